This design comes from an exercise in tuning for a short achievable clock period and few clock cycles on the open sky130 flow, not from production work. In this exercise RTL edits were held to simulation tests only and were not proved equivalent to the original. The runs stand in the order in which they began. Some may have run side by side, so a run need not build on the results above it, and the first need not be the original design. Some runs may be left out. An edit can pass the tests and still lose a function that they never use. Power is estimated from default activity; no workload was simulated.

===== flow/config.mk =====
export PLATFORM = sky130hd
export DESIGN_NAME = rv32i_core
export DESIGN_NICKNAME = rv32i_core
export VERILOG_FILES = /design/flow/design.v
export SDC_FILE = /design/flow/constraint.sdc
export NUM_CORES = 4
export LEC_CHECK = 0
export CAP_MARGIN = 20
export CORE_MARGIN = 2
export CORE_UTILIZATION = 40
export SLEW_MARGIN = 20

===== flow/design.v =====
localparam [6:0] OP_LUI   = 7'b0110111;
localparam [6:0] OP_AUIPC = 7'b0010111;
localparam [6:0] OP_JAL   = 7'b1101111;
localparam [6:0] OP_JALR  = 7'b1100111;
localparam [6:0] OP_BR    = 7'b1100011;
localparam [6:0] OP_LOAD  = 7'b0000011;
localparam [6:0] OP_STORE = 7'b0100011;
localparam [6:0] OP_IMM   = 7'b0010011;
localparam [6:0] OP_REG   = 7'b0110011;
localparam [2:0] BEQ  = 3'b000;
localparam [2:0] BNE  = 3'b001;
localparam [2:0] BLT  = 3'b100;
localparam [2:0] BGE  = 3'b101;
localparam [2:0] BLTU = 3'b110;
localparam [2:0] BGEU = 3'b111;
localparam [2:0] LB  = 3'b000;
localparam [2:0] LH  = 3'b001;
localparam [2:0] LW  = 3'b010;
localparam [2:0] LBU = 3'b100;
localparam [2:0] LHU = 3'b101;
localparam [2:0] SB = 3'b000;
localparam [2:0] SH = 3'b001;
localparam [2:0] SW = 3'b010;
localparam [2:0] F3_ADD  = 3'b000;
localparam [2:0] F3_SLL  = 3'b001;
localparam [2:0] F3_SLT  = 3'b010;
localparam [2:0] F3_SLTU = 3'b011;
localparam [2:0] F3_XOR  = 3'b100;
localparam [2:0] F3_SR   = 3'b101;  
localparam [2:0] F3_OR   = 3'b110;
localparam [2:0] F3_AND  = 3'b111;
localparam [2:0] ALU_ADD = 3'd0;
localparam [2:0] ALU_SLL = 3'd1;
localparam [2:0] ALU_SRA = 3'd2;
localparam [2:0] ALU_SUB = 3'd3;
localparam [2:0] ALU_XOR = 3'd4;
localparam [2:0] ALU_SRL = 3'd5;
localparam [2:0] ALU_OR  = 3'd6;
localparam [2:0] ALU_AND = 3'd7;
localparam [1:0] PCMUX_PC_PLUS4 = 2'd0;
localparam [1:0] PCMUX_ALU_OUT  = 2'd1;
localparam [1:0] PCMUX_ALU_MOD2 = 2'd2;  
localparam ALUMUX_RS1_OUT = 1'b0;
localparam ALUMUX_PC_OUT  = 1'b1;
localparam [2:0] ALUMUX_I_IMM   = 3'd0;
localparam [2:0] ALUMUX_U_IMM   = 3'd1;
localparam [2:0] ALUMUX_B_IMM   = 3'd2;
localparam [2:0] ALUMUX_S_IMM   = 3'd3;
localparam [2:0] ALUMUX_J_IMM   = 3'd4;
localparam [2:0] ALUMUX_RS2_OUT = 3'd5;
localparam CMPMUX_RS2_OUT = 1'b0;
localparam CMPMUX_I_IMM   = 1'b1;
localparam [3:0] RFMUX_ALU_OUT  = 4'd0;
localparam [3:0] RFMUX_BR_EN    = 4'd1;
localparam [3:0] RFMUX_U_IMM    = 4'd2;
localparam [3:0] RFMUX_LW       = 4'd3;
localparam [3:0] RFMUX_PC_PLUS4 = 4'd4;
localparam [3:0] RFMUX_LB       = 4'd5;
localparam [3:0] RFMUX_LBU      = 4'd6;
localparam [3:0] RFMUX_LH       = 4'd7;
localparam [3:0] RFMUX_LHU      = 4'd8;
`timescale 1ns/1ps
module control_rom (
    input  logic [6:0] opcode,
    input  logic [2:0] funct3,
    input  logic [6:0] funct7,
    output logic [2:0] aluop,
    output logic [2:0] cmpop,
    output logic [1:0] pcmux_sel,
    output logic       alumux1_sel,
    output logic [2:0] alumux2_sel,
    output logic       cmpmux_sel,
    output logic [3:0] regfilemux_sel,
    output logic       load_regfile,
    output logic       mem_read,
    output logic       mem_write
);
localparam [6:0] OP_LUI   = 7'b0110111;
localparam [6:0] OP_AUIPC = 7'b0010111;
localparam [6:0] OP_JAL   = 7'b1101111;
localparam [6:0] OP_JALR  = 7'b1100111;
localparam [6:0] OP_BR    = 7'b1100011;
localparam [6:0] OP_LOAD  = 7'b0000011;
localparam [6:0] OP_STORE = 7'b0100011;
localparam [6:0] OP_IMM   = 7'b0010011;
localparam [6:0] OP_REG   = 7'b0110011;
localparam [2:0] BEQ  = 3'b000;
localparam [2:0] BNE  = 3'b001;
localparam [2:0] BLT  = 3'b100;
localparam [2:0] BGE  = 3'b101;
localparam [2:0] BLTU = 3'b110;
localparam [2:0] BGEU = 3'b111;
localparam [2:0] LB  = 3'b000;
localparam [2:0] LH  = 3'b001;
localparam [2:0] LW  = 3'b010;
localparam [2:0] LBU = 3'b100;
localparam [2:0] LHU = 3'b101;
localparam [2:0] SB = 3'b000;
localparam [2:0] SH = 3'b001;
localparam [2:0] SW = 3'b010;
localparam [2:0] F3_ADD  = 3'b000;
localparam [2:0] F3_SLL  = 3'b001;
localparam [2:0] F3_SLT  = 3'b010;
localparam [2:0] F3_SLTU = 3'b011;
localparam [2:0] F3_XOR  = 3'b100;
localparam [2:0] F3_SR   = 3'b101;  
localparam [2:0] F3_OR   = 3'b110;
localparam [2:0] F3_AND  = 3'b111;
localparam [2:0] ALU_ADD = 3'd0;
localparam [2:0] ALU_SLL = 3'd1;
localparam [2:0] ALU_SRA = 3'd2;
localparam [2:0] ALU_SUB = 3'd3;
localparam [2:0] ALU_XOR = 3'd4;
localparam [2:0] ALU_SRL = 3'd5;
localparam [2:0] ALU_OR  = 3'd6;
localparam [2:0] ALU_AND = 3'd7;
localparam [1:0] PCMUX_PC_PLUS4 = 2'd0;
localparam [1:0] PCMUX_ALU_OUT  = 2'd1;
localparam [1:0] PCMUX_ALU_MOD2 = 2'd2;  
localparam ALUMUX_RS1_OUT = 1'b0;
localparam ALUMUX_PC_OUT  = 1'b1;
localparam [2:0] ALUMUX_I_IMM   = 3'd0;
localparam [2:0] ALUMUX_U_IMM   = 3'd1;
localparam [2:0] ALUMUX_B_IMM   = 3'd2;
localparam [2:0] ALUMUX_S_IMM   = 3'd3;
localparam [2:0] ALUMUX_J_IMM   = 3'd4;
localparam [2:0] ALUMUX_RS2_OUT = 3'd5;
localparam CMPMUX_RS2_OUT = 1'b0;
localparam CMPMUX_I_IMM   = 1'b1;
localparam [3:0] RFMUX_ALU_OUT  = 4'd0;
localparam [3:0] RFMUX_BR_EN    = 4'd1;
localparam [3:0] RFMUX_U_IMM    = 4'd2;
localparam [3:0] RFMUX_LW       = 4'd3;
localparam [3:0] RFMUX_PC_PLUS4 = 4'd4;
localparam [3:0] RFMUX_LB       = 4'd5;
localparam [3:0] RFMUX_LBU      = 4'd6;
localparam [3:0] RFMUX_LH       = 4'd7;
localparam [3:0] RFMUX_LHU      = 4'd8;
    always_comb begin
        aluop = ALU_ADD;
        cmpop = BEQ;
        pcmux_sel = PCMUX_PC_PLUS4;
        alumux1_sel = ALUMUX_RS1_OUT;
        alumux2_sel = ALUMUX_I_IMM;
        cmpmux_sel = CMPMUX_RS2_OUT;
        regfilemux_sel = RFMUX_ALU_OUT;
        load_regfile = 1'b0;
        mem_read = 1'b0;
        mem_write = 1'b0;
        case (opcode)
            OP_LUI: begin
                load_regfile = 1'b1;
                regfilemux_sel = RFMUX_U_IMM;
            end
            OP_AUIPC: begin
                alumux1_sel = ALUMUX_PC_OUT;
                alumux2_sel = ALUMUX_U_IMM;
                load_regfile = 1'b1;
            end
            OP_JAL: begin
                alumux1_sel = ALUMUX_PC_OUT;
                alumux2_sel = ALUMUX_J_IMM;
                pcmux_sel = PCMUX_ALU_OUT;
                load_regfile = 1'b1;
                regfilemux_sel = RFMUX_PC_PLUS4;  
            end
            OP_JALR: begin
                pcmux_sel = PCMUX_ALU_MOD2;
                load_regfile = 1'b1;
                regfilemux_sel = RFMUX_PC_PLUS4;
            end
            OP_BR: begin
                cmpop = funct3;
                alumux1_sel = ALUMUX_PC_OUT;
                alumux2_sel = ALUMUX_B_IMM;
                pcmux_sel = PCMUX_ALU_OUT;  
            end
            OP_LOAD: begin
                load_regfile = 1'b1;
                mem_read = 1'b1;
                case (funct3)
                    LB:      regfilemux_sel = RFMUX_LB;
                    LBU:     regfilemux_sel = RFMUX_LBU;
                    LH:      regfilemux_sel = RFMUX_LH;
                    LHU:     regfilemux_sel = RFMUX_LHU;
                    default: regfilemux_sel = RFMUX_LW;
                endcase
            end
            OP_STORE: begin
                alumux2_sel = ALUMUX_S_IMM;
                mem_write = 1'b1;
            end
            OP_IMM: begin
                load_regfile = 1'b1;
                case (funct3)
                    F3_SR: begin
                        aluop = funct7[5] ? ALU_SRA : ALU_SRL;
                    end
                    F3_SLT: begin
                        cmpmux_sel = CMPMUX_I_IMM;
                        cmpop = BLT;
                        regfilemux_sel = RFMUX_BR_EN;
                    end
                    F3_SLTU: begin
                        cmpmux_sel = CMPMUX_I_IMM;
                        cmpop = BLTU;
                        regfilemux_sel = RFMUX_BR_EN;
                    end
                    default: begin
                        aluop = funct3;  
                    end
                endcase
            end
            OP_REG: begin
                alumux2_sel = ALUMUX_RS2_OUT;
                load_regfile = 1'b1;
                case (funct3)
                    F3_ADD: begin
                        aluop = funct7[5] ? ALU_SUB : ALU_ADD;
                    end
                    F3_SR: begin
                        aluop = funct7[5] ? ALU_SRA : ALU_SRL;
                    end
                    F3_SLT: begin
                        cmpop = BLT;
                        regfilemux_sel = RFMUX_BR_EN;
                    end
                    F3_SLTU: begin
                        cmpop = BLTU;
                        regfilemux_sel = RFMUX_BR_EN;
                    end
                    default: begin
                        aluop = funct3;
                    end
                endcase
            end
            default: ;  
        endcase
    end
endmodule
`timescale 1ns/1ps
module regfile (
    input  logic        clk,
    input  logic        rst_n,
    input  logic        load,
    input  logic [4:0]  rs1,
    input  logic [4:0]  rs2,
    input  logic [4:0]  rd,
    input  logic [31:0] wdata,
    output logic [31:0] rs1_data,
    output logic [31:0] rs2_data
);
    logic [31:0] regs [32];
    always_ff @(posedge clk) begin
        if (!rst_n) begin
            for (int i = 0; i < 32; i++) begin
                regs[i] <= '0;
            end
        end else if (load && rd != 5'd0) begin  
            regs[rd] <= wdata;
        end
    end
    assign rs1_data = regs[rs1];
    assign rs2_data = regs[rs2];
endmodule
`timescale 1ns/1ps
module alu (
    input  logic [2:0]  aluop,
    input  logic [31:0] a,
    input  logic [31:0] b,
    output logic [31:0] f
);
localparam [6:0] OP_LUI   = 7'b0110111;
localparam [6:0] OP_AUIPC = 7'b0010111;
localparam [6:0] OP_JAL   = 7'b1101111;
localparam [6:0] OP_JALR  = 7'b1100111;
localparam [6:0] OP_BR    = 7'b1100011;
localparam [6:0] OP_LOAD  = 7'b0000011;
localparam [6:0] OP_STORE = 7'b0100011;
localparam [6:0] OP_IMM   = 7'b0010011;
localparam [6:0] OP_REG   = 7'b0110011;
localparam [2:0] BEQ  = 3'b000;
localparam [2:0] BNE  = 3'b001;
localparam [2:0] BLT  = 3'b100;
localparam [2:0] BGE  = 3'b101;
localparam [2:0] BLTU = 3'b110;
localparam [2:0] BGEU = 3'b111;
localparam [2:0] LB  = 3'b000;
localparam [2:0] LH  = 3'b001;
localparam [2:0] LW  = 3'b010;
localparam [2:0] LBU = 3'b100;
localparam [2:0] LHU = 3'b101;
localparam [2:0] SB = 3'b000;
localparam [2:0] SH = 3'b001;
localparam [2:0] SW = 3'b010;
localparam [2:0] F3_ADD  = 3'b000;
localparam [2:0] F3_SLL  = 3'b001;
localparam [2:0] F3_SLT  = 3'b010;
localparam [2:0] F3_SLTU = 3'b011;
localparam [2:0] F3_XOR  = 3'b100;
localparam [2:0] F3_SR   = 3'b101;  
localparam [2:0] F3_OR   = 3'b110;
localparam [2:0] F3_AND  = 3'b111;
localparam [2:0] ALU_ADD = 3'd0;
localparam [2:0] ALU_SLL = 3'd1;
localparam [2:0] ALU_SRA = 3'd2;
localparam [2:0] ALU_SUB = 3'd3;
localparam [2:0] ALU_XOR = 3'd4;
localparam [2:0] ALU_SRL = 3'd5;
localparam [2:0] ALU_OR  = 3'd6;
localparam [2:0] ALU_AND = 3'd7;
localparam [1:0] PCMUX_PC_PLUS4 = 2'd0;
localparam [1:0] PCMUX_ALU_OUT  = 2'd1;
localparam [1:0] PCMUX_ALU_MOD2 = 2'd2;  
localparam ALUMUX_RS1_OUT = 1'b0;
localparam ALUMUX_PC_OUT  = 1'b1;
localparam [2:0] ALUMUX_I_IMM   = 3'd0;
localparam [2:0] ALUMUX_U_IMM   = 3'd1;
localparam [2:0] ALUMUX_B_IMM   = 3'd2;
localparam [2:0] ALUMUX_S_IMM   = 3'd3;
localparam [2:0] ALUMUX_J_IMM   = 3'd4;
localparam [2:0] ALUMUX_RS2_OUT = 3'd5;
localparam CMPMUX_RS2_OUT = 1'b0;
localparam CMPMUX_I_IMM   = 1'b1;
localparam [3:0] RFMUX_ALU_OUT  = 4'd0;
localparam [3:0] RFMUX_BR_EN    = 4'd1;
localparam [3:0] RFMUX_U_IMM    = 4'd2;
localparam [3:0] RFMUX_LW       = 4'd3;
localparam [3:0] RFMUX_PC_PLUS4 = 4'd4;
localparam [3:0] RFMUX_LB       = 4'd5;
localparam [3:0] RFMUX_LBU      = 4'd6;
localparam [3:0] RFMUX_LH       = 4'd7;
localparam [3:0] RFMUX_LHU      = 4'd8;
    logic [4:0] shamt;
    assign shamt = b[4:0];
    always_comb begin
        case (aluop)
            ALU_ADD: f = a + b;
            ALU_SUB: f = a - b;
            ALU_SLL: f = a << shamt;
            ALU_SRL: f = a >> shamt;
            ALU_SRA: f = $unsigned($signed(a) >>> shamt);
            ALU_XOR: f = a ^ b;
            ALU_OR:  f = a | b;
            ALU_AND: f = a & b;
            default: f = a + b;
        endcase
    end
endmodule
`timescale 1ns/1ps
module cmp (
    input  logic [2:0]  cmpop,
    input  logic [31:0] a,
    input  logic [31:0] b,
    output logic        br_en
);
localparam [6:0] OP_LUI   = 7'b0110111;
localparam [6:0] OP_AUIPC = 7'b0010111;
localparam [6:0] OP_JAL   = 7'b1101111;
localparam [6:0] OP_JALR  = 7'b1100111;
localparam [6:0] OP_BR    = 7'b1100011;
localparam [6:0] OP_LOAD  = 7'b0000011;
localparam [6:0] OP_STORE = 7'b0100011;
localparam [6:0] OP_IMM   = 7'b0010011;
localparam [6:0] OP_REG   = 7'b0110011;
localparam [2:0] BEQ  = 3'b000;
localparam [2:0] BNE  = 3'b001;
localparam [2:0] BLT  = 3'b100;
localparam [2:0] BGE  = 3'b101;
localparam [2:0] BLTU = 3'b110;
localparam [2:0] BGEU = 3'b111;
localparam [2:0] LB  = 3'b000;
localparam [2:0] LH  = 3'b001;
localparam [2:0] LW  = 3'b010;
localparam [2:0] LBU = 3'b100;
localparam [2:0] LHU = 3'b101;
localparam [2:0] SB = 3'b000;
localparam [2:0] SH = 3'b001;
localparam [2:0] SW = 3'b010;
localparam [2:0] F3_ADD  = 3'b000;
localparam [2:0] F3_SLL  = 3'b001;
localparam [2:0] F3_SLT  = 3'b010;
localparam [2:0] F3_SLTU = 3'b011;
localparam [2:0] F3_XOR  = 3'b100;
localparam [2:0] F3_SR   = 3'b101;  
localparam [2:0] F3_OR   = 3'b110;
localparam [2:0] F3_AND  = 3'b111;
localparam [2:0] ALU_ADD = 3'd0;
localparam [2:0] ALU_SLL = 3'd1;
localparam [2:0] ALU_SRA = 3'd2;
localparam [2:0] ALU_SUB = 3'd3;
localparam [2:0] ALU_XOR = 3'd4;
localparam [2:0] ALU_SRL = 3'd5;
localparam [2:0] ALU_OR  = 3'd6;
localparam [2:0] ALU_AND = 3'd7;
localparam [1:0] PCMUX_PC_PLUS4 = 2'd0;
localparam [1:0] PCMUX_ALU_OUT  = 2'd1;
localparam [1:0] PCMUX_ALU_MOD2 = 2'd2;  
localparam ALUMUX_RS1_OUT = 1'b0;
localparam ALUMUX_PC_OUT  = 1'b1;
localparam [2:0] ALUMUX_I_IMM   = 3'd0;
localparam [2:0] ALUMUX_U_IMM   = 3'd1;
localparam [2:0] ALUMUX_B_IMM   = 3'd2;
localparam [2:0] ALUMUX_S_IMM   = 3'd3;
localparam [2:0] ALUMUX_J_IMM   = 3'd4;
localparam [2:0] ALUMUX_RS2_OUT = 3'd5;
localparam CMPMUX_RS2_OUT = 1'b0;
localparam CMPMUX_I_IMM   = 1'b1;
localparam [3:0] RFMUX_ALU_OUT  = 4'd0;
localparam [3:0] RFMUX_BR_EN    = 4'd1;
localparam [3:0] RFMUX_U_IMM    = 4'd2;
localparam [3:0] RFMUX_LW       = 4'd3;
localparam [3:0] RFMUX_PC_PLUS4 = 4'd4;
localparam [3:0] RFMUX_LB       = 4'd5;
localparam [3:0] RFMUX_LBU      = 4'd6;
localparam [3:0] RFMUX_LH       = 4'd7;
localparam [3:0] RFMUX_LHU      = 4'd8;
    always_comb begin
        case (cmpop)
            BEQ:     br_en = (a == b);
            BNE:     br_en = (a != b);
            BLT:     br_en = ($signed(a) < $signed(b));
            BGE:     br_en = ($signed(a) >= $signed(b));
            BLTU:    br_en = (a < b);
            BGEU:    br_en = (a >= b);
            default: br_en = 1'b0;
        endcase
    end
endmodule
`timescale 1ns/1ps
module datapath #(
    parameter logic [31:0] RESET_PC = 32'h0000_0000
) (
    input  logic        clk,
    input  logic        rst_n,
    input  logic [2:0]  aluop,
    input  logic [2:0]  cmpop,
    input  logic [1:0]  pcmux_sel,
    input  logic        alumux1_sel,
    input  logic [2:0]  alumux2_sel,
    input  logic        cmpmux_sel,
    input  logic [3:0]  regfilemux_sel,
    input  logic        load_regfile,
    input  logic        mem_read,
    input  logic        mem_write,
    output logic [6:0]  opcode,
    output logic [2:0]  funct3,
    output logic [6:0]  funct7,
    output logic [31:0] imem_addr,
    input  logic [31:0] imem_rdata,
    output logic [31:0] dmem_addr,
    output logic        dmem_read,
    output logic        dmem_write,
    output logic [3:0]  dmem_byte_enable,
    output logic [31:0] dmem_wdata,
    input  logic [31:0] dmem_rdata
);
localparam [6:0] OP_LUI   = 7'b0110111;
localparam [6:0] OP_AUIPC = 7'b0010111;
localparam [6:0] OP_JAL   = 7'b1101111;
localparam [6:0] OP_JALR  = 7'b1100111;
localparam [6:0] OP_BR    = 7'b1100011;
localparam [6:0] OP_LOAD  = 7'b0000011;
localparam [6:0] OP_STORE = 7'b0100011;
localparam [6:0] OP_IMM   = 7'b0010011;
localparam [6:0] OP_REG   = 7'b0110011;
localparam [2:0] BEQ  = 3'b000;
localparam [2:0] BNE  = 3'b001;
localparam [2:0] BLT  = 3'b100;
localparam [2:0] BGE  = 3'b101;
localparam [2:0] BLTU = 3'b110;
localparam [2:0] BGEU = 3'b111;
localparam [2:0] LB  = 3'b000;
localparam [2:0] LH  = 3'b001;
localparam [2:0] LW  = 3'b010;
localparam [2:0] LBU = 3'b100;
localparam [2:0] LHU = 3'b101;
localparam [2:0] SB = 3'b000;
localparam [2:0] SH = 3'b001;
localparam [2:0] SW = 3'b010;
localparam [2:0] F3_ADD  = 3'b000;
localparam [2:0] F3_SLL  = 3'b001;
localparam [2:0] F3_SLT  = 3'b010;
localparam [2:0] F3_SLTU = 3'b011;
localparam [2:0] F3_XOR  = 3'b100;
localparam [2:0] F3_SR   = 3'b101;  
localparam [2:0] F3_OR   = 3'b110;
localparam [2:0] F3_AND  = 3'b111;
localparam [2:0] ALU_ADD = 3'd0;
localparam [2:0] ALU_SLL = 3'd1;
localparam [2:0] ALU_SRA = 3'd2;
localparam [2:0] ALU_SUB = 3'd3;
localparam [2:0] ALU_XOR = 3'd4;
localparam [2:0] ALU_SRL = 3'd5;
localparam [2:0] ALU_OR  = 3'd6;
localparam [2:0] ALU_AND = 3'd7;
localparam [1:0] PCMUX_PC_PLUS4 = 2'd0;
localparam [1:0] PCMUX_ALU_OUT  = 2'd1;
localparam [1:0] PCMUX_ALU_MOD2 = 2'd2;  
localparam ALUMUX_RS1_OUT = 1'b0;
localparam ALUMUX_PC_OUT  = 1'b1;
localparam [2:0] ALUMUX_I_IMM   = 3'd0;
localparam [2:0] ALUMUX_U_IMM   = 3'd1;
localparam [2:0] ALUMUX_B_IMM   = 3'd2;
localparam [2:0] ALUMUX_S_IMM   = 3'd3;
localparam [2:0] ALUMUX_J_IMM   = 3'd4;
localparam [2:0] ALUMUX_RS2_OUT = 3'd5;
localparam CMPMUX_RS2_OUT = 1'b0;
localparam CMPMUX_I_IMM   = 1'b1;
localparam [3:0] RFMUX_ALU_OUT  = 4'd0;
localparam [3:0] RFMUX_BR_EN    = 4'd1;
localparam [3:0] RFMUX_U_IMM    = 4'd2;
localparam [3:0] RFMUX_LW       = 4'd3;
localparam [3:0] RFMUX_PC_PLUS4 = 4'd4;
localparam [3:0] RFMUX_LB       = 4'd5;
localparam [3:0] RFMUX_LBU      = 4'd6;
localparam [3:0] RFMUX_LH       = 4'd7;
localparam [3:0] RFMUX_LHU      = 4'd8;
    logic [31:0] pc;
    logic [31:0] pc_plus4;
    logic [31:0] pc_next;
    logic [31:0] instr;
    logic [31:0] i_imm;
    logic [31:0] s_imm;
    logic [31:0] b_imm;
    logic [31:0] u_imm;
    logic [31:0] j_imm;
    logic [31:0] rs1_data;
    logic [31:0] rs2_data;
    logic [31:0] alu_a;
    logic [31:0] alu_b;
    logic [31:0] alu_f;
    logic [31:0] cmp_b;
    logic        br_en;
    logic [31:0] load_shifted;
    logic [31:0] rd_wdata;
    assign instr = imem_rdata;
    assign opcode = instr[6:0];
    assign funct3 = instr[14:12];
    assign funct7 = instr[31:25];
    assign i_imm = {{21{instr[31]}}, instr[30:20]};
    assign s_imm = {{21{instr[31]}}, instr[30:25], instr[11:7]};
    assign b_imm = {{20{instr[31]}}, instr[7], instr[30:25], instr[11:8], 1'b0};
    assign u_imm = {instr[31:12], 12'h000};
    assign j_imm = {{12{instr[31]}}, instr[19:12], instr[20], instr[30:21], 1'b0};
    always_ff @(posedge clk) begin
        if (!rst_n) begin
            pc <= RESET_PC;
        end else begin
            pc <= pc_next;
        end
    end
    assign pc_plus4 = pc + 32'd4;
    assign imem_addr = pc;
    always_comb begin
        case (pcmux_sel)
            PCMUX_ALU_OUT:  pc_next = alu_f;
            PCMUX_ALU_MOD2: pc_next = {alu_f[31:1], 1'b0};
            default:        pc_next = pc_plus4;
        endcase
        if (opcode == OP_BR && !br_en) begin
            pc_next = pc_plus4;  
        end
    end
    regfile regfile_i (
        .clk      (clk),
        .rst_n    (rst_n),
        .load     (load_regfile),
        .rs1      (instr[19:15]),
        .rs2      (instr[24:20]),
        .rd       (instr[11:7]),
        .wdata    (rd_wdata),
        .rs1_data (rs1_data),
        .rs2_data (rs2_data)
    );
    assign alu_a = (alumux1_sel == ALUMUX_PC_OUT) ? pc : rs1_data;
    always_comb begin
        case (alumux2_sel)
            ALUMUX_U_IMM:   alu_b = u_imm;
            ALUMUX_B_IMM:   alu_b = b_imm;
            ALUMUX_S_IMM:   alu_b = s_imm;
            ALUMUX_J_IMM:   alu_b = j_imm;
            ALUMUX_RS2_OUT: alu_b = rs2_data;
            default:        alu_b = i_imm;
        endcase
    end
    alu alu_i (
        .aluop (aluop),
        .a     (alu_a),
        .b     (alu_b),
        .f     (alu_f)
    );
    assign cmp_b = (cmpmux_sel == CMPMUX_I_IMM) ? i_imm : rs2_data;
    cmp cmp_i (
        .cmpop (cmpop),
        .a     (rs1_data),
        .b     (cmp_b),
        .br_en (br_en)
    );
    assign dmem_addr = {alu_f[31:2], 2'b00};
    assign dmem_read = mem_read & rst_n;
    assign dmem_write = mem_write & rst_n;
    assign dmem_wdata = rs2_data << {alu_f[1:0], 3'b000};  
    always_comb begin
        dmem_byte_enable = 4'b1111;
        if (mem_write) begin
            case (funct3)
                SB:      dmem_byte_enable = 4'b0001 << alu_f[1:0];
                SH:      dmem_byte_enable = 4'b0011 << alu_f[1:0];
                SW:      dmem_byte_enable = 4'b1111;
                default: dmem_byte_enable = 4'b0000;
            endcase
        end
    end
    assign load_shifted = dmem_rdata >> {alu_f[1:0], 3'b000};
    always_comb begin
        case (regfilemux_sel)
            RFMUX_BR_EN:    rd_wdata = {31'd0, br_en};
            RFMUX_U_IMM:    rd_wdata = u_imm;
            RFMUX_LW:       rd_wdata = dmem_rdata;
            RFMUX_PC_PLUS4: rd_wdata = pc_plus4;
            RFMUX_LB:       rd_wdata = {{24{load_shifted[7]}}, load_shifted[7:0]};
            RFMUX_LBU:      rd_wdata = {24'd0, load_shifted[7:0]};
            RFMUX_LH:       rd_wdata = {{16{load_shifted[15]}}, load_shifted[15:0]};
            RFMUX_LHU:      rd_wdata = {16'd0, load_shifted[15:0]};
            default:        rd_wdata = alu_f;
        endcase
    end
endmodule
`timescale 1ns/1ps
module rv32i_core #(
    parameter logic [31:0] RESET_PC = 32'h0000_0000
) (
    input  logic        clk,
    input  logic        rst_n,
    output logic [31:0] imem_addr,
    input  logic [31:0] imem_rdata,
    output logic [31:0] dmem_addr,
    output logic        dmem_read,
    output logic        dmem_write,
    output logic [3:0]  dmem_byte_enable,
    output logic [31:0] dmem_wdata,
    input  logic [31:0] dmem_rdata
);
    logic [6:0] opcode;
    logic [2:0] funct3;
    logic [6:0] funct7;
    logic [2:0] aluop;
    logic [2:0] cmpop;
    logic [1:0] pcmux_sel;
    logic       alumux1_sel;
    logic [2:0] alumux2_sel;
    logic       cmpmux_sel;
    logic [3:0] regfilemux_sel;
    logic       load_regfile;
    logic       mem_read;
    logic       mem_write;
    control_rom control_rom_i (
        .opcode         (opcode),
        .funct3         (funct3),
        .funct7         (funct7),
        .aluop          (aluop),
        .cmpop          (cmpop),
        .pcmux_sel      (pcmux_sel),
        .alumux1_sel    (alumux1_sel),
        .alumux2_sel    (alumux2_sel),
        .cmpmux_sel     (cmpmux_sel),
        .regfilemux_sel (regfilemux_sel),
        .load_regfile   (load_regfile),
        .mem_read       (mem_read),
        .mem_write      (mem_write)
    );
    datapath #(
        .RESET_PC (RESET_PC)
    ) datapath_i (
        .clk              (clk),
        .rst_n            (rst_n),
        .aluop            (aluop),
        .cmpop            (cmpop),
        .pcmux_sel        (pcmux_sel),
        .alumux1_sel      (alumux1_sel),
        .alumux2_sel      (alumux2_sel),
        .cmpmux_sel       (cmpmux_sel),
        .regfilemux_sel   (regfilemux_sel),
        .load_regfile     (load_regfile),
        .mem_read         (mem_read),
        .mem_write        (mem_write),
        .opcode           (opcode),
        .funct3           (funct3),
        .funct7           (funct7),
        .imem_addr        (imem_addr),
        .imem_rdata       (imem_rdata),
        .dmem_addr        (dmem_addr),
        .dmem_read        (dmem_read),
        .dmem_write       (dmem_write),
        .dmem_byte_enable (dmem_byte_enable),
        .dmem_wdata       (dmem_wdata),
        .dmem_rdata       (dmem_rdata)
    );
endmodule

===== flow/run.sh =====
#!/bin/bash
# synth_recipe.tcl (not shown) runs the flow's synth.tcl, then flattens the netlist and writes it again
# the make line also repeats each setting of config.mk as NAME=value (left out here)
make -C /OpenROAD-flow-scripts/flow DESIGN_CONFIG=/design/flow/config.mk WORK_HOME=/design/flow/orfs CLKGATE_MAP_FILE= SYNTH_SCRIPT=/design/flow/synth_recipe.tcl finish

===== flow/constraint.sdc =====
create_clock -name core_clock -period 15.0 [get_ports {clk}]
set_input_delay 3.0000 -clock core_clock [delete_from_list [all_inputs] [get_ports {clk}]]
set_output_delay 3.0000 -clock core_clock [all_outputs]
set_load 0.01 [all_outputs]

==> results_dict.tcl, run 1 <==
set metrics [dict create \
    maxSlewHeadroom 0.181 \
    global_route.overflow_total 0 \
    synth_seq_cells 1056 \
    cp.arrival_ps 11220 \
    regToRegStartpoint "datapath_i.regfile_i.regs[15][9]$_SDFFCE_PN0P_" \
    num_rows 151 \
    synthesis.area_sq_um 67800 \
    floorplan.die.width_um 416 \
    pin_count 168 \
    clk_pwr_share 0.308 \
    async_reset_ff_frac 0 \
    synthAdderAreaFrac 0.0254 \
    dpl-instance-area_sq_um 72700 \
    design_area_sq_um 76200 \
    total_leakage_power_uw 0.0285 \
    layout.filler_cells 15700 \
    areaGrowthSynthToFinish_pct 12.5 \
    drv_slew 0 \
    critPathMaxStageDelay_ps 650 \
    internal_power_uw 5730 \
    unrepaired_setup_endpoints_after_global_routing "false" \
    most-common-layout-cells "1024 x sky130_fd_sc_hd__edfxtp_1, 943 x sky130_fd_sc_hd__nor2_1, 663 x sky130_fd_sc_hd__mux2i_1" \
    max_clock_freq_mhz 70.3 \
    multi_input_area_sq_um 33700 \
    synthesis.area_per_instance_sq_um 11.3 \
    comb_power_share 0.312 \
    post-route-period-util 0.948 \
    synth.yosys.warnings 5 \
    worst_r2r_path_depth 26 \
    critPathCaptureType "output pin" \
    global_route.usage.total 0.378 \
    drive_above_1_share 0.174 \
    buffer_ports.inserted 165 \
    maximum_number_of_pins_on_one_net_before_global_route_repair 96 \
    drc 0 \
    initial_utilization 0.401 \
    finalWorstPathRequiredPeriod_ps 14220 \
    grt_antenna_before_repair 15 \
    cap_viol_max_count 0 \
    setup_ws_ps 785 \
    drt_first_pass_iters 7 \
    clock_latency_ps 780 \
    run_status "timing/DRC/antenna clean" \
    cts_tree "built" \
    clkTransAtPathRegs_ps 60 \
    timing.hold.worst_path_depth 2 \
    power.net_switching_uw 3210 \
    timing.setup.tns_ps 0 \
    largest_family_of_logic_cells_by_synthesized_area "multiplexers" \
    post_drt_wl_per_cell_um 39.7 \
    timing.final.setup_violations 0 \
    fp.dieH_um 416 \
    number_of_flops_mapped_to_enable_cells_by_yosys 1024 \
    critical_path_required_ps 12000 \
    fin_worst_skew_ps 57.5 \
    gate_count_post_synth 6014 \
    worst_slew_pin_tran_ps 1220 \
    fp.coreArea_sq_um 169000 \
    nets 6303 \
    min_to "datapath_i.pc[0]$_SDFFE_PN0P_" \
    finalHoldViolations 0 \
    ctsLongestPathBuffers 3 \
    postCtsHoldBufs 0 \
    worst_hold_path_type "flop to flop" \
    worstSetupPathType "input pin to output pin" \
    detailedPlace.worstSlack_ps 1020 \
    cts_repair_resize_count 0 \
    dpl.hpwl_um 224000 \
    wire_length_of_the_first_global_routing_pass_um 457000 \
    fin_worst_hold_slack_ps 574 \
    clock-sinks 1056 \
    grt_pass1_vias 56400 \
    reg2reg_setup_slack_ps 6780 \
    worstHoldStart "datapath_i.pc[0]$_SDFFE_PN0P_" \
    synthSimpleGateAreaFrac 0.118 \
    synth.lib_cells_used.distinct 96 \
    cts_post_setup_buffers_inserted 0 \
    critPathSlowestCell "sky130_fd_sc_hd__mux2i_1" \
    htree_num_levels 3 \
    crit-reg2reg-capture "datapath_i.regfile_i.regs[3][20]$_SDFFCE_PN0P_" \
    globalplace.congestion 1.07 \
    area_taken_by_flip_flops_and_latches_sq_um 31400 \
    drt-total-wl_um 334000 \
    avgViaCountPerCell 6.89 \
    number_of_buffers_created_by_cts 108 \
    start_kind "input pin" \
    maximum_resistive_drop_on_vdd_uv 91.8 \
    clock_tree.root_cell "sky130_fd_sc_hd__clkbuf_16" \
    detail-route-antenna-nets 0 \
    layout.cells.most_common "sky130_fd_sc_hd__edfxtp_1" \
    routed-via-count 58000 \
    ys_seq_area_frac 0.463 \
    cellPowerDensity_nw_per_um2 117 \
    synth-main-ff-cell "sky130_fd_sc_hd__edfxtp_1" \
    synth_compound_gate_area_share 0.123 \
    yosys-mux-area-fraction 0.209 \
    design.die.area_sq_um 173000 \
    swShare 0.359 \
    path_max_fanout 70 \
    synth-xor-area-share 0.0109 \
    sequentialPowerShare 0.380 \
    post-route-util 0.451 \
    initialDrtViolationCount 8656 \
]
-- cell type report --
cell class	count	share of cell area
multi-input combinational	4302	0.442
sequential	1056	0.412
timing repair buffer	523	0.0593
clock buffer	128	0.0370
tap	2218	0.0364
clock inverter	69	0.00834
inverter	109	0.00540
antenna	6	0.000197
-- synth_stat cells, types with 9 or more instances --
master	number	area, sq um
sky130_fd_sc_hd__a211o_1	11	96.3
sky130_fd_sc_hd__a211oi_1	60	450
sky130_fd_sc_hd__a21boi_0	9	67.6
sky130_fd_sc_hd__a21o_1	37	278
sky130_fd_sc_hd__a21oi_1	281	1410
sky130_fd_sc_hd__a221o_1	11	110
sky130_fd_sc_hd__a221oi_1	25	219
sky130_fd_sc_hd__a22o_1	22	193
sky130_fd_sc_hd__a22oi_1	305	2290
sky130_fd_sc_hd__a31oi_1	33	206
sky130_fd_sc_hd__and2_1	34	213
sky130_fd_sc_hd__and3_1	27	169
sky130_fd_sc_hd__buf_1	38	143
sky130_fd_sc_hd__buf_2	116	581
sky130_fd_sc_hd__buf_4	55	413
sky130_fd_sc_hd__buf_6	60	676
sky130_fd_sc_hd__clkbuf_1	308	1160
sky130_fd_sc_hd__dfxtp_1	32	641
sky130_fd_sc_hd__edfxtp_1	1024	30700
sky130_fd_sc_hd__ha_1	136	1700
sky130_fd_sc_hd__inv_1	106	398
sky130_fd_sc_hd__mux2_2	40	450
sky130_fd_sc_hd__mux2i_1	664	6650
sky130_fd_sc_hd__mux4_2	314	7070
sky130_fd_sc_hd__nand2_1	319	1200
sky130_fd_sc_hd__nand2b_1	27	169
sky130_fd_sc_hd__nand3_1	57	285
sky130_fd_sc_hd__nand4_1	24	150
sky130_fd_sc_hd__nor2_1	952	3570
sky130_fd_sc_hd__nor2b_1	19	119
sky130_fd_sc_hd__nor3_1	255	1280
sky130_fd_sc_hd__nor3_2	20	200
sky130_fd_sc_hd__nor4_1	37	231
sky130_fd_sc_hd__o211ai_1	21	158
sky130_fd_sc_hd__o21a_1	26	195
sky130_fd_sc_hd__o21ai_0	163	816
sky130_fd_sc_hd__o221ai_1	23	201
sky130_fd_sc_hd__o22a_1	9	78.8
sky130_fd_sc_hd__o22ai_1	40	250
sky130_fd_sc_hd__o31ai_1	12	90.1
sky130_fd_sc_hd__or3_1	9	56.3
sky130_fd_sc_hd__xnor2_1	59	517
sky130_fd_sc_hd__xor2_1	25	219
-- stage by stage --
step,instances,total power (uW)
floorplan,6047,4950
global placement,8205,6090
detailed placement,8206,6100
CTS,8403,8790
global route,8405,9110
finish,8411,8930
-- worst max-delay path by stage --
stage / slack [ps] / to / cells past startpoint / start
after floorplan: 2700 / dmem_addr[28] / 28 / imem_rdata[21]
after global placement: 850 / dmem_addr[31] / 25 / imem_rdata[20]
after detailed placement: 1020 / dmem_addr[31] / 25 / imem_rdata[20]
after CTS: 930 / dmem_addr[31] / 25 / imem_rdata[20]
after global routing: 430 / dmem_addr[31] / 25 / imem_rdata[20]
final: 780 / dmem_addr[31] / 25 / imem_rdata[20]
-- worst max-delay path: cells and delay by family --
kind	cells	cell delay [ps]
multiplexers	3	1710
AO/OA/AOI/OAI	9	1990
AND/OR/NAND/NOR	5	1480
adder cells (fa/ha/maj)	1	370
XOR/XNOR	3	530
buffers and inverters	4	1970
-- kinds of logic (layout without fill, tap and decap cells) --
| family | count (synthesis) | count (layout) |
|---|---|---|
| buf+inv | 689 | 829 |
| compound gates | 1204 | 1204 |
| fa+ha+maj | 137 | 137 |
| simple gates | 1824 | 1824 |
| flops | 1056 | 1056 |
| other cells | 1 | 40 |
| xor+xnor | 84 | 84 |
| mux | 1019 | 1019 |
-- power groups by stage --
stage / clock network [uW] / logic (uW) / registers, uW
final: 2750 / 2790 / 3390
after floorplan: 0 / 1520 / 3430
after detailed placement: 0 / 2650 / 3450
after CTS: 2740 / 2660 / 3390
after global placement: 0 / 2640 / 3450
after global routing: 2850 / 2850 / 3400
-- state kept, by name, summed over array words and instances (netlist names) --
register,count
datapath_i.pc,32
datapath_i.regfile_i.regs,1024
-- routing by layer --
| layer | wire length, um | share of wire | GRT usage |
|---|---|---|---|
| met1 | 111000 | 0.33 | 0.436 |
| met4 | 35500 | 0.11 | 0.326 |
| met3 | 40700 | 0.12 | 0.108 |
| met2 | 147000 | 0.44 | 0.579 |
| met5 | 90 | 0.00027 | 0 |
Testbench counts, summed over its fixed seeds: cycles 68,537.
==> run 2: changes to the inputs <==
==> flow/design.v (replaced) <==
localparam [6:0] OP_LUI   = 7'b0110111;
localparam [6:0] OP_AUIPC = 7'b0010111;
localparam [6:0] OP_JAL   = 7'b1101111;
localparam [6:0] OP_JALR  = 7'b1100111;
localparam [6:0] OP_BR    = 7'b1100011;
localparam [6:0] OP_LOAD  = 7'b0000011;
localparam [6:0] OP_STORE = 7'b0100011;
localparam [6:0] OP_IMM   = 7'b0010011;
localparam [6:0] OP_REG   = 7'b0110011;
localparam [2:0] F3_ADD  = 3'b000;
localparam [2:0] F3_SLL  = 3'b001;
localparam [2:0] F3_SLT  = 3'b010;
localparam [2:0] F3_SLTU = 3'b011;
localparam [2:0] F3_XOR  = 3'b100;
localparam [2:0] F3_SR   = 3'b101;
localparam [2:0] F3_OR   = 3'b110;
localparam [2:0] F3_AND  = 3'b111;
localparam int R_ADD  = 0;
localparam int R_SLL  = 1;
localparam int R_SLT  = 2;
localparam int R_SLTU = 3;
localparam int R_XOR  = 4;
localparam int R_SR   = 5;
localparam int R_OR   = 6;
localparam int R_AND  = 7;
localparam int R_LINK = 8;
localparam int R_LOAD = 9;
localparam int R_N    = 10;
`timescale 1ns/1ps
module control_rom (
    input  logic [31:0]    instr,
    output logic           is_jal,
    output logic           is_jalr,
    output logic           is_br,
    output logic           is_load,
    output logic           is_store,
    output logic           we,        
    output logic           a_pc,      
    output logic           a_zero,    
    output logic           b_rs2,     
    output logic [31:0]    imm,
    output logic [R_N-1:0] rsel,
    output logic           sub,
    output logic           sra
);
localparam [6:0] OP_LUI   = 7'b0110111;
localparam [6:0] OP_AUIPC = 7'b0010111;
localparam [6:0] OP_JAL   = 7'b1101111;
localparam [6:0] OP_JALR  = 7'b1100111;
localparam [6:0] OP_BR    = 7'b1100011;
localparam [6:0] OP_LOAD  = 7'b0000011;
localparam [6:0] OP_STORE = 7'b0100011;
localparam [6:0] OP_IMM   = 7'b0010011;
localparam [6:0] OP_REG   = 7'b0110011;
localparam [2:0] F3_ADD  = 3'b000;
localparam [2:0] F3_SLL  = 3'b001;
localparam [2:0] F3_SLT  = 3'b010;
localparam [2:0] F3_SLTU = 3'b011;
localparam [2:0] F3_XOR  = 3'b100;
localparam [2:0] F3_SR   = 3'b101;
localparam [2:0] F3_OR   = 3'b110;
localparam [2:0] F3_AND  = 3'b111;
localparam int R_ADD  = 0;
localparam int R_SLL  = 1;
localparam int R_SLT  = 2;
localparam int R_SLTU = 3;
localparam int R_XOR  = 4;
localparam int R_SR   = 5;
localparam int R_OR   = 6;
localparam int R_AND  = 7;
localparam int R_LINK = 8;
localparam int R_LOAD = 9;
localparam int R_N    = 10;
    logic [6:0] opcode;
    logic [2:0] funct3;
    logic [31:0] i_imm, s_imm, b_imm, u_imm, j_imm;
    logic is_lui, is_auipc, is_imm, is_reg;
    logic [R_N-1:0] arith;
    assign opcode = instr[6:0];
    assign funct3 = instr[14:12];
    assign i_imm = {{21{instr[31]}}, instr[30:20]};
    assign s_imm = {{21{instr[31]}}, instr[30:25], instr[11:7]};
    assign b_imm = {{20{instr[31]}}, instr[7], instr[30:25], instr[11:8], 1'b0};
    assign u_imm = {instr[31:12], 12'h000};
    assign j_imm = {{12{instr[31]}}, instr[19:12], instr[20], instr[30:21], 1'b0};
    assign is_lui   = opcode == OP_LUI;
    assign is_auipc = opcode == OP_AUIPC;
    assign is_jal   = opcode == OP_JAL;
    assign is_jalr  = opcode == OP_JALR;
    assign is_br    = opcode == OP_BR;
    assign is_load  = opcode == OP_LOAD;
    assign is_store = opcode == OP_STORE;
    assign is_imm   = opcode == OP_IMM;
    assign is_reg   = opcode == OP_REG;
    assign we = (is_lui | is_auipc | is_jal | is_jalr | is_load | is_imm | is_reg)
              & (instr[11:7] != 5'd0);
    assign a_pc = is_auipc;
    assign a_zero = is_lui;
    assign b_rs2 = is_reg | is_br;
    always_comb begin
        if (is_store)              imm = s_imm;
        else if (is_lui | is_auipc) imm = u_imm;
        else if (is_br)            imm = b_imm;
        else if (is_jal)           imm = j_imm;
        else                       imm = i_imm;
    end
    always_comb begin
        arith = '0;
        case (funct3)
            F3_ADD:  arith[R_ADD]  = 1'b1;
            F3_SLL:  arith[R_SLL]  = 1'b1;
            F3_SLT:  arith[R_SLT]  = 1'b1;
            F3_SLTU: arith[R_SLTU] = 1'b1;
            F3_XOR:  arith[R_XOR]  = 1'b1;
            F3_SR:   arith[R_SR]   = 1'b1;
            F3_OR:   arith[R_OR]   = 1'b1;
            default: arith[R_AND]  = 1'b1;
        endcase
        rsel = '0;
        if (is_imm | is_reg) begin
            rsel = arith;
        end else if (is_jal | is_jalr) begin
            rsel[R_LINK] = 1'b1;
        end else if (is_load) begin
            rsel[R_LOAD] = 1'b1;
        end else begin
            rsel[R_ADD] = 1'b1;
        end
    end
    assign sub = is_reg & (funct3 == F3_ADD) & instr[30];
    assign sra = instr[30];
endmodule
`timescale 1ns/1ps
module regfile (
    input  logic        clk,
    input  logic        rst_n,
    input  logic        we,
    input  logic [4:0]  rd,
    input  logic [31:0] wdata,
    input  logic [4:0]  rs1,
    input  logic [4:0]  rs2,
    output logic [31:0] rs1_data,
    output logic [31:0] rs2_data
);
    logic [31:0] regs [1:31];
    logic [31:0] rv [32];
    always_ff @(posedge clk) begin
        if (!rst_n) begin
            for (int i = 1; i < 32; i++) begin
                regs[i] <= '0;
            end
        end else if (we) begin
            regs[rd] <= wdata;
        end
    end
    assign rv[0] = '0;
    for (genvar i = 1; i < 32; i++) begin : g_rv
        assign rv[i] = regs[i];
    end
    assign rs1_data = (we && rd == rs1) ? wdata : rv[rs1];
    assign rs2_data = (we && rd == rs2) ? wdata : rv[rs2];
endmodule
`timescale 1ns/1ps
module alu (
    input  logic [R_N-1:0] rsel,
    input  logic           sub,
    input  logic           sra,
    input  logic [31:0]    a,
    input  logic [31:0]    b,
    input  logic           lt,
    input  logic           ltu,
    output logic [31:0]    sum,
    output logic [31:0]    f
);
localparam [6:0] OP_LUI   = 7'b0110111;
localparam [6:0] OP_AUIPC = 7'b0010111;
localparam [6:0] OP_JAL   = 7'b1101111;
localparam [6:0] OP_JALR  = 7'b1100111;
localparam [6:0] OP_BR    = 7'b1100011;
localparam [6:0] OP_LOAD  = 7'b0000011;
localparam [6:0] OP_STORE = 7'b0100011;
localparam [6:0] OP_IMM   = 7'b0010011;
localparam [6:0] OP_REG   = 7'b0110011;
localparam [2:0] F3_ADD  = 3'b000;
localparam [2:0] F3_SLL  = 3'b001;
localparam [2:0] F3_SLT  = 3'b010;
localparam [2:0] F3_SLTU = 3'b011;
localparam [2:0] F3_XOR  = 3'b100;
localparam [2:0] F3_SR   = 3'b101;
localparam [2:0] F3_OR   = 3'b110;
localparam [2:0] F3_AND  = 3'b111;
localparam int R_ADD  = 0;
localparam int R_SLL  = 1;
localparam int R_SLT  = 2;
localparam int R_SLTU = 3;
localparam int R_XOR  = 4;
localparam int R_SR   = 5;
localparam int R_OR   = 6;
localparam int R_AND  = 7;
localparam int R_LINK = 8;
localparam int R_LOAD = 9;
localparam int R_N    = 10;
    logic [4:0]  shamt;
    logic [31:0] sl, sr;
    logic [63:0] srx;
    assign shamt = b[4:0];
    assign sum = sub ? (a - b) : (a + b);
    assign sl = a << shamt;
    assign srx = {{32{sra & a[31]}}, a} >> shamt;
    assign sr = srx[31:0];
    always_comb begin
        f = ({32{rsel[R_ADD]}} & sum)
          | ({32{rsel[R_SLL]}} & sl)
          | ({32{rsel[R_SR]}}  & sr)
          | ({32{rsel[R_XOR]}} & (a ^ b))
          | ({32{rsel[R_OR]}}  & (a | b))
          | ({32{rsel[R_AND]}} & (a & b))
          | {31'd0, (rsel[R_SLT] & lt) | (rsel[R_SLTU] & ltu)};
    end
endmodule
`timescale 1ns/1ps
module cmp (
    input  logic [31:0] a,
    input  logic [31:0] b,
    output logic        eq,
    output logic        lt,
    output logic        ltu
);
    assign eq  = (a == b);
    assign lt  = ($signed(a) < $signed(b));
    assign ltu = (a < b);
endmodule
`timescale 1ns/1ps
module rv32i_core #(
    parameter logic [31:0] RESET_PC = 32'h0000_0000
) (
    input  logic        clk,
    input  logic        rst_n,
    output logic [31:0] imem_addr,
    input  logic [31:0] imem_rdata,
    output logic [31:0] dmem_addr,
    output logic        dmem_read,
    output logic        dmem_write,
    output logic [3:0]  dmem_byte_enable,
    output logic [31:0] dmem_wdata,
    input  logic [31:0] dmem_rdata
);
localparam [6:0] OP_LUI   = 7'b0110111;
localparam [6:0] OP_AUIPC = 7'b0010111;
localparam [6:0] OP_JAL   = 7'b1101111;
localparam [6:0] OP_JALR  = 7'b1100111;
localparam [6:0] OP_BR    = 7'b1100011;
localparam [6:0] OP_LOAD  = 7'b0000011;
localparam [6:0] OP_STORE = 7'b0100011;
localparam [6:0] OP_IMM   = 7'b0010011;
localparam [6:0] OP_REG   = 7'b0110011;
localparam [2:0] F3_ADD  = 3'b000;
localparam [2:0] F3_SLL  = 3'b001;
localparam [2:0] F3_SLT  = 3'b010;
localparam [2:0] F3_SLTU = 3'b011;
localparam [2:0] F3_XOR  = 3'b100;
localparam [2:0] F3_SR   = 3'b101;
localparam [2:0] F3_OR   = 3'b110;
localparam [2:0] F3_AND  = 3'b111;
localparam int R_ADD  = 0;
localparam int R_SLL  = 1;
localparam int R_SLT  = 2;
localparam int R_SLTU = 3;
localparam int R_XOR  = 4;
localparam int R_SR   = 5;
localparam int R_OR   = 6;
localparam int R_AND  = 7;
localparam int R_LINK = 8;
localparam int R_LOAD = 9;
localparam int R_N    = 10;
    logic [31:0] pc_f;
    logic [31:0] ir;
    logic        is_jal, is_jalr, is_br, is_load, is_store, we_f;
    logic        a_pc, a_zero, b_rs2, sub_f, sra_f;
    logic [31:0] imm_f;
    logic [R_N-1:0] rsel_f;
    logic [31:0] rs1_rf, rs2_rf, rs1_val, rs2_val;
    logic [31:0] pc4_f, tgt_f;
    assign ir = imem_rdata;
    assign pc_f = imem_addr;  
    control_rom control_rom_i (
        .instr    (ir),
        .is_jal   (is_jal),
        .is_jalr  (is_jalr),
        .is_br    (is_br),
        .is_load  (is_load),
        .is_store (is_store),
        .we       (we_f),
        .a_pc     (a_pc),
        .a_zero   (a_zero),
        .b_rs2    (b_rs2),
        .imm      (imm_f),
        .rsel     (rsel_f),
        .sub      (sub_f),
        .sra      (sra_f)
    );
    logic        wb_we;
    logic [4:0]  rd_x;
    logic [31:0] wd_x;
    regfile regfile_i (
        .clk      (clk),
        .rst_n    (rst_n),
        .we       (wb_we),
        .rd       (rd_x),
        .wdata    (wd_x),
        .rs1      (ir[19:15]),
        .rs2      (ir[24:20]),
        .rs1_data (rs1_rf),
        .rs2_data (rs2_rf)
    );
    assign rs1_val = rst_n ? rs1_rf : 32'd0;
    assign rs2_val = rst_n ? rs2_rf : 32'd0;
    assign pc4_f = pc_f + 32'd4;
    assign tgt_f = pc_f + (ir[3] ? {{12{ir[31]}}, ir[19:12], ir[20], ir[30:21], 1'b0}
                                 : {{20{ir[31]}}, ir[7], ir[30:25], ir[11:8], 1'b0});
    logic [31:0] a_x, b_x, sd_x, pc4_x, tgt_x;
    logic [R_N-1:0] rsel_x;
    logic        sub_x, sra_x;
    logic [2:0]  f3_x;
    logic        we_x, ld_x, st_x, br_x, jal_x, jalr_x;
    always_ff @(posedge clk) begin
        pc4_x <= pc4_f;
        we_x <= we_f;
        ld_x <= is_load;
        st_x <= is_store;
        br_x <= is_br;
        jal_x <= is_jal;
        jalr_x <= is_jalr;
    end
    always_ff @(posedge clk) begin
        a_x <= a_zero ? 32'd0 : a_pc ? pc_f : rs1_val;
        b_x <= b_rs2 ? rs2_val : imm_f;
        case (ir[13:12])
            2'b00:   sd_x <= {4{rs2_val[7:0]}};
            2'b01:   sd_x <= {2{rs2_val[15:0]}};
            default: sd_x <= rs2_val;
        endcase
        tgt_x <= tgt_f;
        rsel_x <= rsel_f;
        sub_x <= sub_f;
        sra_x <= sra_f;
        f3_x <= ir[14:12];
        rd_x <= ir[11:7];
    end
    logic [31:0] sum, alu_f;
    logic        eq, lt, ltu, taken;
    logic [1:0]  ofs;
    logic [31:0] ld_sh, ld_val;
    cmp cmp_i (
        .a   (a_x),
        .b   (b_x),
        .eq  (eq),
        .lt  (lt),
        .ltu (ltu)
    );
    alu alu_i (
        .rsel (rsel_x),
        .sub  (sub_x),
        .sra  (sra_x),
        .a    (a_x),
        .b    (b_x),
        .lt   (lt),
        .ltu  (ltu),
        .sum  (sum),
        .f    (alu_f)
    );
    always_comb begin
        case (f3_x)
            3'b000:  taken = eq;
            3'b001:  taken = ~eq;
            3'b100:  taken = lt;
            3'b101:  taken = ~lt;
            3'b110:  taken = ltu;
            3'b111:  taken = ~ltu;
            default: taken = 1'b0;
        endcase
    end
    always_comb begin
        if (!rst_n)                      imem_addr = RESET_PC;
        else if (jal_x | (br_x & taken)) imem_addr = tgt_x;
        else if (jalr_x)                 imem_addr = {sum[31:1], 1'b0};
        else                             imem_addr = pc4_x;
    end
    assign ofs = sum[1:0];
    assign dmem_addr = {sum[31:2], 2'b00};
    assign dmem_read = ld_x;
    assign dmem_write = st_x & rst_n;
    assign dmem_wdata = sd_x;
    always_comb begin
        case (f3_x[1:0])
            2'b00:   dmem_byte_enable = 4'b0001 << ofs;
            2'b01:   dmem_byte_enable = {ofs[1], ofs[1], ~ofs[1], ~ofs[1]};
            default: dmem_byte_enable = 4'b1111;
        endcase
    end
    always_comb begin
        case (ofs)
            2'b00:   ld_sh = dmem_rdata;
            2'b01:   ld_sh = {8'd0, dmem_rdata[31:8]};
            2'b10:   ld_sh = {16'd0, dmem_rdata[31:16]};
            default: ld_sh = {24'd0, dmem_rdata[31:24]};
        endcase
        case (f3_x)
            3'b000:  ld_val = {{24{ld_sh[7]}}, ld_sh[7:0]};
            3'b001:  ld_val = {{16{ld_sh[15]}}, ld_sh[15:0]};
            3'b100:  ld_val = {24'd0, ld_sh[7:0]};
            3'b101:  ld_val = {16'd0, ld_sh[15:0]};
            default: ld_val = dmem_rdata;
        endcase
    end
    assign wd_x = rsel_x[R_LOAD] ? ld_val : rsel_x[R_LINK] ? pc4_x : alu_f;
    assign wb_we = we_x;
endmodule
==> flow/flow/run.sh (new file) <==
#!/bin/bash
set -euo pipefail
bash standard.sh SETUP_SLACK_MARGIN=7.5 finish > make_finish.log 2>&1
==> flow/standard.sh (new file) <==
#!/bin/bash
# synth_recipe.tcl (not shown) runs the flow's synth.tcl, then flattens the netlist and writes it again
# the make line also repeats each setting of config.mk as NAME=value (left out here)
make -C /OpenROAD-flow-scripts/flow DESIGN_CONFIG=/design/flow/config.mk WORK_HOME=/design/flow/orfs CLKGATE_MAP_FILE= SYNTH_SCRIPT=/design/flow/synth_recipe.tcl "${@:-finish}"
--- a/flow/config.mk
+++ b/flow/config.mk
@@ -9,3 +9,5 @@
 export CORE_MARGIN = 2
-export CORE_UTILIZATION = 40
+export CORE_UTILIZATION = 25
+export PLACE_DENSITY = 0.4
 export SLEW_MARGIN = 20
+export TNS_END_PERCENT = 5
removed: flow/run.sh
==> run 2 against run 1 <==
Global-route usage decreased by 3.9 points. Worst hold slack improved by 85 ps. Sequential share of layout area rose by 1.9 points. Critical path depth shrank 14. Area after synthesis decreased by 5.1%. Synthesized cell count grew 4.8%. Still clean on timing, DRC and antenna. Critical endpoint is now sd_x[22]$_DFF_P_. Clock-buffer cell count up 55.
==> results_dict.tcl, run 2 <==
set metrics [dict create \
    run_status "timing/DRC/antenna clean" \
    worstSetupPathType "input pin to flop" \
    overall_power_uw 9100 \
    post-route-period-util 0.546 \
    layout.cells.most_common "sky130_fd_sc_hd__nor2_1" \
    largest_register_ffs 992 \
    finalWorstPathRequiredPeriod_ps 8190 \
    layout.filler_cells 26500 \
    multi_input_area_sq_um 30100 \
    finalHoldViolations 0 \
    grt_pass1_vias 61300 \
    timing.setup.tns_ps 0 \
    crit_cells 11 \
    ctsLongestPathBuffers 3 \
    initialDrtViolationCount 13200 \
    dp.cells 9525 \
    maximum_number_of_pins_on_one_net_before_global_route_repair 71 \
    maximum_resistive_drop_on_vdd_uv 129 \
    timing.hold.worst_path_depth 3 \
    post_drt_wl_per_cell_um 46.6 \
    ys_seq_area_frac 0.521 \
    cap_viol_max_count 0 \
    synthesis.area_per_instance_sq_um 10.2 \
    clock_latency_ps 850 \
    critPathMaxStageDelay_ps 1200 \
    final-instance-count-excl-fill 9913 \
    worst_r2r_path_depth 26 \
    pin_count 168 \
    critical_path_buf_inv_count 3 \
    drc 0 \
    fin_worst_skew_ps 66.4 \
    num_rows 186 \
    synth.yosys.warnings 5 \
    nets 6589 \
    synth-main-ff-cell "sky130_fd_sc_hd__edfxtp_1" \
    cellPowerDensity_nw_per_um2 117 \
    avgViaCountPerCell 6.67 \
    gate_count_post_synth 6302 \
    largest-register "regfile_i.regs" \
    initial_utilization 0.251 \
    htree_num_levels 4 \
    yosys.area.top_type_share 0.463 \
    critPathSlowestCell "sky130_fd_sc_hd__clkdlybuf4s50_1" \
    area_leader_netlist "sky130_fd_sc_hd__edfxtp_1" \
    critical_path_required_ps 15600 \
    wire_length_of_the_first_global_routing_pass_um 597000 \
    start_kind "input pin" \
    cp.arrival_ps 8790 \
    most-common-layout-cells "1248 x sky130_fd_sc_hd__nor2_1, 992 x sky130_fd_sc_hd__edfxtp_1, 350 x sky130_fd_sc_hd__a221oi_1" \
    area_taken_by_flip_flops_and_latches_sq_um 33600 \
    synth.lib_cells_used.distinct 99 \
    areaGrowthSynthToFinish_pct 21.3 \
    detail-route-antenna-nets 0 \
    global_route.usage.total 0.339 \
    drt_first_pass_iters 10 \
    clock_tree.root_cell "sky130_fd_sc_hd__clkbuf_16" \
    number_of_buffers_created_by_cts 142 \
    drv_slew 0 \
    clock-sinks 1177 \
    critPathCaptureType "flop" \
    netlist_top_cells_area "sky130_fd_sc_hd__edfxtp_1 46%, sky130_fd_sc_hd__nor2_1 7.7%, sky130_fd_sc_hd__dfxtp_1 5.8%, sky130_fd_sc_hd__a221oi_1 5.0%, sky130_fd_sc_hd__a22o_1 4.2%" \
    cts_tree "built" \
    netlist_top_cells_count "1323 x sky130_fd_sc_hd__nor2_1, 992 x sky130_fd_sc_hd__edfxtp_1, 517 x sky130_fd_sc_hd__clkbuf_1" \
    worst_slew_pin_tran_ps 1400 \
    synthesis.area_sq_um 64300 \
    worst_hold_path_type "flop to flop" \
    synth_seq_cells 1177 \
    path_delay_family "buffers and inverters" \
    critical_path.cell_chain "clkdlybuf4s50_1 > nand3_1 > nor2_4 > buf_4 > buf_4 > a22o_1 > a221oi_1 > nand4_1 > nor3_1 > a221o_1 > mux2i_1" \
    critical_path.most_common_cell "sky130_fd_sc_hd__buf_4" \
    max_clock_freq_mhz 122 \
    maxSlewHeadroom 0.0666 \
    dpl.hpwl_um 275000 \
    drive_above_1_share 0.159 \
    routed-via-count 66100 \
    global_route.overflow_total 0 \
    globalplace.congestion 0.968 \
    buffer_ports.inserted 165 \
    fp.coreArea_sq_um 256000 \
    path_max_fanout 13 \
    async_reset_ff_frac 0 \
    drt-total-wl_um 462000 \
    clkTransAtPathRegs_ps 70 \
    floorplan.die.width_um 511 \
    fp.dieH_um 511 \
    timing.final.setup_violations 0 \
    unrepaired_setup_endpoints_after_global_routing "true" \
    number_of_flops_mapped_to_enable_cells_by_yosys 992 \
    total_leakage_power_uw 0.0284 \
    synthMostInstantiatedCell "sky130_fd_sc_hd__nor2_1" \
    grt_antenna_before_repair 39 \
    design.die.area_sq_um 261000 \
]
==> run 2: cell types whose count changed in the layout (fill, tap and decap cells not counted), sizes merged, moves of 62 or more <==
| cell | delta |
|---|---|
| nor2 | +369 |
| a221oi | +342 |
| dfxtp | +153 |
| nand3 | +143 |
| mux4 | -280 |
| mux2i | -554 |
| clkbuf | +62 |
| nor3 | -169 |
| a22o | +286 |
| nand2 | -90 |
==> run 2: worst paths after layout <==
| path | end | slack, ps | start |
|---|---|---|---|
| setup / recovery | sd_x[22]$_DFF_P_ | 6810 | imem_rdata[23] |
| hold / removal | pc4_x[1]$_DFF_P_ | 660 | tgt_x[1]$_DFF_P_ |
| setup reg to reg | tgt_x[29]$_DFF_P_ | 8000 | a_x[7]$_SDFF_PN0_ |
| hold reg to reg | pc4_x[1]$_DFF_P_ | 660 | tgt_x[1]$_DFF_P_ |
==> run 2: per-layer routing <==
layer / wire length (um) / track usage / vias to the layer above
li1: - / - / 24400
met2: 191000 / 0.489 / 6657
met5: 391 / 0.00658 / -
met3: 63600 / 0.135 / 1878
met1: 168000 / 0.410 / 33200
met4: 39600 / 0.234 / 24
==> run 2: worst reg2reg max path, stage by stage (launching register included) <==
cell                        delay (ps)
sky130_fd_sc_hd__dfxtp_4           360
sky130_fd_sc_hd__inv_4              40
sky130_fd_sc_hd__ha_4              240
sky130_fd_sc_hd__or4_4             550
sky130_fd_sc_hd__or4_4             520
sky130_fd_sc_hd__or4_4             460
sky130_fd_sc_hd__a2111oi_4         390
sky130_fd_sc_hd__a211o_2           200
sky130_fd_sc_hd__nor3_4             60
sky130_fd_sc_hd__buf_6             170
sky130_fd_sc_hd__buf_16            170
sky130_fd_sc_hd__o211ai_1          140
sky130_fd_sc_hd__a21oi_2           120
sky130_fd_sc_hd__buf_4             180
sky130_fd_sc_hd__ha_1              240
sky130_fd_sc_hd__inv_1              90
sky130_fd_sc_hd__fa_1              210
sky130_fd_sc_hd__inv_1              50
sky130_fd_sc_hd__a21oi_1           110
sky130_fd_sc_hd__o21bai_1          160
sky130_fd_sc_hd__o311ai_0          320
sky130_fd_sc_hd__nand3b_1          250
sky130_fd_sc_hd__o41ai_1           910
sky130_fd_sc_hd__o311ai_1          300
sky130_fd_sc_hd__o2bb2ai_1         290
sky130_fd_sc_hd__a21oi_1           230
sky130_fd_sc_hd__xnor2_1           160
==> run 2: cell type report <==
type,instances,share of cell area
clock buffers,183,0.0487
inverters,158,0.00803
multi-input cells,4382,0.386
flip-flops and latches,1177,0.431
clock inverters,70,0.00993
diodes,23,0.000738
repair buffers,536,0.0616
well taps,3384,0.0543
==> run 2: cells by family after synthesis <==
logic type,synth area share
XOR/XNOR,0.0125
other,0.0000583
buffers and inverters,0.0440
AO/OA/AOI/OAI,0.217
AND/OR/NAND/NOR,0.147
multiplexers,0.0336
adder cells (fa/ha/maj),0.0253
flip-flops,0.521
==> run 2: report_power, final <==
part	switching [uW]	internal, uW	leakage, uW
Sequential	127	3680	0.0118
Combinational	1280	458	0.0144
Clock	1590	1980	0.00222
==> run 2: timing repair <==
action,in CTS,in global routing
endpoints found under the setup margin,68,48
resized for setup,305,76
gates cloned,10,2
setup buffers,69,29
pin swaps,49,32
hold buffers,0,0
==> run 2: stage by stage <==
step                hold WS [ps]  cell area [sq um]  utilization  setup WS [ps]
floorplan                    445              64400            -           7490
global placement             524              71100        0.277           6270
detailed placement           531              71100        0.277           6290
CTS                          578              77400        0.302           7240
global route                 705              78000        0.304           7120
finish                       660              78000        0.304           6810
Testbench counts for the RTL of run 2, summed over its fixed seeds: cycles 68,537.
==> run 3: changes to the inputs <==
--- a/flow/design.v
+++ b/flow/design.v
@@ -325,10 +325,17 @@
     logic        we_x, ld_x, st_x, br_x, jal_x, jalr_x;
+    logic        jro_x, redir_x, squash;
+    logic [31:0] jt_x;
+    logic [31:0] sum;
+    assign squash = rst_n & jro_x;
     always_ff @(posedge clk) begin
         pc4_x <= pc4_f;
-        we_x <= we_f;
-        ld_x <= is_load;
-        st_x <= is_store;
-        br_x <= is_br;
-        jal_x <= is_jal;
-        jalr_x <= is_jalr;
+        we_x <= we_f & ~squash;
+        ld_x <= is_load & ~squash;
+        st_x <= is_store & ~squash;
+        br_x <= is_br & ~squash;
+        jal_x <= is_jal & ~squash;
+        jalr_x <= is_jalr & ~squash & (ir[31:20] == 12'd0);
+        jro_x <= is_jalr & ~squash & (ir[31:20] != 12'd0);
+        redir_x <= rst_n & jro_x;
+        jt_x <= {sum[31:1], 1'b0};
     end
@@ -342,3 +349,3 @@
         endcase
-        tgt_x <= tgt_f;
+        tgt_x <= is_jalr ? {rs1_val[31:1], 1'b0} : tgt_f;
         rsel_x <= rsel_f;
@@ -349,3 +356,3 @@
     end
-    logic [31:0] sum, alu_f;
+    logic [31:0] alu_f;
     logic        eq, lt, ltu, taken;
@@ -383,6 +390,6 @@
     always_comb begin
-        if (!rst_n)                      imem_addr = RESET_PC;
-        else if (jal_x | (br_x & taken)) imem_addr = tgt_x;
-        else if (jalr_x)                 imem_addr = {sum[31:1], 1'b0};
-        else                             imem_addr = pc4_x;
+        if (!rst_n)                               imem_addr = RESET_PC;
+        else if (redir_x)                         imem_addr = jt_x;
+        else if (jal_x | jalr_x | (br_x & taken)) imem_addr = tgt_x;
+        else                                      imem_addr = pc4_x;
     end
==> flow/flow/run.sh (replaced) <==
#!/bin/bash
set -euo pipefail
bash standard.sh SETUP_SLACK_MARGIN=8 finish > make_finish.log 2>&1
==> run 3 against run 2 <==
Sequential power increased by 3%. Global-route usage fell by 0.70 points. Clock power increased by 3%. Clock skew decreased by 5.7 ps. Cell count rose by 1.3%. Critical path depth rose by 4. Clock-buffer cell count fell by 7. Critical path type is now flop to output pin. Largest cell class unchanged.
==> results_dict.tcl, run 3 <==
set metrics [dict create \
    async_reset_ff_frac 0 \
    dpl.hpwl_um 270000 \
    synthMostInstantiatedCell "sky130_fd_sc_hd__nor2_1" \
    setup_ws_ps 7280 \
    timing.hold.worst_path_depth 3 \
    global_route.overflow_total 0 \
    run_status "timing/DRC/antenna clean" \
    cts_tree "built" \
    avgViaCountPerCell 6.58 \
    unrepaired_setup_endpoints_after_global_routing "true" \
    critical_path_required_ps 12000 \
    buffer_ports.inserted 165 \
    ctsLongestPathBuffers 3 \
    largest-register "regfile_i.regs" \
    cp.arrival_ps 4720 \
    netlist_top_cells_area "sky130_fd_sc_hd__edfxtp_1 46%, sky130_fd_sc_hd__nor2_1 7.4%, sky130_fd_sc_hd__dfxtp_1 6.8%, sky130_fd_sc_hd__a22oi_1 4.2%, sky130_fd_sc_hd__a221oi_1 4.1%" \
    yosys.area.top_type_share 0.459 \
    fp.coreArea_sq_um 259000 \
    drv_slew 0 \
    detail-route-antenna-nets 0 \
    finalHoldViolations 0 \
    total_leakage_power_uw 0.0291 \
    synth_seq_cells 1211 \
    maximum_resistive_drop_on_vdd_uv 128 \
    postCtsHoldBufs 0 \
    detailedPlace.worstSlack_ps 6430 \
    routed-via-count 66000 \
    final-instance-count-excl-fill 10000 \
    worst_slew_pin_tran_ps 1300 \
    num_rows 187 \
    number_of_buffers_created_by_cts 142 \
    initialDrtViolationCount 14400 \
    globalplace.congestion 0.958 \
    post-route-period-util 0.515 \
    layout.cells.most_common "sky130_fd_sc_hd__nor2_1" \
    ys_seq_area_frac 0.527 \
    netlist_top_cells_count "1286 x sky130_fd_sc_hd__nor2_1, 992 x sky130_fd_sc_hd__edfxtp_1, 503 x sky130_fd_sc_hd__clkbuf_1" \
    critPathCaptureType "output pin" \
    synth.yosys.warnings 5 \
    worst_r2r_path_depth 48 \
    critPathMaxStageDelay_ps 590 \
    timing.final.setup_violations 0 \
    critical_path.cell_chain "inv_4 > ha_4 > or3_4 > or4_4 > o31a_1 > o211ai_2 > o311ai_4 > a211oi_4 > buf_4 > buf_6 > buf_12 > mux2_4 > o211ai_1 > inv_1 > buf_2" \
    design.die.area_sq_um 264000 \
    post_drt_wl_per_cell_um 45.2 \
    number_of_flops_mapped_to_enable_cells_by_yosys 992 \
    cellPowerDensity_nw_per_um2 117 \
    dp.cells 9535 \
    path_max_fanout 7 \
    synthesis.area_sq_um 64900 \
    post-route-util 0.306 \
    fin_worst_skew_ps 60.7 \
    pin_count 168 \
    drt_first_pass_iters 9 \
    wire_length_of_the_first_global_routing_pass_um 589000 \
    synth.lib_cells_used.distinct 91 \
    clkTransAtPathRegs_ps 60 \
    floorplan.die.width_um 514 \
    most-common-layout-cells "1215 x sky130_fd_sc_hd__nor2_1, 992 x sky130_fd_sc_hd__edfxtp_1, 432 x sky130_fd_sc_hd__buf_4" \
    finalWorstPathRequiredPeriod_ps 7720 \
    largest_register_ffs 992 \
    critPathSlowestCell "sky130_fd_sc_hd__or4_4" \
    gate_count_post_synth 6333 \
    clock_tree.root_cell "sky130_fd_sc_hd__clkbuf_16" \
    fin_worst_hold_slack_ps 665 \
    cap_viol_max_count 0 \
    fp.dieH_um 514 \
    areaGrowthSynthToFinish_pct 21.8 \
    drive_above_1_share 0.173 \
    max_clock_freq_mhz 129 \
    start_kind "flop" \
    maximum_number_of_pins_on_one_net_before_global_route_repair 55 \
    drc 0 \
    global_route.usage.total 0.332 \
    worst_hold_path_type "flop to flop" \
    maxSlewHeadroom 0.135 \
    grt_pass1_vias 61000 \
    timing.setup.tns_ps 0 \
    synth-main-ff-cell "sky130_fd_sc_hd__edfxtp_1" \
    area_leader_netlist "sky130_fd_sc_hd__edfxtp_1" \
    drt-total-wl_um 454000 \
    clock_latency_ps 870 \
    worstSetupPathType "flop to output pin" \
    grt_antenna_before_repair 42 \
    nets 6686 \
    synthesis.area_per_instance_sq_um 10.2 \
    clock-sinks 1211 \
    htree_num_levels 4 \
    initial_utilization 0.251 \
]
run 3: power by group:
group	switching, uW	internal [uW]
registers	130	3780
logic	1240	449
clock network	1630	2020
run 3: layout make-up:
class                   count  area, sq um
fillers                 26600       180000
flip-flops and latches   1211        34300
diodes                     29         72.6
multi-input cells        4333        29600
clock inverters            84          898
repair buffers            631         5510
clock buffers             176         3790
inverters                 176          688
well taps                3402         4260
run 3: logic make-up after synthesis:
group	Yosys count	share of synthesized area
AO/OA/AOI/OAI	1810	0.212
XOR/XNOR	99	0.0134
adder cells (fa/ha/maj)	127	0.0248
buffers and inverters	790	0.0480
flip-flops	1211	0.527
multiplexers	166	0.0345
other	1	0.0000578
AND/OR/NAND/NOR	2129	0.141
run 3: final timing paths:
check             slack, ps               start           endpoint
setup / recovery       7280  a_x[25]$_SDFF_PN0_      imem_addr[20]
hold / removal          670     jt_x[8]$_DFF_P_   pc4_x[8]$_DFF_P_
setup reg to reg       7390  a_x[25]$_SDFF_PN0_  tgt_x[31]$_DFF_P_
hold reg to reg         670     jt_x[8]$_DFF_P_   pc4_x[8]$_DFF_P_
run 3: metal layers:
| layer | wire length, um | global-route usage |
|---|---|---|
| met5 | 140 | 0 |
| met2 | 186000 | 0.478 |
| met4 | 37100 | 0.217 |
| met1 | 168000 | 0.415 |
| met3 | 63000 | 0.120 |
run 3: repair_timing:
action,CTS,global route
gates resized for setup,407,30
setup buffers,187,23
pin swaps,65,18
setup endpoints to repair,93,92
gates cloned,8,0
run 3: metrics by stage:
| stage | instance area (sq um) | power, uW |
|---|---|---|
| CTS | 78700 | 9160 |
| detailed placement | 71300 | 5480 |
| finish | 79100 | 9260 |
| floorplan | 64900 | 4680 |
| global placement | 71300 | 5490 |
| global route | 79000 | 9400 |
run 3: critical path, delay by kind of cell (launching register included):
| kind | cells | cell delay [ps] |
|---|---|---|
| AO/OA/AOI/OAI | 5 | 1240 |
| AND/OR/NAND/NOR | 2 | 940 |
| buffers and inverters | 6 | 720 |
| flip-flops | 1 | 400 |
| multiplexers | 1 | 320 |
| adder cells (fa/ha/maj) | 1 | 260 |
Testbench counts for the RTL of run 3, summed over its fixed seeds: cycles 68,537.

[re-timing with driven ports]
Ports are ideal in the flow. The routed layouts listed here were re-timed in OpenROAD. Step 1, drivers: a clkbuf_16 drives clk and a buf_2 each remaining input, both assumed. Step 2 times the ports against the registers' clock, not the clock port: input delays grow and output delays shrink by t, the midpoint of the rising clock arrivals with the driver on. a / b / c = ideal / step 1 / step 2; a / b = the first two.
run	shift t [ns]	setup slack, ns	worst hold slack (ns)	clock arrival spread, ns	slew at the worst register clock pin (ns)
run 1	0.829	0.785 / 0.739 / 0.739	0.574 / 0.574 / 0.574	0.058 / 0.058	0.07 / 0.07
run 2	0.921	6.812 / 6.885 / 5.964	0.660 / 0.660 / 0.660	0.067 / 0.066	0.07 / 0.07
run 3	0.939	7.276 / 7.176 / 6.606	0.665 / 0.665 / 0.665	0.063 / 0.064	0.07 / 0.07
After both steps every run listed still meets setup and hold. The setup slack of run 2, which loses most, moves by +0.073 ns with the drivers and by -0.848 ns with both steps.
